This is an optimization exercise on Yosys and OpenROAD, whose aim is small area, a short achievable clock period and few clock cycles per item, not a production implementation.
Where RTL was checked, it was by simulation tests only, not by an equivalence proof against the original.
The runs stand in the order in which they began. Some may have run side by side, so a run need not build on the results above it, and the first need not be the original design.
Some runs may be left out. An edit can pass the tests and still lose a function that they never use.
No functional check of the RTL was part of runs 4 and 6.

### flow/config.mk
export PLATFORM = sky130hd
export DESIGN_NAME = c_subset_tokenizer
export DESIGN_NICKNAME = c_subset_tokenizer
export VERILOG_FILES = /design/flow/design.v
export SDC_FILE = /design/flow/constraint.sdc
export NUM_CORES = 4
export LEC_CHECK = 0
export CAP_MARGIN = 20
export CORE_MARGIN = 2
export CORE_UTILIZATION = 45
export SLEW_MARGIN = 20
### flow/constraint.sdc
create_clock -name core_clock -period 7.5 [get_ports {clk}]
set_input_delay 1.5000 -clock core_clock [delete_from_list [all_inputs] [get_ports {clk}]]
set_output_delay 1.5000 -clock core_clock [all_outputs]
set_load 0.01 [all_outputs]
### flow/design.v
package cst_pkg;
  localparam int KindW = 6;
  localparam int ErrW  = 3;
  localparam logic [KindW-1:0] K_STAR = 6'd0, K_SLASH = 6'd1, K_MOD = 6'd2, K_XOR = 6'd3,
    K_INVERT = 6'd4, K_SEMI = 6'd5, K_COMMA = 6'd6, K_LBRACE = 6'd7, K_RBRACE = 6'd8,
    K_LPAREN = 6'd9, K_RPAREN = 6'd10, K_LBRACKET = 6'd11, K_RBRACKET = 6'd12,
    K_PLUS = 6'd13, K_INC = 6'd14, K_MINUS = 6'd15, K_DEC = 6'd16, K_OR = 6'd17,
    K_LOR = 6'd18, K_AND = 6'd19, K_LAND = 6'd20, K_ASSIGN = 6'd21, K_EQ = 6'd22,
    K_NOT = 6'd23, K_NEQ = 6'd24, K_LT = 6'd25, K_LE = 6'd26, K_SHL = 6'd27,
    K_GT = 6'd28, K_GE = 6'd29, K_SHR = 6'd30, K_DOT = 6'd31, K_ELLIPSIS = 6'd32,
    K_INTLIT = 6'd33, K_CHARLIT = 6'd34, K_CHAR_OUT = 6'd35, K_IDENT_END = 6'd36,
    K_STRING_END = 6'd37, K_END = 6'd38, K_KW_FIRST = 6'd39;
  localparam logic [ErrW-1:0] E_NONE = 3'd0, E_BAD_CHAR = 3'd1, E_BAD_ESC = 3'd2,
    E_NO_CLOSE = 3'd3, E_EARLY_END = 3'd4;
  typedef struct packed {
    logic [KindW-1:0] kind;
    logic [31:0]      value;
    logic [ErrW-1:0]  err;
    logic [31:0]      line;
    logic             last;
  } result_t;
endpackage
import cst_pkg::*;
module c_subset_tokenizer #(
  parameter int VALUE_BITS      = 32,
  parameter int KEYWORD_MAX_LEN = 6
) (
  input  logic        clk,
  input  logic        rst,
  input  logic        in_valid,
  output logic        in_stall,
  input  logic [7:0]  in_byte,
  input  logic        end_of_input,
  output logic        out_valid,
  input  logic        out_stall,
  output logic [5:0]  token_kind,
  output logic [31:0] token_value,
  output logic [2:0]  error_code,
  output logic [31:0] line_number,
  output logic        last_result
);
  typedef enum logic [3:0] {
    M_IDLE, M_OP, M_DOT2, M_INT, M_IDENT, M_CHAR_OPEN, M_CHAR_ESC,
    M_CHAR_CLOSE, M_STR, M_STR_ESC, M_HALT
  } mode_t;
  localparam logic [3:0] W_VOID = 4'd0, W_INT = 4'd1, W_CHAR = 4'd2, W_LONG = 4'd3,
    W_IF = 4'd4, W_ELSE = 4'd5, W_WHILE = 4'd6, W_FOR = 4'd7, W_RETURN = 4'd8;
  mode_t       mode, mode_next;
  logic [31:0] data, data_next;
  logic [31:0] line_count;
  logic        line_inc;
  logic        second;           
  logic        hv;               
  logic [7:0]  b;                
  logic        eoi;              
  function automatic logic is_digit(input logic [7:0] c);
    is_digit = c >= "0" && c <= "9";
  endfunction
  function automatic logic is_alpha(input logic [7:0] c);
    is_alpha = (c >= "a" && c <= "z") || (c >= "A" && c <= "Z");
  endfunction
  function automatic logic [8:0] esc_val(input logic [7:0] c);
    case (c)
      "a": esc_val = 9'd7;
      "b": esc_val = 9'd8;
      "f": esc_val = 9'd12;
      "n": esc_val = 9'd10;
      "r": esc_val = 9'd13;
      "t": esc_val = 9'd9;
      "v": esc_val = 9'd11;
      8'h5c, 8'h22, 8'h27: esc_val = {1'b1, c};
      default: esc_val = 9'd0;
    endcase
  endfunction
  function automatic logic [7:0] kw_char(input logic [3:0] w, input logic [2:0] p);
    kw_char = 8'd0;
    case (w)
      W_VOID:   case (p) 3'd1: kw_char = "o"; 3'd2: kw_char = "i"; 3'd3: kw_char = "d"; default: ; endcase
      W_INT:    case (p) 3'd1: kw_char = "n"; 3'd2: kw_char = "t"; default: ; endcase
      W_CHAR:   case (p) 3'd1: kw_char = "h"; 3'd2: kw_char = "a"; 3'd3: kw_char = "r"; default: ; endcase
      W_LONG:   case (p) 3'd1: kw_char = "o"; 3'd2: kw_char = "n"; 3'd3: kw_char = "g"; default: ; endcase
      W_ELSE:   case (p) 3'd1: kw_char = "l"; 3'd2: kw_char = "s"; 3'd3: kw_char = "e"; default: ; endcase
      W_WHILE:  case (p) 3'd1: kw_char = "h"; 3'd2: kw_char = "i"; 3'd3: kw_char = "l";
                         3'd4: kw_char = "e"; default: ; endcase
      W_FOR:    case (p) 3'd1: kw_char = "o"; 3'd2: kw_char = "r"; default: ; endcase
      W_RETURN: case (p) 3'd1: kw_char = "e"; 3'd2: kw_char = "t"; 3'd3: kw_char = "u";
                         3'd4: kw_char = "r"; 3'd5: kw_char = "n"; default: ; endcase
      default: ;
    endcase
  endfunction
  function automatic logic [2:0] kw_len(input logic [3:0] w);
    case (w)
      W_VOID, W_CHAR, W_LONG, W_ELSE: kw_len = 3'd4;
      W_INT, W_FOR: kw_len = 3'd3;
      W_IF: kw_len = 3'd2;
      W_WHILE: kw_len = 3'd5;
      W_RETURN: kw_len = 3'd6;
      default: kw_len = 3'd7;
    endcase
  endfunction
  logic             pr;              
  logic [5:0]       pk;
  logic [31:0]      pv;
  logic [2:0]       pe;
  logic             tail;            
  logic             tr;              
  logic [5:0]       tk;
  logic [7:0]       tv;
  logic             te;              
  logic [8:0]       esc;
  logic             idch;
  logic [2:0]       kwp;
  logic [3:0]       kww;
  logic [7:0]       tail_data;
  mode_t            tail_mode;
  assign esc  = esc_val(b);
  assign idch = is_alpha(b) || is_digit(b) || b == "_";
  assign kww  = data[3:0];
  assign kwp  = data[6:4];
  always_comb begin
    tr = 1'b0; tk = K_END; tv = 8'd0; te = 1'b0; line_inc = 1'b0;
    tail_mode = M_IDLE; tail_data = 8'd0;
    if (eoi) begin
      tr = 1'b1;
    end else begin
      case (b)
        8'h20, 8'h09, 8'h0b, 8'h0c, 8'h0d: ;
        8'h0a: line_inc = 1'b1;
        "*": begin tr = 1'b1; tk = K_STAR; end
        "/": begin tr = 1'b1; tk = K_SLASH; end
        "%": begin tr = 1'b1; tk = K_MOD; end
        "^": begin tr = 1'b1; tk = K_XOR; end
        "~": begin tr = 1'b1; tk = K_INVERT; end
        ";": begin tr = 1'b1; tk = K_SEMI; end
        ",": begin tr = 1'b1; tk = K_COMMA; end
        "{": begin tr = 1'b1; tk = K_LBRACE; end
        "}": begin tr = 1'b1; tk = K_RBRACE; end
        "(": begin tr = 1'b1; tk = K_LPAREN; end
        ")": begin tr = 1'b1; tk = K_RPAREN; end
        "[": begin tr = 1'b1; tk = K_LBRACKET; end
        "]": begin tr = 1'b1; tk = K_RBRACKET; end
        "+": begin tail_mode = M_OP; tail_data = {2'b0, K_PLUS}; end
        "-": begin tail_mode = M_OP; tail_data = {2'b0, K_MINUS}; end
        "|": begin tail_mode = M_OP; tail_data = {2'b0, K_OR}; end
        "&": begin tail_mode = M_OP; tail_data = {2'b0, K_AND}; end
        "=": begin tail_mode = M_OP; tail_data = {2'b0, K_ASSIGN}; end
        "!": begin tail_mode = M_OP; tail_data = {2'b0, K_NOT}; end
        "<": begin tail_mode = M_OP; tail_data = {2'b0, K_LT}; end
        ">": begin tail_mode = M_OP; tail_data = {2'b0, K_GT}; end
        ".": begin tail_mode = M_OP; tail_data = {2'b0, K_DOT}; end
        8'h27: tail_mode = M_CHAR_OPEN;
        8'h22: tail_mode = M_STR;
        default: begin
          if (is_digit(b)) begin
            tail_mode = M_INT; tail_data = b - 8'd48;
          end else if (is_alpha(b) || b == "_") begin
            tr = 1'b1; tk = K_CHAR_OUT; tv = b; tail_mode = M_IDENT;
            case (b)
              "v": tail_data = {1'b0, 3'd1, W_VOID};
              "i": tail_data = {1'b0, 3'd1, W_INT};
              "c": tail_data = {1'b0, 3'd1, W_CHAR};
              "l": tail_data = {1'b0, 3'd1, W_LONG};
              "e": tail_data = {1'b0, 3'd1, W_ELSE};
              "w": tail_data = {1'b0, 3'd1, W_WHILE};
              "f": tail_data = {1'b0, 3'd1, W_FOR};
              "r": tail_data = {1'b0, 3'd1, W_RETURN};
              default: tail_data = 8'd0;
            endcase
          end else begin
            tr = 1'b1; tv = b; te = 1'b1; tail_mode = M_HALT;
          end
        end
      endcase
    end
  end
  logic [31:0] acc_next;
  assign acc_next = {data[30:0] + {data[28:0], 2'b00}, 1'b0} + {28'd0, b[3:0]};
  logic [2:0] kw_len_w;
  assign kw_len_w = kw_len(kww);
  always_comb begin
    pr = 1'b0; pk = K_END; pv = 32'd0; pe = E_NONE; tail = 1'b0;
    mode_next = mode; data_next = data;
    case (mode)
      M_IDLE: tail = 1'b1;
      M_OP: begin
        if (!eoi && data[5:0] == K_DOT && b == ".") begin
          mode_next = M_DOT2;
        end else if (!eoi && b == "=" &&
                     (data[5:0] == K_ASSIGN || data[5:0] == K_NOT ||
                      data[5:0] == K_LT || data[5:0] == K_GT)) begin
          pr = 1'b1; pk = data[5:0] + 6'd1; mode_next = M_IDLE;
        end else if (!eoi && ((data[5:0] == K_PLUS && b == "+") ||
                              (data[5:0] == K_MINUS && b == "-") ||
                              (data[5:0] == K_OR && b == "|") ||
                              (data[5:0] == K_AND && b == "&"))) begin
          pr = 1'b1; pk = data[5:0] + 6'd1; mode_next = M_IDLE;
        end else if (!eoi && ((data[5:0] == K_LT && b == "<") ||
                              (data[5:0] == K_GT && b == ">"))) begin
          pr = 1'b1; pk = data[5:0] + 6'd2; mode_next = M_IDLE;
        end else begin
          pr = 1'b1; pk = data[5:0]; tail = 1'b1;
        end
      end
      M_DOT2: begin
        pr = 1'b1; mode_next = M_IDLE;
        if (!eoi && b == ".") pk = K_ELLIPSIS;
        else begin
          pe = E_BAD_CHAR; pv = eoi ? 32'd0 : {24'd0, b}; mode_next = M_HALT;
        end
      end
      M_INT: begin
        if (!eoi && is_digit(b)) data_next = acc_next;
        else begin
          pr = 1'b1; pk = K_INTLIT; pv = data; tail = 1'b1;
        end
      end
      M_IDENT: begin
        if (!eoi && idch) begin
          pr = 1'b1; pk = K_CHAR_OUT; pv = {24'd0, b};
          if (kwp != 3'd0 && b == kw_char(kww, kwp))
            data_next[6:4] = kwp + 3'd1;
          else if (kww == W_INT && kwp == 3'd1 && b == "f")
            data_next[6:0] = {3'd2, W_IF};
          else
            data_next[6:4] = 3'd0;
        end else begin
          pr = 1'b1; tail = 1'b1;
          pk = (kwp != 3'd0 && kwp == kw_len_w) ? K_KW_FIRST + {2'b0, kww} : K_IDENT_END;
        end
      end
      M_HALT: ;
      default: begin   
        if (eoi) begin
          pr = 1'b1; pe = E_EARLY_END; mode_next = M_HALT;
        end else begin
          case (mode)
            M_CHAR_OPEN: begin
              if (b == 8'h5c) mode_next = M_CHAR_ESC;
              else begin
                data_next[7:0] = b; mode_next = M_CHAR_CLOSE;
              end
            end
            M_CHAR_ESC: begin
              if (!esc[8] && esc[7:0] == 8'd0) begin
                pr = 1'b1; pe = E_BAD_ESC; pv = {24'd0, b}; mode_next = M_HALT;
              end else begin
                data_next[7:0] = esc[7:0]; mode_next = M_CHAR_CLOSE;
              end
            end
            M_CHAR_CLOSE: begin
              pr = 1'b1; mode_next = M_IDLE;
              if (b == 8'h27) begin
                pk = K_CHARLIT; pv = {24'd0, data[7:0]};
              end else begin
                pe = E_NO_CLOSE; pv = {24'd0, b}; mode_next = M_HALT;
              end
            end
            M_STR: begin
              if (b == 8'h22) begin
                pr = 1'b1; pk = K_STRING_END; mode_next = M_IDLE;
              end else if (b == 8'h5c) begin
                mode_next = M_STR_ESC;
              end else begin
                pr = 1'b1; pk = K_CHAR_OUT; pv = {24'd0, b};
              end
            end
            default: begin   
              pr = 1'b1;
              if (!esc[8] && esc[7:0] == 8'd0) begin
                pe = E_BAD_ESC; pv = {24'd0, b}; mode_next = M_HALT;
              end else begin
                pk = K_CHAR_OUT; pv = {24'd0, esc[7:0]}; mode_next = M_STR;
              end
            end
          endcase
        end
      end
    endcase
    if (tail) begin
      mode_next = tail_mode;
      data_next = (tail_mode == M_INT) ? {24'd0, tail_data} : {data[31:8], tail_data};
    end
  end
  logic has_t, show_p, last, retire;
  assign has_t  = tail && tr;
  assign show_p = pr && !second;
  assign last   = !(show_p && has_t);
  assign out_valid = hv && (pr || has_t);
  assign retire   = hv && (!(pr || has_t) || (!out_stall && last));
  assign in_stall = hv && !retire;
  assign token_kind  = show_p ? pk : tk;
  assign token_value = show_p ? pv : {24'd0, tv};
  assign error_code  = show_p ? pe : (te ? E_BAD_CHAR : E_NONE);
  assign line_number = line_count;
  assign last_result = last;
  always_ff @(posedge clk) begin
    if (rst) begin
      hv <= 1'b0; second <= 1'b0; mode <= M_IDLE; line_count <= 32'd1;
    end else begin
      if (in_valid && !in_stall) hv <= 1'b1;
      else if (retire) hv <= 1'b0;
      if (retire) second <= 1'b0;
      else if (hv && !out_stall && out_valid) second <= 1'b1;
      if (retire) begin
        mode <= mode_next;
        if (tail && line_inc) line_count <= line_count + 32'd1;
      end
    end
  end
  always_ff @(posedge clk) begin
    if (retire) data <= data_next;
    if (in_valid && !in_stall) begin
      b <= in_byte; eoi <= end_of_input;
    end
  end
endmodule
### flow/run.sh
#!/bin/bash
# synth_recipe.tcl (not shown) runs the flow's synth.tcl, then flattens the netlist and writes it again
# the make line also repeats each setting of config.mk as NAME=value (left out here)
make -C /OpenROAD-flow-scripts/flow DESIGN_CONFIG=/design/flow/config.mk WORK_HOME=/design/flow/orfs CLKGATE_MAP_FILE= SYNTH_SCRIPT=/design/flow/synth_recipe.tcl finish
==> results of run 1 <==
layout by cell type, fill, tap and decap left out, drive strengths merged, types with 6 or more instances in the layout:
master	netlist	final
o21ai	77	77
o31ai	11	11
nor3	39	39
nor2b	15	15
a32oi	8	8
nor2	152	152
nand3b	10	10
xor2	48	48
clkbuf	40	9
mux2i	13	13
and2	35	35
o21bai	6	6
clkdlybuf4s50	0	88
a22o	6	6
xnor2	42	42
buf	35	16
nand2b	25	25
and3	13	13
a22oi	10	10
o22ai	25	25
ha	52	52
inv	34	39
dfxtp	41	41
nand3	41	41
nand4	19	19
or3	20	20
nor4	16	16
a31oi	12	12
nand2	132	132
a21oi	97	97
edfxtp	41	41
a21o	20	20
a211oi	10	10
o211ai	15	15
area by class of cell:
| cell class | count | area, sq um |
|---|---|---|
| inverter | 35 | 131 |
| multi-input combinational | 1065 | 6790 |
| sequential | 82 | 2050 |
| tap | 270 | 338 |
| clock inverter | 7 | 73.8 |
| clock buffer | 9 | 225 |
| fill | 2024 | 9690 |
| timing repair buffer | 104 | 1000 |
registers in the layout, summed over array words and instances, names as in the netlist:
register and count:
line_count 32, eoi 1, second 1, kw_len_w 3, data 32, mode 4
b 8, hv 1
per-layer routing:
layer / wire [microns] / GRT usage, %
met2: 14400 / 46.3
met5: 0 / 0
met4: 986 / 9.67
met3: 2310 / 4.32
met1: 13400 / 38.3
logic make-up after synthesis:
logic type | Yosys count | share of synthesized area [%]
flops | 82 | 22.0
fa+ha+maj | 54 | 7.40
buf+inv | 110 | 5.31
compound gates | 359 | 25.3
simple gates | 548 | 30.1
mux | 14 | 1.51
xor+xnor | 90 | 8.45
critical path, delay by kind of cell, from the launching register on:
family / cells / cell delay (ns)
buf+inv: 1 / 0.56
simple gates: 5 / 1.51
flops: 1 / 0.63
fa+ha+maj: 1 / 0.53
compound gates: 6 / 1.58
worst max path at each step:
| stage | from | slack (ns) | end | depth (start not counted) |
|---|---|---|---|---|
| after detailed placement | b[2] | 1.38 | token_value[4] | 13 |
| after CTS | b[2] | 1.0 | token_value[4] | 13 |
| after global routing | b[2] | 0.66 | token_value[5] | 13 |
| after global placement | b[2] | 1.44 | token_value[4] | 13 |
| final | b[4] | 0.82 | token_value[5] | 13 |
| after floorplan | b[4] | 2.73 | token_value[4] | 16 |
stage by stage:
stage	utilization, %	setup slack (ns)	cell area [sq um]
2_1_floorplan	-	2.73	9330
3_3_place_gp	50.8	1.44	10300
3_5_place_dp	50.8	1.38	10300
4_1_cts	52.3	0.997	10600
5_1_grt	52.3	0.663	10600
6_report	52.3	0.819	10600
==> impl_metrics.csv, run 1 <==
group,metric,value,unit
synthesis,syn_avg_cell_area,7.42,sq um
critical_path,cpPeakStageDelay,0.63,ns
clock_network,cts.htree.levels,3,
detailed_routing,drc,0,
synthesis,ys.flop_type,"edfxtp_1",
floorplan,die_w,148,microns
clock_network,cts_tree,"built",
floorplan,io_pins,89,
clock_network,cts_resized,0,
critical_path,crit_required,6.00,ns
synthesis,synth.distinct_cells,94,
global_routing,overflow,0,
critical_path,crit_type,"reg2out",
min_path,min_path_type,"reg2reg",
critical_path,critical_path.max_fanout,12,
min_path,hold_end,"line_count[10]",
floorplan,initial_core_util,46.0,%
synthesis,synth_area,9330,sq um
clock_network,clock_sinks,82,
critical_path,path_cells,"ha_1 > nand3b_1 > o32a_1 > nand4_1 > o2111ai_1 > o21ai_2 > nand2b_1 > nand3_1 > or3_1 > o31ai_1 > o21bai_1 > a22o_1 > clkdlybuf4s50_1",
synthesis,ys_seq_area_share,22.0,%
sta,worst_pin_slew,1.09,ns
final_layout,nets,1364,
sta,finalHoldViolations,0,
synthesis,yosysTopAreaCell,"edfxtp_1",
sta,max_slew_margin,26.3,%
global_routing,grt_pass1_vias,9068,
job,drv_cap,0,
critical_path,rr_worst_depth,14,
global_routing,antenna_found_initial,0,
synthesis,synth_cells,1257,
clock_network,insertion_delay,0.36,ns
critical_path,rr_startpoint,"b[4]",
final_layout,syn2layout_area_growth,13.7,%
detailed_routing,drtPass1Iterations,6,
synthesis,netlist_top_cells_area,"edfxtp_1 13%, dfxtp_1 8.8%, ha_1 7.0%, nor2_1 6.0%, nand2_1 5.3%",
placed_design,io_buffers,88,
global_routing,grtUsageTotal,28.4,%
synthesis,syn-num-nets,1324,
synthesis,synth-seq-cells,82,
critical_path,cp-end-kind,"output pin",
floorplan,core,20300,sq um
sta,post-route-min-period,6.68,ns
synthesis,synth_warnings,1,
min_path,min_from,"line_count[10]",
final_layout,fin_cells,1572,
clock_network,cts_root_buf,"clkbuf_16",
synthesis,synth_edf_count,41,
sta,period_share,89.1,%
status,status,"no timing/DRC/antenna violations",
sta,rsz0062_at_grt,"no",
floorplan,rows,52,
clock_network,path_clk_slew,0.07,ns
clock_network,cts_buffers,9,
clock_network,cts-hold-fix-buffers,0,
final_layout,drive_gt1_share,5.38,%
floorplan,die_h,148,microns
sta,setup_violations,0,
clock_network,cts_buffer_depth,2,
placed_design,gp_congestion,1.01,
sta,clock_skew,0.0107,ns
critical_path,start_kind,"register",
min_path,min_path_cells,2,
critical_path,r2r_end,"kw_len_w[2]",
floorplan,dieArea,21900,sq um
final_layout,diodes,0,
detailed_routing,vias,9734,
detailed_routing,wl,31100,microns
placed_design,hpwlAfterDp,23900,microns
global_routing,grt_start_max_net_pins,39,
placed_design,place_inst,1556,
critical_path,r2r_setup_slack,2.56,ns
synthesis,yosys.area.top_type_share,13.2,%
critical_path,cp_slowest_cell,"edfxtp_1",
critical_path,cp_data_arrival_time,5.18,ns
sta,fin_tns_setup,0,ns
detailed_routing,wl_per_cell,19.8,microns
detailed_routing,drt_iter0_markers,1178,
synthesis,synth_commonest_cells,"149 x nor2_1, 131 x nand2_1, 93 x a21oi_1",
sta,holdWs,0.513,ns
synthesis,synthArstFlopShare,0,%
sta,fmax,0.150,GHz
synthesis,post-synth-top-count-cell,"nor2_1",
detailed_routing,ant_nets,0,
detailed_routing,avgViaCountPerCell,6.19,
sta,final_max_slew_viol_count,0,
global_routing,grt_pass1_wl,49600,microns
clock_network,post_cts_buffers,0,
Testbench counts, summed over its fixed seeds: cycles 24,544, bytes 24,324.
Power of run 1 is not shown: the default activity estimate is doubtful for this run.
==> run 2, diff against run 1 <==
--- a/flow/config.mk
+++ b/flow/config.mk
@@ -5,7 +5,9 @@
 export SDC_FILE = /design/flow/constraint.sdc
 export NUM_CORES = 4
 export LEC_CHECK = 0
+export ABC_CLOCK_PERIOD_IN_PS = 4500
 export CAP_MARGIN = 20
 export CORE_MARGIN = 2
 export CORE_UTILIZATION = 45
+export SETUP_SLACK_MARGIN = 3
 export SLEW_MARGIN = 20
==> run 2 against run 1 <==
First-iteration DRC count rose by 4.3%. Clock skew shrank 0.0018 ns. Register-to-register slack better by 0.53 ns. Count of clock-buffer cells in the layout up 3. Cell count grew 8.1%. Maximum frequency increased by 29%. Non-clock buffer count rose by 128. Die area stayed put. Sequential share of layout area decreased by 2.9 points. Synthesized area is the same.
==> impl_metrics.csv, run 2 <==
group,metric,value,unit
critical_path,r2r_end,"kw_len_w[0]",
synthesis,synth_warnings,1,
detailed_routing,avgViaCountPerCell,6.30,
sta,finalHoldViolations,0,
critical_path,crit_required,6.00,ns
sta,max_slew_margin,28.5,%
synthesis,synth_area,9330,sq um
min_path,min_from,"line_count[10]",
sta,setup_violations,0,
final_layout,layout_commonest_cell,"nor2_1",
sta,worst_pin_slew,1.07,ns
clock_network,cts.htree.levels,3,
placed_design,place_inst,1555,
detailed_routing,wl_per_cell,20.4,microns
critical_path,crit_type,"reg2out",
final_layout,fill_cells,1830,
status,status,"no timing/DRC/antenna violations",
synthesis,yosysTopAreaCell,"edfxtp_1",
synthesis,synth_edf_count,41,
synthesis,netlist_top_cells_area,"edfxtp_1 13%, dfxtp_1 8.8%, ha_1 7.0%, nor2_1 6.0%, nand2_1 5.3%",
detailed_routing,drc,0,
synthesis,post-synth-top-count-cell,"nor2_1",
detailed_routing,vias,10700,
sta,final_max_slew_viol_count,0,
floorplan,rows,52,
critical_path,r2r_setup_slack,3.09,ns
synthesis,synthArstFlopShare,0,%
critical_path,cp-end-kind,"output pin",
floorplan,die_h,148,microns
final_layout,syn2layout_area_growth,34.4,%
global_routing,grt_start_max_net_pins,39,
critical_path,rr_worst_depth,20,
global_routing,grt_pass1_vias,9773,
sta,post-route-min-period,5.17,ns
global_routing,grtUsageTotal,30.1,%
synthesis,synth-seq-cells,82,
synthesis,synth_cells,1257,
placed_design,hpwlAfterDp,23600,microns
clock_network,cts_tree,"built",
floorplan,io_pins,89,
detailed_routing,drtPass1Iterations,7,
final_layout,drive_gt1_share,25.4,%
clock_network,cts_root_buf,"clkbuf_16",
sta,rsz0062_at_grt,"yes",
floorplan,dieArea,21900,sq um
detailed_routing,ant_nets,0,
placed_design,dpl-instance-area,10400,sq um
placed_design,gp_congestion,1.01,
sta,period_share,68.9,%
min_path,min_path_type,"reg2reg",
final_layout,final_area,12500,sq um
critical_path,critical_path.max_fanout,4,
floorplan,core,20300,sq um
floorplan,initial_core_util,46.0,%
synthesis,syn_avg_cell_area,7.42,sq um
critical_path,rr_startpoint,"b[4]",
synthesis,yosys.area.top_type_share,13.2,%
final_layout,reg_top3,"data: 32 flops, line_count: 32 flops, b: 8 flops",
synthesis,syn-num-nets,1324,
critical_path,start_kind,"register",
clock_network,clock_sinks,82,
detailed_routing,drt_iter0_markers,1229,
final_layout,nets,1492,
synthesis,synth_commonest_cells,"149 x nor2_1, 131 x nand2_1, 93 x a21oi_1",
sta,fmax,0.193,GHz
global_routing,grt_pass1_wl,52700,microns
synthesis,ys_seq_area_share,22.0,%
clock_network,cts_buffer_depth,2,
sta,holdWs,0.500,ns
job,drv_cap,0,
final_layout,diodes,0,
final_layout,final_cell_mix,"136 x nor2_1, 123 x nand2_1, 109 x buf_4",
synthesis,ys.flop_type,"edfxtp_1",
critical_path,cp_data_arrival_time,3.67,ns
sta,fin_tns_setup,0,ns
global_routing,overflow,0,
synthesis,synth.distinct_cells,94,
clock_network,path_clk_slew,0.06,ns
placed_design,io_buffers,88,
global_routing,antenna_found_initial,0,
clock_network,cts_buffers,9,
clock_network,insertion_delay,0.35,ns
clock_network,cts-hold-fix-buffers,0,
min_path,min_path_cells,2,
sta,clock_skew,0.00884,ns
floorplan,die_w,148,microns
detailed_routing,wl,34700,microns
min_path,hold_end,"line_count[10]",
final_layout,fin_cells,1700,
## run 2: cell type report
cell class	instances	area [sq um]	area share [%]
clock buffers	12	279	2.22
multi-input cells	1065	7540	60.1
repair buffers	232	2160	17.2
inverters	35	134	1.07
well taps	270	338	2.69
flip-flops and latches	82	2060	16.4
clock inverters	4	28.8	0.229
## run 2: layer usage
metal | track usage, % | wire length [microns]
met4 | 14.7 | 2020
met2 | 48.5 | 15700
met5 | 0 | 0
met1 | 38.9 | 14100
met3 | 5.12 | 2860
## run 2: repair_timing
action | CTS | global route
setup buffers | 86 | 40
setup endpoints to repair | 71 | 52
resized for setup | 249 | 153
cloned | 3 | 0
pin swaps | 34 | 40
## run 2: cells by family (layout without fill, tap and decap cells)
group,count (synthesis),in the layout,share of synthesized area [%]
DFF,82,82,22.0
and+or+nand+nor,548,548,30.1
AOI/OAI and AO/OA,359,359,25.3
xor gates and xnor gates,90,90,8.45
adders and majority gates,54,54,7.40
buffers and inverters,110,283,5.31
muxes,14,14,1.51
## run 2: worst max-delay path by stage
stage	startpoint	end	slack, ns	depth (start not counted)
after floorplan	b[4]	token_value[4]	2.90	16
final	b[4]	token_value[6]	2.33	15
after CTS	b[5]	token_value[5]	2.50	15
after global routing	b[4]	token_value[5]	2.27	15
after global placement	b[5]	token_value[6]	1.83	13
after detailed placement	b[4]	token_value[6]	1.72	13
## run 2: stage by stage
stage / setup WS, ns / utilization (%)
2_1_floorplan: 2.90 / -
5_1_grt: 2.27 / 61.8
4_1_cts: 2.50 / 57.8
6_report: 2.33 / 61.8
3_3_place_gp: 1.83 / 51.1
3_5_place_dp: 1.72 / 51.1
## run 2: critical path, cell delays in order (launching register included)
cell and delay, ns:
edfxtp_1 0.48, buf_4 0.18, ha_4 0.17, nand3b_1 0.11, buf_4 0.17, o32a_1 0.35
nand4_1 0.19, o2111ai_2 0.21, o21ai_2 0.13, nand2b_4 0.19, nand3_4 0.08, or3_4 0.43
o31ai_4 0.09, o21bai_4 0.20, a22o_1 0.19, buf_2 0.15
Power of run 2 is not shown: the default activity estimate is doubtful for this run.
==> run 3, diff against run 2 <==
--- a/flow/config.mk
+++ b/flow/config.mk
@@ -5,9 +5,9 @@
 export SDC_FILE = /design/flow/constraint.sdc
 export NUM_CORES = 4
 export LEC_CHECK = 0
-export ABC_CLOCK_PERIOD_IN_PS = 4500
+export ABC_CLOCK_PERIOD_IN_PS = 3500
 export CAP_MARGIN = 20
 export CORE_MARGIN = 2
 export CORE_UTILIZATION = 45
-export SETUP_SLACK_MARGIN = 3
+export SETUP_SLACK_MARGIN = 4
 export SLEW_MARGIN = 20
==> run 3 against run 2 <==
Via count up 3.9%. Sequential cell count did not move. Setup slack better by 0.037 ns. Die area unchanged. Critical path depth is 1 lower. Routed wire length up 7.1%. Count of clock-buffer cells in the layout fell by 2. Register-to-register slack improved by 0.36 ns. Global-route usage is 1.7 points higher. Synthesized cell count stayed put. Maximum frequency up 0.71%. Clock skew grew 0.0038 ns. Critical endpoint is now token_value[4].
==> impl_metrics.csv, run 3 <==
group,metric,value,unit
synthesis,syn_avg_cell_area,7.42,sq um
floorplan,die_h,148,microns
detailed_routing,vias,11100,
synthesis,yosysTopAreaCell,"edfxtp_1",
critical_path,crit_required,6.00,ns
min_path,min_path_type,"reg2reg",
detailed_routing,drtPass1Iterations,6,
synthesis,syn-num-nets,1324,
critical_path,critical_path.max_fanout,11,
global_routing,grtUsageTotal,31.7,%
global_routing,grt_pass1_wl,55300,microns
detailed_routing,wl_per_cell,21.3,microns
sta,period_share,68.4,%
placed_design,io_buffers,88,
min_path,min_from,"line_count[6]",
sta,clock_skew,0.0127,ns
sta,worst_pin_slew,0.788,ns
final_layout,nets,1542,
final_layout,layout_commonest_cell,"buf_4",
sta,finalHoldViolations,0,
sta,rsz0062_at_grt,"yes",
detailed_routing,drc,0,
floorplan,initial_core_util,46.0,%
final_layout,syn2layout_area_growth,44.7,%
global_routing,antenna_found_initial,0,
critical_path,start_kind,"register",
global_routing,overflow,0,
final_layout,final_cell_mix,"144 x buf_4, 135 x nor2_1, 117 x nand2_1",
final_layout,final_area,13500,sq um
final_layout,final_util,66.5,%
critical_path,critical_path_buf_inv_count,3,
detailed_routing,drt_iter0_markers,1382,
sta,max_slew_margin,47.1,%
synthesis,synth.distinct_cells,94,
detailed_routing,wl,37200,microns
clock_network,clock_sinks,82,
floorplan,dieArea,21900,sq um
clock_network,cts.htree.levels,3,
clock_network,cts_root_buf,"clkbuf_16",
clock_network,cts-hold-fix-buffers,0,
critical_path,crit_family,"simple AND/OR/NAND/NOR gates",
floorplan,core,20300,sq um
status,status,"no timing/DRC/antenna violations",
placed_design,hpwlAfterDp,23100,microns
synthesis,synth_warnings,1,
critical_path,cpPeakStageDelay,0.47,ns
final_layout,fill_cells,1677,
synthesis,yosys.area.top_type_share,13.2,%
clock_network,cts_buffer_depth,2,
sta,fmax,0.195,GHz
clock_network,path_clk_slew,0.07,ns
final_layout,reg_top3,"data: 32 flops, line_count: 32 flops, b: 8 flops",
critical_path,cp-startpoint,"b[7]",
synthesis,synth_area,9330,sq um
critical_path,crit_type,"reg2out",
placed_design,gp_congestion,1.01,
sta,setup_violations,0,
placed_design,pre_cts_ws,1.75,ns
synthesis,synth_edf_count,41,
critical_path,cp_slowest_cell,"or3_4",
synthesis,synth_commonest_cells,"149 x nor2_1, 131 x nand2_1, 93 x a21oi_1",
job,drv_cap,0,
floorplan,io_pins,89,
synthesis,synthArstFlopShare,0,%
detailed_routing,ant_nets,0,
sta,fin_tns_setup,0,ns
synthesis,synth-seq-cells,82,
clock_network,cts_tree,"built",
global_routing,grt_pass1_vias,10100,
sta,final_max_slew_viol_count,0,
floorplan,die_w,148,microns
synthesis,ys_seq_area_share,22.0,%
synthesis,synth_cells,1257,
synthesis,ys.flop_type,"edfxtp_1",
detailed_routing,avgViaCountPerCell,6.36,
critical_path,cp-end-kind,"output pin",
final_layout,diodes,0,
placed_design,dpl-instance-area,10600,sq um
final_layout,drive_gt1_share,31.3,%
global_routing,grt_start_max_net_pins,39,
clock_network,cts_buffers,9,
critical_path,cpMostUsedCell,"buf_4",
synthesis,post-synth-top-count-cell,"nor2_1",
clock_network,insertion_delay,0.35,ns
critical_path,cp_data_arrival_time,3.63,ns
sta,worst_slack,2.37,ns
synthesis,netlist_top_cells_area,"edfxtp_1 13%, dfxtp_1 8.8%, ha_1 7.0%, nor2_1 6.0%, nand2_1 5.3%",
sta,post-route-min-period,5.13,ns
critical_path,rr_startpoint,"b[4]",
critical_path,path_cells,"buf_4 > buf_4 > nand3b_1 > nor3_4 > and2_1 > o2111ai_2 > o21ai_2 > nand2b_4 > nand3_2 > or3_4 > o31ai_4 > o21bai_4 > a22o_1 > buf_2",
floorplan,rows,52,
-- run 3: cell counts after synthesis --
No cell type changed its count.
-- run 3: area by class of cell --
cell class                      instances  area, sq um  share of cell area, %
Tap cell                              270          338                   2.50
Inverter                               35          136                   1.01
Sequential cell                        82         2060                   15.2
Timing Repair Buffer                  278         2510                   18.6
Clock buffer                           10          229                   1.70
Multi-Input combinational cell       1069         8170                   60.5
Clock inverter                          6         71.3                  0.528
-- run 3: path summary, 6_finish.rpt --
check	slack (ns)	end	depth (start not counted)
max	2.37	token_value[4]	14
min	0.51	line_count[6]	2
max reg2reg	3.45	kw_len_w[0]	21
min reg2reg	0.51	line_count[6]	2
-- run 3: stage by stage --
stage,instances,hold WS (ns)
2_1_floorplan,1257,0.494
3_3_place_gp,1553,0.482
3_5_place_dp,1553,0.500
4_1_cts,1697,0.513
5_1_grt,1750,0.566
6_report,1750,0.506
-- run 3: worst reg2reg max path, delay by kind of cell (launching register included) --
kind,cells,cell delay (ns)
AO/OA/AOI/OAI,6,1.32
adder cells (fa/ha/maj),1,0.12
buffers and inverters,9,1.18
flip-flops,1,0.40
multiplexers,1,0.17
AND/OR/NAND/NOR,4,0.79
-- run 3: cells by family (layout without fill, tap and decap cells) --
group,count (synthesis),in the layout,share of synthesized area (%)
buffers and inverters,110,329,5.31
flip-flops,82,82,22.0
adder cells (fa/ha/maj),54,54,7.40
AO/OA/AOI/OAI,359,360,25.3
multiplexers,14,14,1.51
AND/OR/NAND/NOR,548,551,30.1
XOR/XNOR,90,90,8.45
-- run 3: timing repair --
item / CTS / global route
gates cloned: 4 / 3
pin swaps: 48 / 59
endpoints found under the setup margin: 158 / 143
gates resized for setup: 260 / 135
setup buffers: 124 / 50
-- run 3: metal layers --
| layer | part of all wire (%) | track usage (%) | up-vias |
|---|---|---|---|
| met5 | 0 | 0 | - |
| met4 | 5.8 | 13.4 | 0 |
| met3 | 8.8 | 5.09 | 188 |
| met2 | 46 | 52.7 | 654 |
| met1 | 39 | 41.0 | 5241 |
| li1 | - | - | 5050 |
Power of run 3 is not shown: the default activity estimate is doubtful for this run.
==> run 4, diff against run 3 <==
--- a/flow/design.v
+++ b/flow/design.v
@@ -152,7 +152,7 @@
         8'h22: tail_mode = M_STR;
         default: begin
           if (is_digit(b)) begin
-            tail_mode = M_INT; tail_data = b - 8'd48;
+            tail_mode = M_INT; tail_data = {4'd0, b[3:0]};
           end else if (is_alpha(b) || b == "_") begin
             tr = 1'b1; tk = K_CHAR_OUT; tv = b; tail_mode = M_IDENT;
             case (b)
@@ -281,36 +281,59 @@
       data_next = (tail_mode == M_INT) ? {24'd0, tail_data} : {data[31:8], tail_data};
     end
   end
-  logic has_t, show_p, last, retire;
-  assign has_t  = tail && tr;
-  assign show_p = pr && !second;
-  assign last   = !(show_p && has_t);
-  assign out_valid = hv && (pr || has_t);
-  assign retire   = hv && (!(pr || has_t) || (!out_stall && last));
-  assign in_stall = hv && !retire;
-  assign token_kind  = show_p ? pk : tk;
-  assign token_value = show_p ? pv : {24'd0, tv};
-  assign error_code  = show_p ? pe : (te ? E_BAD_CHAR : E_NONE);
+  logic       free, adv, use_p, use_t, consume;
+  logic       sv;                
+  logic [7:0] sb;
+  logic       seoi;
+  logic       nl_pend;           
+  logic [5:0] o_kind;
+  logic [7:0] o_val;
+  logic [2:0] o_err;
+  logic       o_last, o_int;
+  assign free    = !out_valid || !out_stall;
+  assign adv     = hv && free;
+  assign use_p   = pr && !second;
+  assign use_t   = !use_p && tail && tr;
+  assign consume = adv && !(use_p && tail && tr);
+  assign in_stall = sv;
+  assign token_kind  = o_kind;
+  assign token_value = {o_int ? data[31:8] : 24'd0, o_val};
+  assign error_code  = o_err;
   assign line_number = line_count;
-  assign last_result = last;
+  assign last_result = o_last;
   always_ff @(posedge clk) begin
     if (rst) begin
-      hv <= 1'b0; second <= 1'b0; mode <= M_IDLE; line_count <= 32'd1;
+      hv <= 1'b0; sv <= 1'b0; second <= 1'b0; mode <= M_IDLE; line_count <= 32'd1;
+      nl_pend <= 1'b0; out_valid <= 1'b0;
     end else begin
-      if (in_valid && !in_stall) hv <= 1'b1;
-      else if (retire) hv <= 1'b0;
-      if (retire) second <= 1'b0;
-      else if (hv && !out_stall && out_valid) second <= 1'b1;
-      if (retire) begin
-        mode <= mode_next;
-        if (tail && line_inc) line_count <= line_count + 32'd1;
-      end
+      if (!hv || consume) begin
+        if (sv) begin
+          hv <= 1'b1; sv <= 1'b0;
+        end else hv <= in_valid;
+      end else if (in_valid && !sv) sv <= 1'b1;
+      if (adv) begin
+        out_valid <= use_p || use_t;
+        second <= !consume;
+        line_count <= line_count + {31'd0, nl_pend};
+        nl_pend <= consume && tail && line_inc;
+      end else if (!out_stall) out_valid <= 1'b0;
+      if (consume) mode <= mode_next;
     end
   end
   always_ff @(posedge clk) begin
-    if (retire) data <= data_next;
-    if (in_valid && !in_stall) begin
-      b <= in_byte; eoi <= end_of_input;
+    if (consume) data <= data_next;
+    if (!hv || consume) begin
+      b <= sv ? sb : in_byte; eoi <= sv ? seoi : end_of_input;
+    end
+    if (hv && !consume && !sv) begin
+      sb <= in_byte; seoi <= end_of_input;
+    end
+    if (adv) begin
+      o_kind <= use_p ? pk : tk;
+      o_val  <= use_p ? pv[7:0] : tv;
+      o_err  <= use_p ? pe : (te ? E_BAD_CHAR : E_NONE);
+      o_last <= !(use_p && tail && tr);
+      o_int  <= use_p && mode == M_INT;
     end
   end
 endmodule
--- a/flow/config.mk
+++ b/flow/config.mk
@@ -5,9 +5,10 @@
 export SDC_FILE = /design/flow/constraint.sdc
 export NUM_CORES = 4
 export LEC_CHECK = 0
-export ABC_CLOCK_PERIOD_IN_PS = 3500
+export ABC_AREA = 1
+export ABC_CLOCK_PERIOD_IN_PS = 3000
 export CAP_MARGIN = 20
 export CORE_MARGIN = 2
 export CORE_UTILIZATION = 45
-export SETUP_SLACK_MARGIN = 4
+export SETUP_SLACK_MARGIN = 4.5
 export SLEW_MARGIN = 20
==> run 4 against run 3 <==
Clock skew rose by 0.0022 ns. Maximum frequency rose by 61%. Count of clock-buffer cells in the layout rose by 9. Design area rose by 14%. Synthesized cell count rose by 28%. Global-route usage rose by 0.28 points. Still clean. First-iteration DRC count fell by 2.7%.
==> impl_metrics.csv, run 4 <==
group,metric,value,unit
status,status,"no timing/DRC/antenna violations",
detailed_routing,wl_per_cell,19.3,microns
synthesis,netlist_top_cells_area,"edfxtp_1 19%, nand2_1 14%, dfxtp_1 8.3%, nor2_1 7.2%, inv_1 6.8%",
clock_network,path_clk_slew,0.06,ns
final_layout,final_cell_mix,"344 x nand2_1, 170 x inv_1, 149 x nor2_1",
sta,worst_slack,4.31,ns
floorplan,io_pins,89,
critical_path,cp_data_arrival_time,1.69,ns
floorplan,dieArea,24900,sq um
global_routing,grtUsageTotal,32.0,%
placed_design,pre_cts_ws,3.08,ns
synthesis,synth-seq-cells,113,
synthesis,synth_commonest_cells,"408 x nand2_1, 205 x nor2_1, 193 x inv_1",
sta,rsz0062_at_grt,"yes",
sta,worst_pin_slew,0.996,ns
final_layout,reg_top3,"data: 32 flops, line_count: 32 flops",
floorplan,die_h,158,microns
critical_path,critical_path.max_fanout,12,
synthesis,synth_warnings,1,
sta,fmax,0.314,GHz
detailed_routing,drt_iter0_markers,1345,
final_layout,syn2layout_area_growth,45.2,%
min_path,min_path_type,"reg2reg",
synthesis,synth_edf_count,69,
clock_network,cts_buffers,17,
detailed_routing,vias,12600,
clock_network,insertion_delay,0.44,ns
floorplan,die_w,158,microns
synthesis,ys.flop_type,"edfxtp_1",
clock_network,cts_buffer_depth,2,
synthesis,synthArstFlopShare,0,%
sta,final_max_slew_viol_count,0,
floorplan,rows,56,
final_layout,nets,1932,
critical_path,path_cells,"buf_6 > nand2_1 > inv_1 > clkdlybuf4s50_1",
clock_network,cts_root_buf,"clkbuf_16",
critical_path,cp-end-kind,"output pin",
critical_path,crit_type,"reg2out",
floorplan,core,23300,sq um
critical_path,crit_family,"buffers and inverters",
sta,fin_tns_setup,0,ns
clock_network,cts_tree,"built",
synthesis,synth_area,10600,sq um
sta,setup_violations,0,
final_layout,diodes,0,
critical_path,critical_path_buf_inv_count,3,
synthesis,synth_cells,1609,
sta,post-route-min-period,3.19,ns
critical_path,start_kind,"register",
placed_design,gp_congestion,1.06,
detailed_routing,wl,42400,microns
global_routing,grt_pass1_vias,11100,
clock_network,clock_sinks,113,
sta,max_slew_margin,32.7,%
final_layout,drive_gt1_share,29.4,%
final_layout,fill_cells,2058,
synthesis,ys_seq_area_share,27.7,%
synthesis,yosys.area.top_type_share,19.5,%
clock_network,cts.htree.levels,4,
global_routing,grt_start_max_net_pins,28,
job,drv_cap,0,
critical_path,cpPeakStageDelay,0.53,ns
placed_design,io_buffers,88,
detailed_routing,ant_nets,0,
critical_path,crit_required,6.00,ns
global_routing,antenna_found_initial,0,
clock_network,cts-hold-fix-buffers,0,
synthesis,syn-num-nets,1676,
detailed_routing,drtPass1Iterations,6,
synthesis,syn_avg_cell_area,6.62,sq um
synthesis,post-synth-top-count-cell,"nand2_1",
global_routing,grt_pass1_wl,61100,microns
sta,period_share,42.5,%
critical_path,cp_slowest_cell,"clkdlybuf4s50_1",
floorplan,initial_core_util,45.6,%
detailed_routing,avgViaCountPerCell,5.76,
synthesis,synth.distinct_cells,63,
synthesis,yosysTopAreaCell,"edfxtp_1",
sta,finalHoldViolations,0,
global_routing,overflow,0,
detailed_routing,drc,0,
sta,clock_skew,0.0149,ns
placed_design,hpwlAfterDp,29000,microns
final_layout,layout_commonest_cell,"nand2_1",
==> run 4: cell types whose count changed after synthesis, sizes merged, moves of 31 or more <==
| cell | previous run | this run |
|---|---|---|
| nand3 | 41 | 111 |
| nand2 | 132 | 439 |
| xnor2 | 42 | 11 |
| inv | 34 | 208 |
| nor2 | 152 | 230 |
| and2 | 35 | 1 |
==> run 4: per-stage QoR <==
stage | cell area, sq um | instances | hold slack [ns] | utilization [%]
after floorplan | 10700 | 1609 | 0.448 | -
after global placement | 11900 | 1995 | 0.474 | 51.1
after detailed placement | 11900 | 1995 | 0.478 | 51.1
after CTS | 13600 | 2098 | 0.487 | 58.1
after global routing | 15500 | 2197 | 0.497 | 66.3
final | 15500 | 2197 | 0.482 | 66.3
==> run 4: cell families (layout without fill, tap and decap cells) <==
| family | after synthesis | count (layout) | share of synthesized area (%) |
|---|---|---|---|
| xor gates and xnor gates | 40 | 40 | 3.36 |
| muxes | 9 | 9 | 0.952 |
| adders and majority gates | 54 | 54 | 6.49 |
| buffers and inverters | 236 | 502 | 8.57 |
| AOI/OAI and AO/OA | 273 | 273 | 15.0 |
| DFF | 113 | 113 | 27.7 |
| and+or+nand+nor | 884 | 887 | 37.9 |
==> run 4: timing repair <==
item / CTS / global route
setup endpoints to repair: 152 / 105
pin swaps: 27 / 112
setup buffers: 68 / 94
gates cloned: 3 / 5
endpoints found under the hold margin: 0 / 0
resized for setup: 129 / 280
==> run 4: routing by layer <==
| layer | share of wire, % | global-route usage (%) |
|---|---|---|
| met4 | 3.2 | 10.3 |
| met3 | 10 | 6.02 |
| met5 | 0 | 0 |
| met2 | 44 | 48.5 |
| met1 | 43 | 45.9 |
==> run 4: tightest hold or removal path: stages, from the launching register on <==
cell and delay, ns:
dfxtp_1 0.32, nand2_1 0.06, a21oi_1 0.06
==> run 4: area by class of cell <==
class | instances | area, sq um | share of cell area, %
repair inverters | 2 | 13.8 | 0.0890
multi-input cells | 1263 | 8280 | 53.5
repair buffers | 256 | 2340 | 15.1
flip-flops and latches | 113 | 2960 | 19.1
well taps | 319 | 399 | 2.58
clock buffers | 19 | 475 | 3.07
inverters | 212 | 878 | 5.68
clock inverters | 13 | 123 | 0.793
==> run 4: final timing paths <==
kind | start | endpoint | slack, ns | cells after the start
worst max-delay path | o_int | token_value[20] | 4.31 | 4
worst min-delay path | nl_pend | nl_pend | 0.48 | 2
worst max register to register | data[0] | data[26] | 4.33 | 14
worst min register to register | nl_pend | nl_pend | 0.48 | 2
Power of run 4 is not shown: the default activity estimate is doubtful for this run.
==> run 5, diff against run 4 <==
--- a/flow/design.v
+++ b/flow/design.v
@@ -173,8 +173,40 @@
       endcase
     end
   end
+  function automatic logic [27:0] add28(input logic [27:0] a, input logic [27:0] c,
+                                        input logic cin);
+    logic [31:0] g, p, gg, pp;
+    g = {4'd0, a & c}; p = {4'd0, a ^ c};
+    gg = g; pp = p;
+    for (int l = 0; l < 5; l++)
+      for (int i = (2 << l) - 1; i < 32; i = i + (2 << l)) begin
+        gg[i] = gg[i] | (pp[i] & gg[i - (1 << l)]);
+        pp[i] = pp[i] & pp[i - (1 << l)];
+      end
+    for (int l = 3; l >= 0; l--)
+      for (int i = 3 * (1 << l) - 1; i < 32; i = i + (2 << l)) begin
+        gg[i] = gg[i] | (pp[i] & gg[i - (1 << l)]);
+        pp[i] = pp[i] & pp[i - (1 << l)];
+      end
+    add28 = p[27:0] ^ ({gg[26:0], 1'b0} | ({pp[26:0], 1'b1} & {28{cin}}));
+  endfunction
+  function automatic logic [31:0] inc32(input logic [31:0] a, input logic cin);
+    logic [31:0] pp;
+    pp = a;
+    for (int l = 0; l < 5; l++)
+      for (int i = (2 << l) - 1; i < 32; i = i + (2 << l))
+        pp[i] = pp[i] & pp[i - (1 << l)];
+    for (int l = 3; l >= 0; l--)
+      for (int i = 3 * (1 << l) - 1; i < 32; i = i + (2 << l))
+        pp[i] = pp[i] & pp[i - (1 << l)];
+    inc32 = a ^ ({pp[30:0], 1'b1} & {32{cin}});
+  endfunction
+  logic [4:0]  acc_lo;
+  logic [27:0] acc_hi;
   logic [31:0] acc_next;
-  assign acc_next = {data[30:0] + {data[28:0], 2'b00}, 1'b0} + {28'd0, b[3:0]};
+  assign acc_lo   = {1'b0, data[0], 3'b000} + {1'b0, data[2:0], 1'b0} + {1'b0, b[3:0]};
+  assign acc_hi   = add28(data[28:1], data[30:3], acc_lo[4]);
+  assign acc_next = {acc_hi[27:0], acc_lo[3:0]};
   logic [2:0] kw_len_w;
   assign kw_len_w = kw_len(kww);
   always_comb begin
@@ -314,7 +346,7 @@
       if (adv) begin
         out_valid <= use_p || use_t;
         second <= !consume;
-        line_count <= line_count + {31'd0, nl_pend};
+        line_count <= inc32(line_count, nl_pend);
         nl_pend <= consume && tail && line_inc;
       end else if (!out_stall) out_valid <= 1'b0;
       if (consume) mode <= mode_next;
==> run 5 against run 4 <==
Still clean. Via count shrank 18%. Worst hold slack lost 0.0074 ns. Sequential cell count is the same. Non-clock buffer count shrank 3. Global-route usage shrank 1.2 points. Synthesized cell count shrank 19%. Core utilization shrank 1.9 points. Routed wire length shrank 20%.
==> impl_metrics.csv, run 5 <==
group,metric,value,unit
synthesis,synth_commonest_cells,"288 x nand2_1, 157 x inv_1, 144 x nor2_1",
synthesis,syn-num-nets,1364,
floorplan,initial_core_util,45.6,%
min_path,hold_end,"second",
critical_path,crit_required,7.66,ns
synthesis,synth_compound_area_share,15.6,%
critical_path,cp-end-kind,"register",
detailed_routing,vias,10400,
floorplan,rows,52,
detailed_routing,drtPass1Iterations,6,
floorplan,die_w,147,microns
floorplan,die_h,147,microns
global_routing,grt_start_max_net_pins,29,
global_routing,grtUsageMet2,50.7,%
global_routing,use_met3,5.59,%
final_layout,nets,1609,
final_layout,fill_cells,1842,
global_routing,grt-busiest-layer,"met2",
sta,post-route-min-period,3.21,ns
clock_network,cts_buffers,17,
sta,worst_pin_slew,0.584,ns
synthesis,synth.distinct_cells,64,
global_routing,grt_pass1_wl,52300,microns
final_layout,reg_top3,"data: 32 flops, line_count: 32 flops",
placed_design,gp_congestion,1.03,
critical_path,cp_data_arrival_time,3.37,ns
synthesis,synth_xor_area_share,2.86,%
detailed_routing,avgViaCountPerCell,5.70,
sta,setup_violations,0,
sta,finalHoldViolations,0,
critical_path,r2r_setup_slack,4.29,ns
critical_path,crit_type,"reg2reg",
clock_network,cts_tree,"built",
sta,period_share,42.8,%
critical_path,rr_worst_depth,19,
detailed_routing,drc,0,
synthesis,post-synth-top-count-cell,"nand2_1",
synthesis,synth_area,9190,sq um
final_layout,layout_commonest_cell,"nand2_1",
min_path,min_path_cells,2,
synthesis,synth-simple-area-share,31.5,%
floorplan,dieArea,21600,sq um
clock_network,insertion_delay,0.42,ns
synthesis,synthMuxAreaShare,1.32,%
final_layout,final_cell_mix,"255 x nand2_1, 139 x inv_1, 134 x buf_4",
sta,clock_skew,0.0139,ns
synthesis,synth_cells,1299,
sta,max_slew_margin,60.9,%
synthesis,yosysTopAreaCell,"edfxtp_1",
floorplan,io_pins,89,
placed_design,io_buffers,88,
critical_path,critical_path.max_fanout,4,
sta,fmax,0.311,GHz
global_routing,grtUsageMet1,41.4,%
sta,fin_tns_setup,0,ns
clock_network,cts_root_buf,"clkbuf_16",
min_path,min_from,"second",
synthesis,synthArstFlopShare,0,%
synthesis,yosys.area.top_type_share,22.5,%
detailed_routing,wl_per_cell,18.7,microns
sta,final_max_slew_viol_count,0,
clock_network,clock_sinks,113,
min_path,min_path_type,"reg2reg",
critical_path,rr_startpoint,"b[2]",
detailed_routing,ant_nets,0,
job,drv_cap,0,
clock_network,path_clk_slew,0.06,ns
synthesis,netlist_top_cells_area,"edfxtp_1 23%, nand2_1 12%, dfxtp_1 9.6%, ha_1 6.7%, inv_1 6.4%",
critical_path,start_kind,"register",
final_layout,drive_gt1_share,26.9,%
global_routing,antenna_found_initial,0,
synthesis,ys_seq_area_share,32.1,%
synthesis,ys.flop_type,"edfxtp_1",
detailed_routing,drt_iter0_markers,1048,
global_routing,grt_pass1_vias,9670,
sta,rsz0062_at_grt,"yes",
synthesis,syn_avg_cell_area,7.08,sq um
detailed_routing,wl,34100,microns
final_layout,diodes,0,
final_layout,syn2layout_area_growth,41.2,%
synthesis,synth_fa_ha_area_share,7.32,%
critical_path,r2r_end,"data[23]",
synthesis,synth-seq-cells,113,
synthesis,synth_edf_count,69,
status,status,"no timing/DRC/antenna violations",
clock_network,cts_buffer_depth,2,
placed_design,hpwlAfterDp,22400,microns
synthesis,synth_warnings,1,
floorplan,core,20200,sq um
global_routing,grtUsageTotal,30.8,%
clock_network,cts.htree.levels,4,
synthesis,synth_comb_area_leader,"simple AND/OR/NAND/NOR gates",
global_routing,overflow,0,
==> run 5: cell count changes in the layout (fill, tap and decap cells not counted), sizes merged, moves of 6 or more <==
cell and delta:
nor2 -74, nor4 -6, inv -31, xor2 -7, dlymetal6s2s -9, o21a -10
o22ai +7, nand3 -31, nand2 -131, o21ai -23, nand4 -9, clkdlybuf4s50 +12
o221ai +7, a21oi -9
==> run 5: worst max-delay path by stage <==
stage,startpoint,end,slack [ns],cells after the start
final,b[2],data[23],4.29,19
after global routing,b[2],data[23],4.12,19
after CTS,o_int,token_value[27],4.38,4
after detailed placement,out_stall,line_count[16],3.28,17
after global placement,out_stall,line_count[16],3.38,17
after floorplan,out_stall,line_count[16],4.27,17
==> run 5: worst max-delay path: stages, from the launching register on <==
cell      delay (ns)
edfxtp_1        0.49
buf_6           0.19
buf_6           0.12
ha_4            0.26
ha_4            0.12
inv_2           0.03
fa_2            0.42
xnor2_4         0.26
inv_2           0.10
o211ai_1        0.24
nand2_1         0.12
inv_2           0.07
or2_4           0.13
nand2_4         0.05
nand2_2         0.08
nand2_2         0.05
inv_2           0.07
o21ai_2         0.05
nand2_1         0.05
nor2_1          0.04
==> run 5: area by class of cell <==
cell class | instances | area (sq um) | share of cell area (%)
clock inverter | 14 | 143 | 1.10
tap | 270 | 338 | 2.60
inverter | 183 | 726 | 5.59
timing repair buffer | 253 | 2250 | 17.4
clock buffer | 18 | 450 | 3.47
multi-input combinational | 976 | 6110 | 47.1
sequential | 113 | 2960 | 22.8
==> run 5: routing by layer <==
layer,vias up,part of all wire (%),wire length [microns]
li1,4902,-,-
met1,4882,42,14400
met2,540,46,15800
met3,99,8.4,2880
met4,0,3.0,1020
met5,-,0,0
==> run 5: what timing repair did <==
| action | in CTS | in global routing |
|---|---|---|
| pin swaps | 45 | 41 |
| cloned | 4 | 1 |
| resized for setup | 128 | 106 |
| hold buffers | 0 | 0 |
| setup buffers | 124 | 37 |
| setup endpoints to repair | 144 | 105 |
==> run 5: cells by family (layout without fill, tap and decap cells) <==
logic type,Yosys count,in the layout
adder cells (fa/ha/maj),52,52
AO/OA/AOI/OAI,244,245
buffers and inverters,215,468
multiplexers,11,11
AND/OR/NAND/NOR,634,638
flip-flops,113,113
XOR/XNOR,30,30
==> run 5: metrics by stage <==
step	setup slack [ns]	instance area (sq um)	util (%)	hold WS, ns	cells
floorplan	4.27	9240	-	0.435	1299
global placement	3.38	10300	51.1	0.462	1629
detailed placement	3.28	10300	51.1	0.471	1629
CTS	4.38	12300	61.1	0.485	1789
global route	4.12	13000	64.4	0.518	1827
finish	4.29	13000	64.4	0.474	1827
Testbench counts for the RTL of run 5, summed over its fixed seeds: cycles 24,552, bytes 24,324.
Power of run 5 is not shown: the default activity estimate is doubtful for this run.
==> run 6, diff against run 5 <==
--- a/flow/design.v
+++ b/flow/design.v
@@ -335,7 +335,7 @@
   assign last_result = o_last;
   always_ff @(posedge clk) begin
     if (rst) begin
-      hv <= 1'b0; sv <= 1'b0; second <= 1'b0; mode <= M_IDLE; line_count <= 32'd1;
+      hv <= 1'b0; sv <= 1'b0; second <= 1'b0; mode <= M_IDLE;
       nl_pend <= 1'b0; out_valid <= 1'b0;
     end else begin
       if (!hv || consume) begin
@@ -346,12 +346,14 @@
       if (adv) begin
         out_valid <= use_p || use_t;
         second <= !consume;
-        line_count <= inc32(line_count, nl_pend);
         nl_pend <= consume && tail && line_inc;
       end else if (!out_stall) out_valid <= 1'b0;
       if (consume) mode <= mode_next;
     end
   end
+  always_ff @(posedge clk)
+    if (rst) line_count <= 32'd1;
+    else if (free) line_count <= inc32(line_count, hv && nl_pend);
   always_ff @(posedge clk) begin
     if (consume) data <= data_next;
     if (!hv || consume) begin
==> flow/flow/run.sh (new file) <==
#!/bin/bash
# The standard layout (standard.sh: standard synthesis, floorplan, placement, CTS,
# routing), with one change: the port buffers that placement inserts on every input and output
# are plain sky130_fd_sc_hd__buf_2 cells instead of the delay cells buffer_ports picks by default.
set -euo pipefail
export BUFFER_PORTS_ARGS="-buffer_cell sky130_fd_sc_hd__buf_2"
bash standard.sh finish > standard_flow.log 2>&1
==> flow/standard.sh (new file) <==
#!/bin/bash
# synth_recipe.tcl (not shown) runs the flow's synth.tcl, then flattens the netlist and writes it again
# the make line also repeats each setting of config.mk as NAME=value (left out here)
make -C /OpenROAD-flow-scripts/flow DESIGN_CONFIG=/design/flow/config.mk WORK_HOME=/design/flow/orfs CLKGATE_MAP_FILE= SYNTH_SCRIPT=/design/flow/synth_recipe.tcl "${@:-finish}"
--- a/flow/config.mk
+++ b/flow/config.mk
@@ -9,6 +9,7 @@
 export ABC_CLOCK_PERIOD_IN_PS = 3000
 export CAP_MARGIN = 20
 export CORE_MARGIN = 2
-export CORE_UTILIZATION = 45
+export CORE_UTILIZATION = 60
+export CTS_BUF_LIST = sky130_fd_sc_hd__clkbuf_4 sky130_fd_sc_hd__clkbuf_8
 export SETUP_SLACK_MARGIN = 4.5
 export SLEW_MARGIN = 20
removed: flow/run.sh
==> run 6 against run 5 <==
Synthesized cell count grew 0.23%. Count of clock-buffer cells in the layout grew 2. Via count grew 12%. Worst hold slack gained 0.013 ns. Clock skew grew 0.0017 ns. Routed wire length grew 15%. Critical path depth shrank 4. Maximum frequency shrank 5.8%. Cell count shrank 3.1%. Critical path type unchanged. Critical endpoint is now data[15]. Largest cell class unchanged.
==> impl_metrics.csv, run 6 <==
group,metric,value,unit
final_layout,fill_cells,811,
global_routing,grtUsageTotal,40.3,%
synthesis,synth-simple-area-share,32.9,%
clock_network,clock_sinks,113,
sta,fin_tns_setup,0,ns
critical_path,cp_data_arrival_time,3.62,ns
detailed_routing,wl_per_cell,22.2,microns
sta,clock_skew,0.0156,ns
synthesis,syn-num-nets,1367,
synthesis,synthMuxAreaShare,1.21,%
critical_path,cp-end-kind,"register",
critical_path,crit_type,"reg2reg",
clock_network,cts_tree,"built",
final_layout,reg_top3,"data: 32 flops, line_count: 32 flops",
floorplan,dieArea,16500,sq um
final_layout,final_cell_mix,"235 x nand2_1, 149 x buf_4, 130 x inv_1",
final_layout,diodes,0,
synthesis,yosys.area.top_type_share,22.3,%
floorplan,die_h,129,microns
job,drv_cap,0,
synthesis,synth_area,9300,sq um
synthesis,synth_cells,1302,
global_routing,antenna_found_initial,0,
detailed_routing,vias,11700,
critical_path,critical_path_buf_inv_count,2,
global_routing,overflow,0,
placed_design,dpl-instance-area,9920,sq um
clock_network,cts_buffers,17,
final_layout,regArea,2950,sq um
detailed_routing,avgViaCountPerCell,6.58,
detailed_routing,drc,0,
detailed_routing,ant_nets,0,
sta,finalHoldViolations,0,
synthesis,synth_commonest_cells,"286 x nand2_1, 152 x inv_1, 140 x nor2_1",
synthesis,post-synth-top-count-cell,"nand2_1",
placed_design,gp_congestion,1.03,
synthesis,synth_comb_area_leader,"simple AND/OR/NAND/NOR gates",
floorplan,die_w,129,microns
synthesis,synth_xor_area_share,2.26,%
critical_path,crit_required,7.71,ns
final_layout,drive_gt1_share,38.5,%
clock_network,insertion_delay,0.46,ns
global_routing,grt_start_max_net_pins,29,
clock_network,cts_root_buf,"clkbuf_8",
clock_network,cts.htree.levels,4,
critical_path,crit_family,"adder cells",
sta,period_share,45.5,%
clock_network,cts-hold-fix-buffers,0,
critical_path,start_kind,"register",
status,status,"no timing/DRC/antenna violations",
synthesis,ys.flop_type,"edfxtp_1",
sta,rsz0062_at_grt,"yes",
floorplan,initial_core_util,61.2,%
floorplan,core,15200,sq um
global_routing,grt_pass1_wl,51800,microns
detailed_routing,drtPass1Iterations,9,
final_layout,layout_commonest_cell,"nand2_1",
synthesis,synth_fa_ha_area_share,7.24,%
placed_design,hpwlAfterDp,21400,microns
global_routing,grt_pass1_vias,9937,
critical_path,critical_path.max_fanout,4,
synthesis,synth.distinct_cells,66,
critical_path,cpPeakStageDelay,0.58,ns
final_layout,multi_input_area,6500,sq um
floorplan,io_pins,89,
sta,fmax,0.293,GHz
final_layout,final_area,13000,sq um
clock_network,path_clk_slew,0.07,ns
sta,max_slew_margin,48.5,%
synthesis,ys_seq_area_share,31.7,%
synthesis,yosysTopAreaCell,"edfxtp_1",
detailed_routing,drt_iter0_markers,2015,
clock_network,cts_buffer_depth,2,
synthesis,synthArstFlopShare,0,%
min_path,min_path_type,"reg2reg",
final_layout,syn2layout_area_growth,39.9,%
synthesis,netlist_top_cells_area,"edfxtp_1 22%, nand2_1 12%, dfxtp_1 9.5%, ha_1 6.6%, inv_1 6.1%",
synthesis,synth_warnings,1,
critical_path,path_cells,"fa_1 > inv_2 > fa_2 > xnor2_4 > a21oi_2 > o21bai_1 > nand2_1 > inv_2 > nor2_4 > o21bai_4 > nand3_2 > a21oi_2 > nor2_2 > o21ai_1 > a21oi_1",
sta,worst_pin_slew,0.771,ns
synthesis,synth-seq-cells,113,
synthesis,syn_avg_cell_area,7.14,sq um
floorplan,rows,45,
sta,post-route-min-period,3.41,ns
final_layout,nets,1635,
sta,final_max_slew_viol_count,0,
synthesis,synth_compound_area_share,15.1,%
detailed_routing,wl,39400,microns
sta,setup_violations,0,
placed_design,io_buffers,88,
synthesis,synth_edf_count,69,
critical_path,cp_slowest_cell,"fa_1",
==> run 6: cell count changes after synthesis, sizes merged, moves of 7 or more <==
cell | before | now
xor2 | 22 | 14
a21oi | 89 | 98
nand4 | 29 | 21
nor3 | 39 | 46
o21ai | 81 | 65
nor2 | 157 | 167
nand2 | 308 | 316
==> run 6: layer usage <==
layer  wire [microns]  share of wire (%)  GRT usage [%]  vias to the layer above
li1                 -                  -              -                     4957
met1            13700                 35           52.2                     5230
met2            17400                 44           63.9                     1139
met3             5450                 14           10.3                      334
met4             2820                7.1           18.2                        0
met5                0                  0          0.588                        -
==> run 6: repair_timing <==
action                                  4_1_cts  5_1_grt
resized for setup                           135      164
pin swaps                                    69       96
setup buffers                               122       60
hold endpoints to repair                      0        0
endpoints found under the setup margin      137       78
gates cloned                                  6        3
==> run 6: cell type report <==
class / instances / area share [%]
clock buffer: 20 / 2.02
timing repair buffer: 276 / 16.3
inverter: 185 / 5.93
sequential: 113 / 22.7
timing repair inverter: 2 / 0.106
multi-input combinational: 975 / 50.0
clock inverter: 12 / 1.17
tap: 188 / 1.81
==> run 6: metrics by stage <==
| step | std cells | hold slack, ns | utilization [%] | setup slack, ns |
|---|---|---|---|---|
| CTS | 1708 | 0.491 | 78.2 | 4.28 |
| global placement | 1548 | 0.472 | 65.3 | 3.48 |
| detailed placement | 1548 | 0.481 | 65.3 | 3.45 |
| global route | 1771 | 0.522 | 85.6 | 3.99 |
| floorplan | 1302 | 0.466 | - | 3.74 |
| finish | 1771 | 0.488 | 85.6 | 4.09 |
==> run 6: worst paths after layout <==
path / from / endpoint / slack, ns / depth (start not counted)
max reg2reg: b[3] / data[15] / 4.09 / 15
min: nl_pend / nl_pend / 0.49 / 2
min reg2reg: nl_pend / nl_pend / 0.49 / 2
max: b[3] / data[15] / 4.09 / 15
==> run 6: cells by family (layout without fill, tap and decap cells) <==
| group | count (synthesis) | after routing |
|---|---|---|
| and+or+nand+nor | 652 | 656 |
| AOI/OAI and AO/OA | 233 | 233 |
| buffers and inverters | 218 | 495 |
| DFF | 113 | 113 |
| adders and majority gates | 52 | 52 |
| xor gates and xnor gates | 24 | 24 |
| muxes | 10 | 10 |
==> run 6: worst min-delay path, delay by kind of cell (launching register included) <==
family | cells | cell delay [ns]
flip-flops | 1 | 0.31
AO/OA/AOI/OAI | 2 | 0.13
Power of run 6 is not shown: the default activity estimate is doubtful for this run.
==> run 7, diff against run 6 <==
--- a/flow/design.v
+++ b/flow/design.v
@@ -72,32 +72,22 @@
       default: esc_val = 9'd0;
     endcase
   endfunction
-  function automatic logic [7:0] kw_char(input logic [3:0] w, input logic [2:0] p);
+  function automatic logic [7:0] kw_char(input logic [3:0] w, input logic [2:0] r);
     kw_char = 8'd0;
     case (w)
-      W_VOID:   case (p) 3'd1: kw_char = "o"; 3'd2: kw_char = "i"; 3'd3: kw_char = "d"; default: ; endcase
-      W_INT:    case (p) 3'd1: kw_char = "n"; 3'd2: kw_char = "t"; default: ; endcase
-      W_CHAR:   case (p) 3'd1: kw_char = "h"; 3'd2: kw_char = "a"; 3'd3: kw_char = "r"; default: ; endcase
-      W_LONG:   case (p) 3'd1: kw_char = "o"; 3'd2: kw_char = "n"; 3'd3: kw_char = "g"; default: ; endcase
-      W_ELSE:   case (p) 3'd1: kw_char = "l"; 3'd2: kw_char = "s"; 3'd3: kw_char = "e"; default: ; endcase
-      W_WHILE:  case (p) 3'd1: kw_char = "h"; 3'd2: kw_char = "i"; 3'd3: kw_char = "l";
-                         3'd4: kw_char = "e"; default: ; endcase
-      W_FOR:    case (p) 3'd1: kw_char = "o"; 3'd2: kw_char = "r"; default: ; endcase
-      W_RETURN: case (p) 3'd1: kw_char = "e"; 3'd2: kw_char = "t"; 3'd3: kw_char = "u";
-                         3'd4: kw_char = "r"; 3'd5: kw_char = "n"; default: ; endcase
+      W_VOID:   case (r) 3'd3: kw_char = "o"; 3'd2: kw_char = "i"; 3'd1: kw_char = "d"; default: ; endcase
+      W_INT:    case (r) 3'd2: kw_char = "n"; 3'd1: kw_char = "t"; default: ; endcase
+      W_CHAR:   case (r) 3'd3: kw_char = "h"; 3'd2: kw_char = "a"; 3'd1: kw_char = "r"; default: ; endcase
+      W_LONG:   case (r) 3'd3: kw_char = "o"; 3'd2: kw_char = "n"; 3'd1: kw_char = "g"; default: ; endcase
+      W_ELSE:   case (r) 3'd3: kw_char = "l"; 3'd2: kw_char = "s"; 3'd1: kw_char = "e"; default: ; endcase
+      W_WHILE:  case (r) 3'd4: kw_char = "h"; 3'd3: kw_char = "i"; 3'd2: kw_char = "l";
+                         3'd1: kw_char = "e"; default: ; endcase
+      W_FOR:    case (r) 3'd2: kw_char = "o"; 3'd1: kw_char = "r"; default: ; endcase
+      W_RETURN: case (r) 3'd5: kw_char = "e"; 3'd4: kw_char = "t"; 3'd3: kw_char = "u";
+                         3'd2: kw_char = "r"; 3'd1: kw_char = "n"; default: ; endcase
       default: ;
     endcase
   endfunction
-  function automatic logic [2:0] kw_len(input logic [3:0] w);
-    case (w)
-      W_VOID, W_CHAR, W_LONG, W_ELSE: kw_len = 3'd4;
-      W_INT, W_FOR: kw_len = 3'd3;
-      W_IF: kw_len = 3'd2;
-      W_WHILE: kw_len = 3'd5;
-      W_RETURN: kw_len = 3'd6;
-      default: kw_len = 3'd7;
-    endcase
-  endfunction
   logic             pr;              
   logic [5:0]       pk;
   logic [31:0]      pv;
@@ -156,15 +146,15 @@
           end else if (is_alpha(b) || b == "_") begin
             tr = 1'b1; tk = K_CHAR_OUT; tv = b; tail_mode = M_IDENT;
             case (b)
-              "v": tail_data = {1'b0, 3'd1, W_VOID};
-              "i": tail_data = {1'b0, 3'd1, W_INT};
-              "c": tail_data = {1'b0, 3'd1, W_CHAR};
-              "l": tail_data = {1'b0, 3'd1, W_LONG};
-              "e": tail_data = {1'b0, 3'd1, W_ELSE};
-              "w": tail_data = {1'b0, 3'd1, W_WHILE};
-              "f": tail_data = {1'b0, 3'd1, W_FOR};
-              "r": tail_data = {1'b0, 3'd1, W_RETURN};
-              default: tail_data = 8'd0;
+              "v": tail_data = {1'b0, 3'd3, W_VOID};
+              "i": tail_data = {1'b0, 3'd2, W_INT};
+              "c": tail_data = {1'b0, 3'd3, W_CHAR};
+              "l": tail_data = {1'b0, 3'd3, W_LONG};
+              "e": tail_data = {1'b0, 3'd3, W_ELSE};
+              "w": tail_data = {1'b0, 3'd4, W_WHILE};
+              "f": tail_data = {1'b0, 3'd2, W_FOR};
+              "r": tail_data = {1'b0, 3'd5, W_RETURN};
+              default: tail_data = {1'b0, 3'd7, 4'd0};
             endcase
           end else begin
             tr = 1'b1; tv = b; te = 1'b1; tail_mode = M_HALT;
@@ -201,14 +191,18 @@
         pp[i] = pp[i] & pp[i - (1 << l)];
     inc32 = a ^ ({pp[30:0], 1'b1} & {32{cin}});
   endfunction
-  logic [4:0]  acc_lo;
+  logic [3:0]  x10, acc_lo;
+  logic        k10, c10, c1, c2;
   logic [27:0] acc_hi;
   logic [31:0] acc_next;
-  assign acc_lo   = {1'b0, data[0], 3'b000} + {1'b0, data[2:0], 1'b0} + {1'b0, b[3:0]};
-  assign acc_hi   = add28(data[28:1], data[30:3], acc_lo[4]);
-  assign acc_next = {acc_hi[27:0], acc_lo[3:0]};
-  logic [2:0] kw_len_w;
-  assign kw_len_w = kw_len(kww);
+  assign x10 = {data[2] ^ data[0], data[1], data[0], 1'b0};
+  assign k10 = data[2] & data[0];
+  assign c1  = x10[1] & b[1];
+  assign c2  = (x10[2] & b[2]) | ((x10[2] | b[2]) & c1);
+  assign c10 = (x10[3] & b[3]) | ((x10[3] | b[3]) & c2);
+  assign acc_lo = {x10[3] ^ b[3] ^ c2, x10[2] ^ b[2] ^ c1, x10[1] ^ b[1], b[0]};
+  assign acc_hi = add28(data[28:1], data[30:3], k10 | c10);
+  assign acc_next = {acc_hi, acc_lo};
   always_comb begin
     pr = 1'b0; pk = K_END; pv = 32'd0; pe = E_NONE; tail = 1'b0;
     mode_next = mode; data_next = data;
@@ -249,15 +243,15 @@
       M_IDENT: begin
         if (!eoi && idch) begin
           pr = 1'b1; pk = K_CHAR_OUT; pv = {24'd0, b};
-          if (kwp != 3'd0 && b == kw_char(kww, kwp))
-            data_next[6:4] = kwp + 3'd1;
-          else if (kww == W_INT && kwp == 3'd1 && b == "f")
-            data_next[6:0] = {3'd2, W_IF};
+          if (b == kw_char(kww, kwp))
+            data_next[6:4] = kwp - 3'd1;
+          else if (kww == W_INT && kwp == 3'd2 && b == "f")
+            data_next[6:0] = {3'd0, W_IF};
           else
-            data_next[6:4] = 3'd0;
+            data_next[6:4] = 3'd7;
         end else begin
           pr = 1'b1; tail = 1'b1;
-          pk = (kwp != 3'd0 && kwp == kw_len_w) ? K_KW_FIRST + {2'b0, kww} : K_IDENT_END;
+          pk = (kwp == 3'd0) ? K_KW_FIRST + {2'b0, kww} : K_IDENT_END;
         end
       end
       M_HALT: ;
@@ -321,7 +315,7 @@
   logic [5:0] o_kind;
   logic [7:0] o_val;
   logic [2:0] o_err;
-  logic       o_last, o_int;
+  logic       o_last;
   assign free    = !out_valid || !out_stall;
   assign adv     = hv && free;
   assign use_p   = pr && !second;
@@ -329,7 +323,7 @@
   assign consume = adv && !(use_p && tail && tr);
   assign in_stall = sv;
   assign token_kind  = o_kind;
-  assign token_value = {o_int ? data[31:8] : 24'd0, o_val};
+  assign token_value = {data[31:8], o_val};
   assign error_code  = o_err;
   assign line_number = line_count;
   assign last_result = o_last;
@@ -355,7 +349,11 @@
     if (rst) line_count <= 32'd1;
     else if (free) line_count <= inc32(line_count, hv && nl_pend);
   always_ff @(posedge clk) begin
-    if (consume) data <= data_next;
+    if (consume) data[7:0] <= data_next[7:0];
+    if (adv) begin
+      if (mode != M_INT || second) data[31:8] <= 24'd0;
+      else if (!eoi && is_digit(b)) data[31:8] <= acc_next[31:8];
+    end
     if (!hv || consume) begin
       b <= sv ? sb : in_byte; eoi <= sv ? seoi : end_of_input;
     end
@@ -367,7 +365,6 @@
       o_val  <= use_p ? pv[7:0] : tv;
       o_err  <= use_p ? pe : (te ? E_BAD_CHAR : E_NONE);
       o_last <= !(use_p && tail && tr);
-      o_int  <= use_p && mode == M_INT;
     end
   end
 endmodule
--- a/flow/config.mk
+++ b/flow/config.mk
@@ -9,7 +9,6 @@
 export ABC_CLOCK_PERIOD_IN_PS = 3000
 export CAP_MARGIN = 20
 export CORE_MARGIN = 2
-export CORE_UTILIZATION = 60
-export CTS_BUF_LIST = sky130_fd_sc_hd__clkbuf_4 sky130_fd_sc_hd__clkbuf_8
+export CORE_UTILIZATION = 55
 export SETUP_SLACK_MARGIN = 4.5
 export SLEW_MARGIN = 20
==> run 7 against run 6 <==
Still clean on timing, DRC and antenna. Design area shrank 19%. Synthesized area shrank 3.1%. Setup slack gained 0.46 ns. Synthesized cell count shrank 0.84%. Count of clock-buffer cells in the layout shrank 9. Clock skew shrank 0.0024 ns. Critical path depth grew 2. Cell count shrank 7.8%. Worst hold slack lost 0.0038 ns. Register-to-register slack gained 0.46 ns. Highest routed layer unchanged.
==> impl_metrics.csv, run 7 <==
group,metric,value,unit
critical_path,cp-end-kind,"register",
sta,worst_pin_slew,0.626,ns
final_layout,final_cell_mix,"311 x nand2_1, 138 x nor2_1, 121 x inv_1",
final_layout,reg_top3,"data: 32 flops, line_count: 32 flops",
critical_path,rr_worst_depth,17,
synthesis,synth_edf_count,68,
critical_path,cp_data_arrival_time,3.01,ns
global_routing,antenna_found_initial,0,
synthesis,synthArstFlopShare,0,%
synthesis,synth_commonest_cells,"320 x nand2_1, 148 x nor2_1, 126 x inv_1",
sta,rsz0062_at_grt,"yes",
synthesis,synth_area,9020,sq um
placed_design,hpwlAfterDp,20200,microns
sta,fmax,0.339,GHz
synthesis,synth.distinct_cells,59,
global_routing,grt_pass1_vias,8495,
synthesis,post-synth-top-count-cell,"nand2_1",
sta,finalHoldViolations,0,
floorplan,io_pins,89,
final_layout,drive_gt1_share,21.0,%
detailed_routing,drc,0,
global_routing,grtUsageTotal,31.7,%
final_layout,nets,1473,
final_layout,fin_cells,1633,
sta,final_max_slew_viol_count,0,
detailed_routing,wl,28800,microns
detailed_routing,drtPass1Iterations,5,
synthesis,ys.flop_type,"edfxtp_1",
final_layout,fill_cells,1460,
clock_network,cts_buffer_depth,2,
detailed_routing,vias,9519,
synthesis,synth_warnings,1,
global_routing,grt_pass1_wl,44000,microns
critical_path,cp-startpoint,"b[2]",
floorplan,die_h,132,microns
synthesis,ys_seq_area_share,31.8,%
global_routing,overflow,0,
clock_network,cts_buffers,9,
clock_network,cts_tree,"built",
final_layout,syn2layout_area_growth,16.9,%
floorplan,dieArea,17400,sq um
detailed_routing,wl_per_cell,17.6,microns
detailed_routing,ant_nets,0,
synthesis,yosysTopAreaCell,"edfxtp_1",
clock_network,insertion_delay,0.37,ns
floorplan,die_w,132,microns
synthesis,yosys.area.top_type_share,22.6,%
clock_network,path_clk_slew,0.07,ns
critical_path,r2r_end,"sb[1]",
status,status,"no timing/DRC/antenna violations",
clock_network,clock_sinks,109,
floorplan,core,15900,sq um
critical_path,crit_type,"reg2reg",
placed_design,io_buffers,88,
sta,max_slew_margin,58.2,%
detailed_routing,avgViaCountPerCell,5.83,
final_layout,final_util,66.1,%
clock_network,cts_root_buf,"clkbuf_16",
sta,setup_violations,0,
final_layout,layout_commonest_cell,"nand2_1",
min_path,min_path_type,"reg2reg",
sta,clock_skew,0.0132,ns
final_layout,diodes,0,
global_routing,grt_start_max_net_pins,28,
job,drv_cap,0,
synthesis,syn_avg_cell_area,6.98,sq um
sta,post-route-min-period,2.95,ns
sta,fin_tns_setup,0,ns
floorplan,rows,46,
clock_network,cts-hold-fix-buffers,0,
synthesis,syn-num-nets,1352,
critical_path,start_kind,"register",
detailed_routing,drt_iter0_markers,1035,
clock_network,cts.htree.levels,3,
placed_design,place_inst,1548,
critical_path,endpoint,"sb[1]",
sta,period_share,39.3,%
critical_path,critical_path.max_fanout,14,
synthesis,netlist_top_cells_area,"edfxtp_1 23%, nand2_1 13%, dfxtp_1 9.1%, ha_1 6.2%, nor2_1 6.2%",
critical_path,crit_required,7.56,ns
critical_path,rr_startpoint,"b[2]",
placed_design,gp_congestion,1.00,
synthesis,synth_cells,1291,
synthesis,synth-seq-cells,109,
critical_path,r2r_setup_slack,4.55,ns
floorplan,initial_core_util,56.6,%
run 7: changes by cell type after synthesis, sizes merged, moves of 9 or more:
cell   change
buf       +19
o21ai     +17
nor2       -9
inv       -37
nand2     +25
nand3     +10
run 7: worst max-delay path, cell delays in order (launching register included):
cell and delay (ns):
edfxtp_1 0.44, buf_4 0.19, buf_4 0.14, nand2_4 0.09
inv_2 0.05, nand2_1 0.14, inv_2 0.12, nand2_4 0.13
nand3_2 0.10, nor2_4 0.15, nand2_2 0.11, nand2_2 0.13
nand2_8 0.11, clkinv_8 0.11, nand3_4 0.13, nand2_8 0.14
nand2_8 0.12, nor2_4 0.20
run 7: how the worst min path moves through the flow:
| stage | start | endpoint | cells after the start |
|---|---|---|---|
| floorplan | line_count[15] | line_count[15] | 2 |
| global placement | line_count[27] | line_count[27] | 2 |
| detailed placement | line_count[5] | line_count[5] | 2 |
| CTS | line_count[5] | line_count[5] | 2 |
| global route | line_count[27] | line_count[27] | 2 |
| finish | line_count[5] | line_count[5] | 2 |
run 7: layer usage:
metal  vias up  GRT usage (%)  share of wire (%)
met5         -              0                  0
met2       528           48.8                 44
li1       4564              -                  -
met4         0           10.6                3.3
met3        96           8.42                 11
met1      4331           43.3                 42
run 7: stage by stage:
stage	instance area [sq um]	setup slack [ns]	hold WS, ns
floorplan	9040	4.52	0.489
global placement	9460	3.61	0.474
detailed placement	9460	3.56	0.477
CTS	10100	4.51	0.489
global route	10500	4.47	0.520
finish	10500	4.55	0.484
run 7: cell type report:
class	instances	area (sq um)	share of cell area [%]
Timing Repair Buffer	157	978	9.28
Timing Repair inverter	1	5.00	0.0475
Clock buffer	11	264	2.50
Sequential cell	109	2860	27.2
Clock inverter	5	40.0	0.380
Inverter	147	581	5.51
Multi-Input combinational cell	987	5540	52.6
Tap cell	216	270	2.56
run 7: kinds of logic after synthesis:
| kind of cell | Yosys count | synth area share (%) |
|---|---|---|
| compound gates | 239 | 15.1 |
| flops | 109 | 31.8 |
| fa+ha+maj | 48 | 6.91 |
| xor+xnor | 23 | 2.23 |
| buf+inv | 197 | 9.63 |
| simple gates | 666 | 33.2 |
| mux | 9 | 1.12 |
run 7: timing repair:
action                                  in CTS  in global routing
pin swaps                                    3                 15
resized for setup                           16                 52
setup buffers                               31                 35
gates cloned                                 2                  1
endpoints found under the setup margin      53                 57
Testbench counts for the RTL of run 7, summed over its fixed seeds: cycles 24,552, bytes 24,324.
Power of run 7 is not shown: the default activity estimate is doubtful for this run.
==> run 8, diff against run 7 <==
--- a/flow/design.v
+++ b/flow/design.v
@@ -20,6 +20,46 @@
     logic             last;
   } result_t;
 endpackage
+module cst_add28 (
+  input  logic [27:0] a,
+  input  logic [27:0] c,
+  input  logic        cin,
+  output logic [27:0] s
+);
+  always_comb begin : sum
+    logic [31:0] g, p, gg, pp;
+    g = {4'd0, a & c}; p = {4'd0, a ^ c};
+    gg = g; pp = p;
+    for (int l = 0; l < 5; l++)
+      for (int i = (2 << l) - 1; i < 32; i = i + (2 << l)) begin
+        gg[i] = gg[i] | (pp[i] & gg[i - (1 << l)]);
+        pp[i] = pp[i] & pp[i - (1 << l)];
+      end
+    for (int l = 3; l >= 0; l--)
+      for (int i = 3 * (1 << l) - 1; i < 32; i = i + (2 << l)) begin
+        gg[i] = gg[i] | (pp[i] & gg[i - (1 << l)]);
+        pp[i] = pp[i] & pp[i - (1 << l)];
+      end
+    s = p[27:0] ^ ({gg[26:0], 1'b0} | ({pp[26:0], 1'b1} & {28{cin}}));
+  end
+endmodule
+module cst_inc32 (
+  input  logic [31:0] a,
+  input  logic        cin,
+  output logic [31:0] s
+);
+  always_comb begin : sum
+    logic [31:0] pp;
+    pp = a;
+    for (int l = 0; l < 5; l++)
+      for (int i = (2 << l) - 1; i < 32; i = i + (2 << l))
+        pp[i] = pp[i] & pp[i - (1 << l)];
+    for (int l = 3; l >= 0; l--)
+      for (int i = 3 * (1 << l) - 1; i < 32; i = i + (2 << l))
+        pp[i] = pp[i] & pp[i - (1 << l)];
+    s = a ^ ({pp[30:0], 1'b1} & {32{cin}});
+  end
+endmodule
 import cst_pkg::*;
 module c_subset_tokenizer #(
   parameter int VALUE_BITS      = 32,
@@ -163,34 +203,6 @@
       endcase
     end
   end
-  function automatic logic [27:0] add28(input logic [27:0] a, input logic [27:0] c,
-                                        input logic cin);
-    logic [31:0] g, p, gg, pp;
-    g = {4'd0, a & c}; p = {4'd0, a ^ c};
-    gg = g; pp = p;
-    for (int l = 0; l < 5; l++)
-      for (int i = (2 << l) - 1; i < 32; i = i + (2 << l)) begin
-        gg[i] = gg[i] | (pp[i] & gg[i - (1 << l)]);
-        pp[i] = pp[i] & pp[i - (1 << l)];
-      end
-    for (int l = 3; l >= 0; l--)
-      for (int i = 3 * (1 << l) - 1; i < 32; i = i + (2 << l)) begin
-        gg[i] = gg[i] | (pp[i] & gg[i - (1 << l)]);
-        pp[i] = pp[i] & pp[i - (1 << l)];
-      end
-    add28 = p[27:0] ^ ({gg[26:0], 1'b0} | ({pp[26:0], 1'b1} & {28{cin}}));
-  endfunction
-  function automatic logic [31:0] inc32(input logic [31:0] a, input logic cin);
-    logic [31:0] pp;
-    pp = a;
-    for (int l = 0; l < 5; l++)
-      for (int i = (2 << l) - 1; i < 32; i = i + (2 << l))
-        pp[i] = pp[i] & pp[i - (1 << l)];
-    for (int l = 3; l >= 0; l--)
-      for (int i = 3 * (1 << l) - 1; i < 32; i = i + (2 << l))
-        pp[i] = pp[i] & pp[i - (1 << l)];
-    inc32 = a ^ ({pp[30:0], 1'b1} & {32{cin}});
-  endfunction
   logic [3:0]  x10, acc_lo;
   logic        k10, c10, c1, c2;
   logic [27:0] acc_hi;
@@ -201,7 +213,7 @@
   assign c2  = (x10[2] & b[2]) | ((x10[2] | b[2]) & c1);
   assign c10 = (x10[3] & b[3]) | ((x10[3] | b[3]) & c2);
   assign acc_lo = {x10[3] ^ b[3] ^ c2, x10[2] ^ b[2] ^ c1, x10[1] ^ b[1], b[0]};
-  assign acc_hi = add28(data[28:1], data[30:3], k10 | c10);
+  cst_add28 u_add (.a(data[28:1]), .c(data[30:3]), .cin(k10 | c10), .s(acc_hi));
   assign acc_next = {acc_hi, acc_lo};
   always_comb begin
     pr = 1'b0; pk = K_END; pv = 32'd0; pe = E_NONE; tail = 1'b0;
@@ -345,9 +357,11 @@
       if (consume) mode <= mode_next;
     end
   end
+  logic [31:0] line_next;
+  cst_inc32 u_inc (.a(line_count), .cin(hv && nl_pend), .s(line_next));
   always_ff @(posedge clk)
     if (rst) line_count <= 32'd1;
-    else if (free) line_count <= inc32(line_count, hv && nl_pend);
+    else if (free) line_count <= line_next;
   always_ff @(posedge clk) begin
     if (consume) data[7:0] <= data_next[7:0];
     if (adv) begin
==> flow/flow/run.sh (replaced) <==
#!/bin/bash
set -euo pipefail
W=$PWD
F=$W/flow
R=orfs/results/sky130hd/c_subset_tokenizer/base
RC=orfs_custom/results/sky130hd/c_subset_tokenizer/base
export BUFFER_PORTS_ARGS="-buffer_cell sky130_fd_sc_hd__buf_2"

bash standard.sh synth > standard_synth.log 2>&1

if python3 $F/make_synth.py $W $F > make_synth.log 2>&1; then
  sed -e "s|WORK_HOME=[^ ]*|WORK_HOME=$W/orfs_custom|" \
      -e "s|SYNTH_SCRIPT=[^ ]*|SYNTH_SCRIPT=$W/custom_synth.tcl|" standard.sh > custom.sh
  if bash custom.sh synth > custom_synth.log 2>&1 &&
     python3 $F/same_regs.py $R/1_2_yosys.v $RC/1_2_yosys.v > same_regs.log 2>&1; then
    cp $R/1_2_yosys.v standard_1_2_yosys.v
    cp $RC/1_2_yosys.v $R/1_2_yosys.v
    touch $R/1_2_yosys.v
    echo "using the custom synthesis" >> same_regs.log
  fi
fi

bash standard.sh finish > standard_flow.log 2>&1
==> flow/flow/custom_abc.script (new file) <==
strash
&get -n
&deepsyn -T 90
&put
dch -f
map -B 0.9
topo
stime -c
buffer -c
upsize -c
dnsize -c
==> flow/flow/make_synth.py (new file) <==
"""Write custom_synth.tcl: bench's synthesis script (synth_recipe.tcl) with ORFS's synth.tcl
replaced by a copy whose ABC step first maps the top module with custom_abc.script (a deeper
area optimisation of the scanner logic) and then maps what is left (the adder and the
incrementer modules) with ORFS's own ABC script, as the standard synthesis does."""
import os, sys
work, flowdir = sys.argv[1], sys.argv[2]
orfs_synth = os.path.join(os.environ["FLOW_HOME"], "scripts", "synth.tcl")
s = open(orfs_synth).read()
old = "  log_cmd abc {*}$abc_args\n"
assert s.count(old) == 1, "abc step not found"
new = ("  log_cmd abc {*}[lreplace $abc_args 1 1 %s] $::env(DESIGN_NAME)\n"
       "  log_cmd abc {*}$abc_args\n") % os.path.join(flowdir, "custom_abc.script")
open(os.path.join(work, "synth_custom.tcl"), "w").write(s.replace(old, new))
b = open(os.path.join(work, "synth_recipe.tcl")).read()
src = "source $::env(SCRIPTS_DIR)/synth.tcl"
assert b.count(src) == 1, "synth.tcl source line not found"
open(os.path.join(work, "custom_synth.tcl"), "w").write(
    b.replace(src, "source " + os.path.join(work, "synth_custom.tcl")))
==> flow/flow/same_regs.py (new file) <==
"""Exit 0 if two Yosys netlists have the same sequential cells: same instance names, same cell
types. Also refuse a netlist that still holds unmapped Yosys cells."""
import re, sys

def regs(path):
    out, generic = {}, 0
    for m in re.finditer(r"^\s*(\S+)\s+(\S+)\s*\(", open(path).read(), re.M):
        cell, inst = m.group(1), m.group(2)
        if cell.startswith("\\$") or cell.startswith("$"):
            generic += 1
        if re.match(r"sky130_fd_sc_hd__(e?df|dl|sdf)", cell):
            out[inst] = cell
    return out, generic

a, ga = regs(sys.argv[1])
b, gb = regs(sys.argv[2])
print(f"standard: {len(a)} registers; custom: {len(b)} registers, {gb} unmapped cells")
if a != b or gb or not a:
    for k in sorted(set(a) | set(b)):
        if a.get(k) != b.get(k):
            print("differs:", k, a.get(k), b.get(k))
    sys.exit(1)
print("same registers")
--- a/flow/config.mk
+++ b/flow/config.mk
@@ -12,3 +12,5 @@
 export CORE_UTILIZATION = 55
 export SETUP_SLACK_MARGIN = 4.5
 export SLEW_MARGIN = 20
+export SYNTH_HIERARCHICAL = 1
+export SYNTH_MINIMUM_KEEP_SIZE = 0
==> run 8 against run 7 <==
Still clean on timing, DRC and antenna. Synthesized area decreased by 4.9%. Sequential cell count unchanged. Count of clock-buffer cells in the layout increased by 1. Routed wire length decreased by 21%. Register-to-register slack improved by 0.03 ns. First-iteration DRC count decreased by 22%. Critical path type unchanged.
==> impl_metrics.csv, run 8 <==
group,metric,value,unit
global_routing,use_met3,6.20,%
sta,fin_tns_setup,0,ns
floorplan,rows,45,
floorplan,dieArea,16600,sq um
global_routing,grt_pass1_vias,7079,
synthesis,synth_warnings,9,
sta,fmax,0.342,GHz
sta,rsz0062_at_grt,"yes",
clock_network,clock_sinks,109,
clock_network,insertion_delay,0.36,ns
min_path,min_path_cells,2,
critical_path,r2r_end,"o_val[0]",
critical_path,critical_path.max_fanout,8,
global_routing,grt-busiest-layer,"met2",
placed_design,gp_congestion,0.990,
sta,worst_pin_slew,0.768,ns
detailed_routing,wl,22900,microns
global_routing,antenna_found_initial,0,
critical_path,cpMostUsedCell,"inv_1",
critical_path,cp-end-kind,"register",
critical_path,cpPeakStageDelay,0.45,ns
detailed_routing,wl_per_cell,16.4,microns
critical_path,crit_required,7.60,ns
synthesis,syn-num-nets,1162,
detailed_routing,avgViaCountPerCell,5.63,
critical_path,path_cells,"nor2_2 > inv_1 > nor2_1 > inv_1 > nor2_2 > clkinvlp_4 > o21ai_0 > nand4_1 > inv_1 > nor2_1 > nand2_1 > nand2_1",
clock_network,cts_root_buf,"clkbuf_16",
floorplan,core,15200,sq um
clock_network,cts.htree.levels,3,
global_routing,grtUsageMet1,39.2,%
detailed_routing,drc,0,
sta,final_max_slew_viol_count,0,
final_layout,nets,1263,
detailed_routing,drt_iter0_markers,807,
sta,setup_violations,0,
final_layout,final_cell_mix,"201 x nand2_1, 135 x inv_1, 109 x nor2_1",
clock_network,cts_buffer_depth,2,
sta,finalHoldViolations,0,
final_layout,reg_top3,"data: 32 flops, line_count: 32 flops",
sta,period_share,39.0,%
critical_path,rr_worst_depth,12,
detailed_routing,ant_nets,0,
critical_path,rr_startpoint,"mode[3]",
placed_design,hpwlAfterDp,16800,microns
floorplan,die_h,129,microns
final_layout,drive_gt1_share,25.9,%
min_path,hold_end,"nl_pend",
synthesis,synth_cells,1103,
global_routing,grt_pass1_wl,36300,microns
critical_path,cp_data_arrival_time,3.03,ns
global_routing,grtUsageMet2,42.5,%
global_routing,overflow,0,
final_layout,fill_cells,1417,
global_routing,grt_start_max_net_pins,33,
clock_network,cts_tree,"built",
sta,clock_skew,0.00914,ns
final_layout,syn2layout_area_growth,14.2,%
placed_design,io_buffers,88,
detailed_routing,drtPass1Iterations,7,
clock_network,path_clk_slew,0.07,ns
final_layout,diodes,0,
critical_path,start_kind,"register",
synthesis,syn_avg_cell_area,7.77,sq um
global_routing,grtUsageTotal,27.8,%
critical_path,crit_type,"reg2reg",
min_path,min_path_type,"reg2reg",
detailed_routing,vias,7871,
clock_network,cts_buffers,9,
status,status,"no timing/DRC/antenna violations",
critical_path,cp_slowest_cell,"nor2_2",
sta,worst_slack,4.58,ns
floorplan,io_pins,89,
floorplan,die_w,129,microns
final_layout,layout_commonest_cell,"nand2_1",
floorplan,initial_core_util,56.4,%
min_path,min_from,"nl_pend",
sta,max_slew_margin,48.7,%
sta,holdWs,0.542,ns
critical_path,r2r_setup_slack,4.58,ns
sta,post-route-min-period,2.92,ns
placed_design,pre_cts_ws,3.97,ns
clock_network,cts-hold-fix-buffers,0,
job,drv_cap,0,
synthesis,synth_area,8570,sq um
## run 8: final cells by class
type / instances / area [sq um] / share of cell area, %
Clock buffer: 12 / 268 / 2.73
Clock inverter: 4 / 38.8 / 0.396
Inverter: 160 / 621 / 6.34
Multi-Input combinational cell: 791 / 4990 / 50.9
Sequential cell: 109 / 2860 / 29.2
Tap cell: 188 / 235 / 2.40
Timing Repair Buffer: 132 / 774 / 7.91
Timing Repair inverter: 1 / 5.00 / 0.0511
## run 8: timing repair
item	CTS	global route
setup buffers	23	19
gates cloned	2	1
endpoints found under the setup margin	81	75
gates resized for setup	6	37
pin swaps	1	10
## run 8: worst max-delay path by stage
| stage | start | to | slack, ns | cells after the start |
|---|---|---|---|---|
| final | mode[3] | o_val[0] | 4.58 | 12 |
| after global routing | mode[3] | o_val[0] | 4.44 | 12 |
| after CTS | out_stall | data[10] | 4.34 | 5 |
| after detailed placement | out_stall | data[17] | 3.97 | 5 |
| after global placement | out_stall | data[18] | 4.01 | 5 |
| after floorplan | out_stall | data[10] | 4.49 | 4 |
## run 8: through the flow
step | utilization, % | std cells | cell area, sq um
2_1_floorplan | - | 1103 | 8610
3_3_place_gp | 59.2 | 1336 | 9010
3_5_place_dp | 59.2 | 1336 | 9010
4_1_cts | 62.6 | 1377 | 9510
5_1_grt | 64.4 | 1397 | 9790
6_report | 64.4 | 1397 | 9790
## run 8: worst max-delay path, delay by kind of cell (launching register included)
kind | cells | cell delay [ns]
AND/OR/NAND/NOR | 7 | 1.37
buffers and inverters | 4 | 0.77
flip-flops | 1 | 0.41
AO/OA/AOI/OAI | 1 | 0.12
## run 8: layer usage
layer / share of wire, % / up-vias
li1: - / 3852
met1: 44 / 3595
met2: 44 / 370
met3: 9.3 / 54
met4: 2.6 / 0
met5: 0 / -
Testbench counts for the RTL of run 8, summed over its fixed seeds: cycles 24,552, bytes 24,324.
Power of run 8 is not shown: the default activity estimate is doubtful for this run.
==> run 9, diff against run 8 <==
--- a/flow/design.v
+++ b/flow/design.v
@@ -51,13 +51,14 @@
   always_comb begin : sum
     logic [31:0] pp;
     pp = a;
+    pp[0] = a[0] & cin;
     for (int l = 0; l < 5; l++)
       for (int i = (2 << l) - 1; i < 32; i = i + (2 << l))
         pp[i] = pp[i] & pp[i - (1 << l)];
     for (int l = 3; l >= 0; l--)
       for (int i = 3 * (1 << l) - 1; i < 32; i = i + (2 << l))
         pp[i] = pp[i] & pp[i - (1 << l)];
-    s = a ^ ({pp[30:0], 1'b1} & {32{cin}});
+    s = a ^ {pp[30:0], cin};
   end
 endmodule
 import cst_pkg::*;
--- a/flow/config.mk
+++ b/flow/config.mk
@@ -10,7 +10,7 @@
 export CAP_MARGIN = 20
 export CORE_MARGIN = 2
 export CORE_UTILIZATION = 55
-export SETUP_SLACK_MARGIN = 4.5
+export SETUP_SLACK_MARGIN = 4.7
 export SLEW_MARGIN = 20
 export SYNTH_HIERARCHICAL = 1
 export SYNTH_MINIMUM_KEEP_SIZE = 0
==> run 9 against run 8 <==
Still clean. Setup slack better by 0.14 ns. Critical path depth is 2 higher. Synthesized cell count is 0.45% higher. Core utilization is 2.1 points higher. Synthesized area is 0.67% lower. Global-route usage is 1.7 points higher.
==> impl_metrics.csv, run 9 <==
group,metric,value,unit
sta,max_slew_margin,33.1,%
placed_design,place_inst,1339,
clock_network,clock_sinks,109,
global_routing,antenna_found_initial,1,
sta,final_max_slew_viol_count,0,
detailed_routing,vias,8197,
min_path,min_path_type,"reg2reg",
placed_design,hpwlAfterDp,17700,microns
critical_path,critical_path_buf_inv_count,3,
sta,clock_skew,0.0142,ns
critical_path,cp_data_arrival_time,2.89,ns
final_layout,final_cell_mix,"204 x nand2_1, 140 x inv_1, 93 x nor2_1",
clock_network,path_clk_slew,0.09,ns
sta,fmax,0.359,GHz
sta,period_share,37.1,%
floorplan,initial_core_util,56.2,%
min_path,min_from,"line_count[30]",
detailed_routing,wl_per_cell,17.5,microns
global_routing,overflow,0,
status,status,"no timing/DRC/antenna violations",
sta,rsz0062_at_grt,"yes",
critical_path,cp-end-kind,"register",
critical_path,critical_path.max_fanout,7,
placed_design,gp_congestion,1.06,
critical_path,crit_required,7.61,ns
critical_path,r2r_setup_slack,4.71,ns
final_layout,nets,1301,
sta,worst_pin_slew,1.00,ns
floorplan,rows,45,
sta,holdWs,0.527,ns
global_routing,grtUsageTotal,29.6,%
clock_network,cts_tree,"built",
critical_path,crit_family,"simple AND/OR/NAND/NOR gates",
final_layout,reg_top3,"data: 32 flops, line_count: 32 flops",
final_layout,drive_gt1_share,27.9,%
sta,fin_tns_setup,0,ns
critical_path,rr_startpoint,"b[3]",
clock_network,cts_buffer_depth,2,
detailed_routing,avgViaCountPerCell,5.77,
critical_path,cp_slowest_cell,"edfxtp_1",
sta,setup_violations,0,
critical_path,cpPeakStageDelay,0.58,ns
critical_path,rr_worst_depth,14,
min_path,min_path_cells,1,
synthesis,syn_avg_cell_area,7.68,sq um
floorplan,die_h,128,microns
final_layout,layout_commonest_cell,"nand2_1",
floorplan,dieArea,16500,sq um
clock_network,cts.htree.levels,3,
synthesis,synth_area,8510,sq um
floorplan,core,15100,sq um
critical_path,cp-startpoint,"b[3]",
critical_path,crit_type,"reg2reg",
clock_network,cts_buffers,9,
synthesis,synth_warnings,9,
detailed_routing,ant_nets,0,
critical_path,r2r_end,"o_val[3]",
critical_path,path_cells,"clkinv_4 > buf_2 > o21ai_0 > nand3_1 > o21ai_0 > inv_1 > nand2_1 > nor2_1 > nand2_1 > o21ai_2 > nand2_4 > nand2_4 > nand2_2 > nand3_2",
clock_network,insertion_delay,0.36,ns
detailed_routing,drt_iter0_markers,900,
sta,finalHoldViolations,0,
global_routing,grt_pass1_wl,38300,microns
floorplan,io_pins,89,
floorplan,die_w,128,microns
job,drv_cap,0,
final_layout,fin_cells,1420,
detailed_routing,wl,24900,microns
placed_design,io_buffers,88,
global_routing,grt_start_max_net_pins,33,
clock_network,cts_root_buf,"clkbuf_16",
detailed_routing,drtPass1Iterations,8,
global_routing,grt_pass1_vias,7542,
min_path,hold_end,"line_count[30]",
final_layout,syn2layout_area_growth,18.4,%
synthesis,synth_cells,1108,
sta,post-route-min-period,2.79,ns
final_layout,fill_cells,1309,
detailed_routing,drc,0,
synthesis,syn-num-nets,1183,
critical_path,start_kind,"register",
## run 9: worst max path at each step
stage | end | slack [ns] | cells past startpoint
after CTS | in_stall | 4.67 | 1
after global placement | data[0] | 4.14 | 14
after detailed placement | data[2] | 4.10 | 14
final | o_val[3] | 4.71 | 14
after global routing | data[31] | 4.63 | 22
after floorplan | sb[0] | 4.70 | 6
## run 9: worst register-to-register path, cell delays in order, from the launching register on
cell	delay (ns)
edfxtp_1	0.58
clkinv_4	0.20
buf_2	0.22
o21ai_0	0.33
nand3_1	0.11
o21ai_0	0.11
inv_1	0.12
nand2_1	0.10
nor2_1	0.06
nand2_1	0.17
o21ai_2	0.12
nand2_4	0.11
nand2_4	0.10
nand2_2	0.12
nand3_2	0.09
## run 9: area by class of cell
class	instances	area, sq um	area share [%]
Inverter	162	629	6.24
Timing Repair Buffer	152	942	9.35
Clock inverter	5	45.0	0.447
Multi-Input combinational cell	791	5090	50.5
Sequential cell	109	2870	28.4
Timing Repair inverter	1	5.00	0.0497
Antenna cell	1	2.50	0.0248
Clock buffer	11	264	2.62
Tap cell	188	235	2.33
## run 9: metal layers
| layer | part of all wire (%) | track usage (%) | vias up |
|---|---|---|---|
| met1 | 42 | 40.4 | 3650 |
| met5 | 0.052 | 0 | - |
| li1 | - | - | 3892 |
| met4 | 5.2 | 14.5 | 2 |
| met3 | 11 | 7.15 | 146 |
| met2 | 42 | 44.0 | 507 |
## run 9: repair_timing
item                       4_1_cts  5_1_grt
gates resized for setup         22       75
hold buffers                     0        0
setup endpoints to repair       75       90
pin swaps                        8       24
gates cloned                     1        1
setup buffers                   36       26
## run 9: metrics by stage
stage	setup WS, ns	cell area (sq um)	util, %
after CTS	4.67	9610	63.4
after global routing	4.63	10100	66.5
after global placement	4.14	8940	59.0
after detailed placement	4.10	8940	59.0
final	4.71	10100	66.6
after floorplan	4.70	8550	-
Testbench counts for the RTL of run 9, summed over its fixed seeds: cycles 24,552, bytes 24,324.
Power of run 9 is not shown: the default activity estimate is doubtful for this run.
==> run 10, diff against run 9 <==
--- a/flow/config.mk
+++ b/flow/config.mk
@@ -10,7 +10,7 @@
 export CAP_MARGIN = 20
 export CORE_MARGIN = 2
 export CORE_UTILIZATION = 55
-export SETUP_SLACK_MARGIN = 4.7
+export SETUP_SLACK_MARGIN = 4.6
 export SLEW_MARGIN = 20
 export SYNTH_HIERARCHICAL = 1
 export SYNTH_MINIMUM_KEEP_SIZE = 0
==> run 10 against run 9 <==
Maximum frequency shrank 3.1%. Design area decreased by 2.8%. Critical endpoint is now o_val[7]. Sequential share of layout area is 0.78 points higher. Non-clock buffer count decreased by 10. Clock skew is 0.0090 ns lower. Via count decreased by 2.3%. Die area unchanged. Critical path depth up 3. Setup slack worse by 0.089 ns. Sequential cell count unchanged. Routed wire length down 2.7%. Synthesized area unchanged.
==> impl_metrics.csv, run 10 <==
group,metric,value,unit
status,status,"no timing/DRC/antenna violations",
critical_path,r2r_setup_slack,4.63,ns
min_path,min_from,"line_count[1]",
job,drv_cap,0,
synthesis,synth_area,8510,sq um
synthesis,syn_avg_cell_area,7.68,sq um
global_routing,antenna_found_initial,0,
sta,clock_skew,0.00517,ns
critical_path,cp_data_arrival_time,2.98,ns
global_routing,grt_pass1_wl,37300,microns
sta,worst_slack,4.63,ns
placed_design,gp_congestion,1.03,
critical_path,rr_startpoint,"b[1]",
floorplan,dieArea,16500,sq um
critical_path,cp-startpoint,"b[1]",
floorplan,die_h,128,microns
floorplan,initial_core_util,56.2,%
detailed_routing,wl_per_cell,17.2,microns
sta,finalHoldViolations,0,
sta,worst_pin_slew,1.01,ns
global_routing,grt_start_max_net_pins,33,
synthesis,synth_cells,1108,
clock_network,cts_tree,"built",
sta,rsz0062_at_grt,"yes",
final_layout,drive_gt1_share,24.8,%
synthesis,synth_warnings,9,
sta,fin_tns_setup,0,ns
final_layout,diodes,0,
placed_design,pre_cts_ws,4.16,ns
global_routing,grt_pass1_vias,7280,
critical_path,crit_required,7.60,ns
clock_network,path_clk_slew,0.07,ns
global_routing,grtUsageTotal,29.0,%
sta,period_share,38.3,%
floorplan,rows,45,
placed_design,io_buffers,88,
critical_path,cp-end-kind,"register",
sta,fmax,0.348,GHz
sta,final_max_slew_viol_count,0,
final_layout,layout_commonest_cell,"nand2_1",
sta,max_slew_margin,32.6,%
min_path,min_path_type,"reg2reg",
detailed_routing,drc,0,
floorplan,die_w,128,microns
final_layout,syn2layout_area_growth,15.1,%
sta,post-route-min-period,2.87,ns
critical_path,crit_type,"reg2reg",
clock_network,cts_root_buf,"clkbuf_16",
global_routing,overflow,0,
synthesis,syn-num-nets,1183,
clock_network,insertion_delay,0.35,ns
sta,setup_violations,0,
critical_path,critical_path.max_fanout,6,
placed_design,hpwlAfterDp,17800,microns
clock_network,cts.htree.levels,3,
floorplan,io_pins,89,
critical_path,start_kind,"register",
clock_network,cts_buffers,9,
final_layout,reg_top3,"data: 32 flops, line_count: 32 flops",
final_layout,nets,1291,
detailed_routing,avgViaCountPerCell,5.68,
clock_network,clock_sinks,109,
clock_network,cts_buffer_depth,2,
detailed_routing,drtPass1Iterations,6,
detailed_routing,ant_nets,0,
floorplan,core,15100,sq um
final_layout,final_cell_mix,"215 x nand2_1, 142 x inv_1, 98 x nor2_1",
detailed_routing,vias,8010,
detailed_routing,wl,24200,microns
detailed_routing,drt_iter0_markers,921,
final_layout,final_util,64.7,%
run 10: metrics by stage:
step	cells	cell area [sq um]	hold slack [ns]
2_1_floorplan	1108	8540	0.505
3_3_place_gp	1339	8920	0.502
3_5_place_dp	1339	8920	0.498
4_1_cts	1383	9450	0.520
5_1_grt	1409	9800	0.557
6_report	1409	9800	0.519
run 10: final timing paths:
path,end,cells after the start
max,o_val[7],17
min,line_count[1],1
max reg2reg,o_val[7],17
min reg2reg,line_count[1],1
run 10: what timing repair did:
| action | in CTS | in global routing |
|---|---|---|
| setup buffers | 28 | 24 |
| cloned | 0 | 2 |
| setup endpoints to repair | 67 | 86 |
| hold buffers | 0 | 0 |
| gates resized for setup | 8 | 45 |
| pin swaps | 5 | 10 |
run 10: worst max-delay path, cell delays in order (launching register included):
cell and delay, ns:
edfxtp_1 0.42, buf_6 0.17, inv_2 0.14, nand2_1 0.13, nand2_1 0.16, o21ai_1 0.13, nand2_2 0.14, nand3_2 0.15
a21oi_4 0.21, nand3_4 0.14, nand2_4 0.11, nand2_4 0.07, nand2_4 0.09, nand2_2 0.08, nand2_4 0.11, nand2_4 0.09
nand2_1 0.20, nand2_1 0.08
run 10: layout make-up:
| class | count | area [sq um] |
|---|---|---|
| clock inverter | 7 | 58.8 |
| tap | 188 | 235 |
| multi-input combinational | 791 | 4940 |
| fill | 1364 | 5350 |
| clock buffer | 9 | 225 |
| inverter | 162 | 618 |
| timing repair buffer | 142 | 853 |
| timing repair inverter | 1 | 5.00 |
| sequential | 109 | 2860 |
run 10: per-layer routing:
| layer | routed length [microns] | global-route usage, % |
|---|---|---|
| met5 | 0 | 0 |
| met4 | 1100 | 12.2 |
| met3 | 2130 | 6.57 |
| met2 | 10300 | 43.9 |
| met1 | 10700 | 40.2 |
Power of run 10 is not shown: the default activity estimate is doubtful for this run.

==> what the ideal ports hide <==
The results above use ideal ports. As a check the final layouts listed here were re-extracted and re-timed, cells and wires unchanged.
Step 1: set_driving_cell puts a clkbuf_16 on clk and a buf_2 on each other input, an assumption about the parent block.
Step 2 also shifts input and output timing later by t, the mid clock arrival at the registers, as if the neighbouring blocks saw the same clock.
a / b / c = ideal / step 1 / step 2; a / b = the first two.
run	shift t [ns]	setup slack, ns	latest minus earliest clock arrival (ns)
run 1	0.395	0.819 / 0.775 / 1.169	0.011 / 0.011
run 2	0.392	2.331 / 2.285 / 2.677	0.009 / 0.009
run 3	0.393	2.368 / 2.322 / 2.714	0.013 / 0.013
run 4	0.479	4.310 / 4.261 / 4.265	0.019 / 0.018
run 5	0.457	4.287 / 4.287 / 4.110	0.014 / 0.014
run 6	0.498	4.088 / 4.088 / 3.754	0.016 / 0.016
run 7	0.406	4.552 / 4.552 / 4.196	0.015 / 0.015
run 8	0.398	4.578 / 4.578 / 4.219	0.010 / 0.010
run 9	0.397	4.714 / 4.714 / 4.536	0.014 / 0.014
run 10	0.395	4.626 / 4.626 / 4.375	0.005 / 0.005
After both steps every run listed still meets setup and hold. For run 8, which loses most, drivers alone change the setup slack by 0.000 ns; drivers and shift together by -0.359 ns.
